Background: an optimization exercise with open tools, aiming at small area. Do not read the settings as production practice.
Only simulation tests tie the RTL to the original design; equivalence was not proved.
Order is by start time. A run may have started before the one above it ended, and the first run may already hold edits.
Not every run is shown, and edits may drop behaviour that the tests do not exercise.
Power and IR drop assume default switching activity.

--- flow/run.sh ---
#!/bin/bash
# synth_recipe.tcl (not shown) runs the flow's synth.tcl, then flattens the netlist and writes it again
# the make line also repeats each setting of config.mk as NAME=value (left out here)
make -C /OpenROAD-flow-scripts/flow DESIGN_CONFIG=/design/flow/config.mk WORK_HOME=/design/flow/orfs CLKGATE_MAP_FILE= SYNTH_SCRIPT=/design/flow/synth_recipe.tcl finish
--- flow/config.mk ---
export PLATFORM = sky130hd
export DESIGN_NAME = beep_top
export DESIGN_NICKNAME = beep_top
export VERILOG_FILES = /design/flow/design.v
export SDC_FILE = /design/flow/constraint.sdc
export NUM_CORES = 4
export LEC_CHECK = 0
export CAP_MARGIN = 20
export CORE_MARGIN = 2
export CORE_UTILIZATION = 40
export SLEW_MARGIN = 20
--- flow/constraint.sdc ---
create_clock -name core_clock -period 10.0 [get_ports {clk}]
set_input_delay 2.0000 -clock core_clock [delete_from_list [all_inputs] [get_ports {clk}]]
set_output_delay 2.0000 -clock core_clock [all_outputs]
set_load 0.01 [all_outputs]
--- flow/design.v ---
package beep_pkg;
    typedef logic [3:0]                 digit_t;
    typedef logic [2:0]                 digit_idx_t;
    typedef logic [144-1:0]   seq_bits_t;
    typedef logic [7:0]                 seq_len_t;
    typedef logic [27:0]                beat_cnt_t;
    typedef logic [17:0]                half_t;
    typedef struct packed {
        logic       start;   
        logic       all;
        digit_idx_t idx;     
    } load_req_t;
    typedef struct packed {
        logic      valid;    
        seq_bits_t bits;
        seq_len_t  len;
    } seq_t;
endpackage
`timescale 1ns/1ps
module key_edge (
    input  logic                clk,
    input  logic                rst,
    input  logic                enable,
    input  logic                encode_key,
    input  logic [7:0]          digit_key,
    output beep_pkg::load_req_t req
);
    logic                 enc_dly;
    logic [7:0]           dig_dly;
    logic                 enc_edge;
    logic [7:0]           dig_edge;
    beep_pkg::digit_idx_t sel_idx;
    assign enc_edge = encode_key & ~enc_dly;
    assign dig_edge = digit_key & ~dig_dly;
    always_comb begin
        sel_idx = '0;
        for (int i = 7; i >= 0; i--) begin
            if (dig_edge[i])
                sel_idx = beep_pkg::digit_idx_t'(i);
        end
    end
    always_ff @(posedge clk or posedge rst) begin
        if (rst) begin
            enc_dly <= 1'b0;
            dig_dly <= '0;
            req     <= '0;
        end else if (!enable) begin
            enc_dly <= 1'b0;
            dig_dly <= '0;
            req     <= '0;
        end else begin
            enc_dly   <= encode_key;
            dig_dly   <= digit_key;
            req.start <= enc_edge | (|dig_edge);
            req.all   <= enc_edge;               
            req.idx   <= enc_edge ? '0 : sel_idx;
        end
    end
endmodule
`timescale 1ns/1ps
module digit_encoder (
    input  logic                clk,
    input  logic                rst,
    input  logic                enable,
    input  beep_pkg::load_req_t req,
    input  logic [31:0]         shown,
    output beep_pkg::seq_t      seq
);
    localparam int PAT_W = 18;   
    logic                 walking;
    beep_pkg::digit_idx_t pos;
    beep_pkg::digit_idx_t cur_idx;
    beep_pkg::digit_t     digit;
    beep_pkg::seq_bits_t  acc_bits;
    beep_pkg::seq_len_t   acc_len;
    beep_pkg::seq_bits_t  base_bits;
    beep_pkg::seq_len_t   base_len;
    beep_pkg::seq_bits_t  next_bits;
    beep_pkg::seq_len_t   next_len;
    logic [PAT_W-1:0]     pat;
    beep_pkg::seq_len_t   plen;
    assign cur_idx = req.start ? (req.all ? '0 : req.idx) : pos;
    assign digit   = shown[{cur_idx, 2'b00} +: 4];
    always_comb begin
        case (digit)
            4'h1: begin pat = PAT_W'(17'b0000_1101_1011_0110_1); plen = 8'd17; end
            4'h2: begin pat = PAT_W'(15'b000_1101_1011_0101); plen = 8'd15; end
            4'h3: begin pat = PAT_W'(15'b0000_1101_1010_101); plen = 8'd15; end
            4'h4: begin pat = PAT_W'(14'b0000_1101_0101_01); plen = 8'd14; end
            4'h5: begin pat = PAT_W'(13'b0000_1010_1010_1); plen = 8'd13; end
            4'h6: begin pat = PAT_W'(14'b0000_1010_1010_11); plen = 8'd14; end
            4'h7: begin pat = PAT_W'(15'b0000_1010_1011_011); plen = 8'd15; end
            4'h8: begin pat = PAT_W'(16'b0000_1010_1101_1011); plen = 8'd16; end
            4'h9: begin pat = PAT_W'(17'b0000_1011_0110_1101_1); plen = 8'd17; end
            4'ha: begin pat = PAT_W'(18'b0000_1101_1011_0110_11); plen = 8'd18; end
            default: begin
                pat  = '0;     
                plen = '0;
            end
        endcase
    end
    assign base_bits = req.start ? '0 : acc_bits;
    assign base_len  = req.start ? '0 : acc_len;
    assign next_bits = base_bits | (beep_pkg::seq_bits_t'(pat) << base_len);
    assign next_len  = base_len + plen;
    always_ff @(posedge clk or posedge rst) begin
        if (rst) begin
            walking  <= 1'b0;
            pos      <= '0;
            acc_bits <= '0;
            acc_len  <= '0;
            seq      <= '0;
        end else if (!enable) begin
            walking  <= 1'b0;
            pos      <= '0;
            acc_bits <= '0;
            acc_len  <= '0;
            seq      <= '0;
        end else begin
            seq.valid <= 1'b0;
            if (req.start && req.all) begin
                walking  <= 1'b1;      
                pos      <= beep_pkg::digit_idx_t'(1);
                acc_bits <= next_bits;
                acc_len  <= next_len;
            end else if (req.start) begin
                walking   <= 1'b0;
                seq.valid <= 1'b1;
                seq.bits  <= next_bits;
                seq.len   <= next_len;
            end else if (walking) begin
                acc_bits <= next_bits;
                acc_len  <= next_len;
                pos      <= pos + 1'b1;
                if (pos == beep_pkg::digit_idx_t'(8 - 1)) begin
                    walking   <= 1'b0;
                    seq.valid <= 1'b1;
                    seq.bits  <= next_bits;
                    seq.len   <= next_len;
                end
            end
        end
    end
endmodule
`timescale 1ns/1ps
module beat_sequencer (
    input  logic           clk,
    input  logic           rst,
    input  logic           enable,
    input  beep_pkg::seq_t seq,
    input  logic [2:0]     speed_choose,
    output logic           tone_on,
    output logic           playing
);
    beep_pkg::seq_bits_t bits_q;
    beep_pkg::seq_len_t  len_q;
    beep_pkg::seq_len_t  idx;
    beep_pkg::beat_cnt_t beat_len;
    beep_pkg::beat_cnt_t beat_sel;
    beep_pkg::beat_cnt_t cnt;
    always_comb begin
        case (speed_choose)
            3'b100:  beat_sel = beep_pkg::beat_cnt_t'(64);
            3'b010:  beat_sel = beep_pkg::beat_cnt_t'(32);
            3'b001:  beat_sel = beep_pkg::beat_cnt_t'(16);
            default: beat_sel = beep_pkg::beat_cnt_t'(64);
        endcase
    end
    assign playing = idx < len_q;
    assign tone_on = playing && bits_q[idx];
    always_ff @(posedge clk or posedge rst) begin
        if (rst) begin
            bits_q   <= '0;
            len_q    <= '0;
            idx      <= '0;
            beat_len <= '0;
            cnt      <= '0;
        end else if (!enable) begin
            bits_q   <= '0;
            len_q    <= '0;
            idx      <= '0;
            beat_len <= '0;
            cnt      <= '0;
        end else if (seq.valid) begin
            bits_q   <= seq.bits;    
            len_q    <= seq.len;
            beat_len <= beat_sel;    
            idx      <= '0;
            cnt      <= '0;
        end else if (playing) begin
            if (cnt == beat_len - 1'b1) begin
                cnt <= '0;
                idx <= idx + 1'b1;
            end else begin
                cnt <= cnt + 1'b1;
            end
        end
    end
endmodule
`timescale 1ns/1ps
module tone_gen (
    input  logic       clk,
    input  logic       rst,
    input  logic       enable,
    input  logic       tone_on,
    input  logic [7:0] freq_choose,
    output logic       beep
);
    beep_pkg::half_t half;
    beep_pkg::half_t phase;
    always_comb begin
        case (freq_choose)
            8'b0000_0001: half = beep_pkg::half_t'(9);
            8'b0000_0010: half = beep_pkg::half_t'(8);
            8'b0000_0100: half = beep_pkg::half_t'(7);
            8'b0000_1000: half = beep_pkg::half_t'(6);
            8'b0001_0000: half = beep_pkg::half_t'(5);
            8'b0010_0000: half = beep_pkg::half_t'(4);
            8'b0100_0000: half = beep_pkg::half_t'(3);
            8'b1000_0000: half = beep_pkg::half_t'(2);
            default:      half = '0;    
        endcase
    end
    always_ff @(posedge clk or posedge rst) begin
        if (rst) begin
            phase <= '0;
            beep  <= 1'b0;
        end else if (!enable) begin
            phase <= '0;
            beep  <= 1'b0;
        end else if (tone_on && half != '0) begin
            if (phase >= half - 1'b1) begin
                phase <= '0;
                beep  <= ~beep;
            end else begin
                phase <= phase + 1'b1;
            end
        end else begin
            phase <= '0;     
            beep  <= 1'b0;
        end
    end
endmodule
`timescale 1ns/1ps
module beep_top (
    input  logic        clk,
    input  logic        rst,
    input  logic        enable,
    input  logic [31:0] shown,
    input  logic        encode_key,
    input  logic [7:0]  digit_key,
    input  logic [7:0]  freq_choose,
    input  logic [2:0]  speed_choose,
    output logic        beep,
    output logic        playing
);
    beep_pkg::load_req_t req;
    beep_pkg::seq_t      seq;
    logic                tone_on;
    key_edge key_edge_i (
        .clk        (clk),
        .rst        (rst),
        .enable     (enable),
        .encode_key (encode_key),
        .digit_key  (digit_key),
        .req        (req)
    );
    digit_encoder digit_encoder_i (
        .clk    (clk),
        .rst    (rst),
        .enable (enable),
        .req    (req),
        .shown  (shown),
        .seq    (seq)
    );
    beat_sequencer beat_sequencer_i (
        .clk          (clk),
        .rst          (rst),
        .enable       (enable),
        .seq          (seq),
        .speed_choose (speed_choose),
        .tone_on      (tone_on),
        .playing      (playing)
    );
    tone_gen tone_gen_i (
        .clk         (clk),
        .rst         (rst),
        .enable      (enable),
        .tone_on     (tone_on),
        .freq_choose (freq_choose),
        .beep        (beep)
    );
endmodule
==> flow_summary.ini, run 1 <==
[timing]
fmaxAchievable_mhz = 164
tns_ns = 0
finalMaxSlewViolations = 0
whs_ns = 0.476
min_period_over_period_pct = 61.0
worst_pin_slew_ns = 1.11
finalSetupViolations = 0
hold_viol_final = 0
final.setup_skew_ns = 0.0658
rsz0062_at_grt = no
min_period_ns = 6.10
slew_headroom_pct = 25.7

[cts]
numClockSinks = 533
numCtsBuffers = 58
cts_root_buf = clkbuf_16
clk_pin_slew_ns = 0.06
clockBufferDepth = 3
cts_tree = done
cts_resized = 0
cts_hold_buf = 0
postCtsSetupRepairBufs = 0
clk_latency_ns = 0.66
cts-htree-levels = 2

[final_layout]
fin_area_sq_um = 30800
layout.nets = 2845
stdcell_count = 3672
fillers = 6480
finish.utilization_pct = 45.1
synthToLayoutAreaGrowth_pct = 12.0
drive_above_1_share_pct = 9.96
antennaDiodeCount = 0

[run_status]
status = timing/DRC/antenna clean

[floorplanning]
die_h_microns = 266
rows = 96
start_util_pct = 40.2
io_pins = 57
die_w_microns = 266
dieArea_sq_um = 70800
coreArea_sq_um = 68300

[setup_path]
required_ns = 10.56
crit_path_top_delay_cell = or4_1
crit_buf_inv = 1
critPathMaxStageDelay_ns = 0.62
end_kind = flop
crit_type = in -> reg
worstPathMaxFanout = 18
crit_chain = clkdlybuf4s50_1, or4_1, o21ai_0, o21ai_0, or3_1, ha_1, ha_1, a21o_1, a21o_1, a21o_1, a21o_1, a2111oi_0, o21ai_0, a211oi_1, o21ai_0, or2_2, nor2_1
path_delay_family = compound AO/OA/AOI/OAI gates
cp-start-kind = input pin
worst-endpoint-arrival_ns = 6.65
r2r_setup_slack_ns = 4.36

[synthesis]
synth_comb_area_leader = compound AO/OA/AOI/OAI gates
yosys.area.top_type = dfrtp_1
yosysWarnings = 4
synth_area_leaders = dfrtp_1 (49%), mux2i_1 (6.0%), nor2_1 (4.8%), o21ai_0 (4.7%), mux4_2 (3.9%)
yosys.area_share.simple_pct = 15.0
synth_mux_area_share_pct = 10.2
syn_inst = 2783
syn_nets = 2886
synth-main-ff-cell = dfrtp_1
synth.most_common_cell = dfrtp_1
syn_area_per_cell_sq_um = 9.88
async_flop_share_pct = 100
yosysTopAreaCellShare_pct = 48.5
synth-xor-area-share_pct = 1.66
synth-edff-count = 0
syn_area_sq_um = 27500
synth_seq_area_share_pct = 48.5
synth_fa_ha_area_share_pct = 2.21
ys_seq_elements = 533
synthTopCellsByCount = dfrtp_1 (533), nor2_1 (354), o21ai_0 (260)
ys_types = 108
synth_compound_area_share_pct = 18.9

[pwr]
peakVddDrop_v = 0.000141
cellPowerDensity_nw_per_um2 = 163
leakage_uw = 0.0129

[place]
place_area_sq_um = 28800
place.gp.congestion = 0.891
place_inst = 3563
dp_hpwl_mm = 52.9
io_buffers = 56

[route]
drt-initial-drc-count = 2084
drt_first_pass_iters = 5
wl_per_cell_microns = 22.6
antenna_left = 0
vias = 22140
via_per_inst = 6.03
drcViolationCount = 0
wl_mm = 82.9

[worst_hold_path]
min-delay-path-class = reg -> reg

[global_routing]
antenna_found_initial = 1
grt-ovfl-total = 0
grt_util_all_layers_pct = 23.5
grt_pass1_wl_mm = 132
first_global_vias = 21985
grt_max_degree = 147

[flow_run]
cap_viol_max_count = 0
[where the power goes]
part / internal, uW / switching, uW / total, uW / leakage (uW)
clock network: 1290 / 934 / 2230 / 0.00101
logic: 166 / 393 / 559 / 0.00456
registers: 2200 / 33.2 / 2230 / 0.00737
[state kept, by name (all words and copies together), names as in the netlist]
name / cells
tone_gen_i.phase: 18
digit_encoder_i.walking: 1
digit_encoder_i.pos: 3
beat_sequencer_i.bits_q: 144
key_edge_i.enc_dly: 1
key_edge_i.dig_dly: 8
beat_sequencer_i.beat_len: 3
digit_encoder_i.seq: 153
beat_sequencer_i.cnt: 28
beat_sequencer_i.idx: 8
digit_encoder_i.acc_len: 8
tone_gen_i.beep: 1
key_edge_i.req: 5
digit_encoder_i.acc_bits: 144
beat_sequencer_i.len_q: 8
[area by class of cell]
cell class	instances	area, sq um	share of cell area, %
Clock buffer	85	1780	5.79
Tap cell	882	1100	3.58
Clock inverter	23	236	0.768
Multi-Input combinational cell	2013	13300	43.1
Inverter	44	174	0.565
Sequential cell	533	13300	43.3
Timing Repair Buffer	92	882	2.86
[final timing paths]
kind	from	end	depth (start not counted)
worst max-delay path	freq_choose[0]	tone_gen_i.phase[12]$_DFF_PP0_	17
worst min-delay path	digit_encoder_i.acc_bits[26]$_DFFE_PP0P_	digit_encoder_i.acc_bits[26]$_DFFE_PP0P_	2
worst max register to register	key_edge_i.req[4]$_DFF_PP0_	digit_encoder_i.seq[62]$_DFFE_PP0P_	15
worst min register to register	digit_encoder_i.acc_bits[26]$_DFFE_PP0P_	digit_encoder_i.acc_bits[26]$_DFFE_PP0P_	2
max in group asynchronous	rst	digit_encoder_i.acc_bits[67]$_DFFE_PP0P_	4
min in group asynchronous	rst	beat_sequencer_i.idx[1]$_DFFE_PP0P_	3
[routing by layer]
layer	global-route usage (%)	part of all wire [%]	vias to the layer above
met3	3.98	7.1	161
li1	-	-	10007
met4	7.55	2.9	0
met2	36.8	46	831
met1	33.3	44	11141
met5	0	0	-
[worst min-delay path: cells and delay by family, from the launching register on]
family	cells	cell delay, ns
AOI/OAI and AO/OA	1	0.06
and+or+nand+nor	1	0.05
DFF	1	0.33
[kinds of logic after synthesis]
| family | count (synthesis) |
|---|---|
| compound gates | 789 |
| buf+inv | 237 |
| flops | 533 |
| simple gates | 906 |
| mux | 218 |
| fa+ha+maj | 48 |
| xor+xnor | 52 |
[stage by stage]
stage / setup slack [ns] / power [uW]
6_report: 3.90 / 5020
5_1_grt: 3.55 / 5190
4_1_cts: 3.96 / 5050
3_5_place_dp: 3.31 / 2820
3_3_place_gp: 3.30 / 2810
2_1_floorplan: 0.754 / 2630
[placed cells by master, fill, tap and decap left out, types with 6 or more instances in the layout]
| cell | n |
|---|---|
| nand2_1 | 242 |
| a2111oi_0 | 7 |
| o211ai_1 | 9 |
| nand3_1 | 60 |
| a22oi_1 | 74 |
| a31oi_1 | 10 |
| a21o_1 | 15 |
| nand4_1 | 22 |
| clkbuf_8 | 23 |
| a22o_1 | 17 |
| ha_1 | 47 |
| and3_1 | 40 |
| dfrtp_1 | 529 |
| a21oi_1 | 149 |
| a221oi_1 | 19 |
| o211ai_2 | 6 |
| a211oi_2 | 6 |
| o21ai_0 | 259 |
| nor2b_1 | 23 |
| inv_1 | 39 |
| xor2_1 | 29 |
| or4_1 | 6 |
| and2_1 | 13 |
| a21oi_2 | 9 |
| clkinv_2 | 12 |
| clkdlybuf4s50_1 | 55 |
| mux2i_1 | 165 |
| nor2_1 | 352 |
| buf_4 | 32 |
| clkbuf_16 | 58 |
| o21ai_1 | 41 |
| xnor2_1 | 23 |
| a211oi_1 | 38 |
| mux4_2 | 47 |
| nor4_1 | 28 |
| nor3_1 | 38 |
| o22ai_1 | 13 |
| or3_1 | 13 |
| nand2b_1 | 29 |
| a32oi_1 | 6 |
==> inputs of run 2 (changes only) <==
==> flow/design.v (replaced) <==
package beep_pkg;
    typedef logic [3:0] digit_t;
    typedef logic [2:0] digit_idx_t;
    function automatic logic audible(input digit_t d);
        audible = d != 4'h0 && d <= 4'ha;
    endfunction
    function automatic logic [1:0] beat_rom(input digit_t d, input logic [4:0] pos);
        case ({d, pos})
            9'h020: beat_rom = 2'b10;
            9'h021: beat_rom = 2'b00;
            9'h022: beat_rom = 2'b10;
            9'h023: beat_rom = 2'b10;
            9'h024: beat_rom = 2'b00;
            9'h025: beat_rom = 2'b10;
            9'h026: beat_rom = 2'b10;
            9'h027: beat_rom = 2'b00;
            9'h028: beat_rom = 2'b10;
            9'h029: beat_rom = 2'b10;
            9'h02a: beat_rom = 2'b00;
            9'h02b: beat_rom = 2'b10;
            9'h02c: beat_rom = 2'b10;
            9'h02d: beat_rom = 2'b00;
            9'h02e: beat_rom = 2'b00;
            9'h02f: beat_rom = 2'b00;
            9'h030: beat_rom = 2'b01;
            9'h040: beat_rom = 2'b10;
            9'h041: beat_rom = 2'b00;
            9'h042: beat_rom = 2'b10;
            9'h043: beat_rom = 2'b00;
            9'h044: beat_rom = 2'b10;
            9'h045: beat_rom = 2'b10;
            9'h046: beat_rom = 2'b00;
            9'h047: beat_rom = 2'b10;
            9'h048: beat_rom = 2'b10;
            9'h049: beat_rom = 2'b00;
            9'h04a: beat_rom = 2'b10;
            9'h04b: beat_rom = 2'b10;
            9'h04c: beat_rom = 2'b00;
            9'h04d: beat_rom = 2'b00;
            9'h04e: beat_rom = 2'b01;
            9'h060: beat_rom = 2'b10;
            9'h061: beat_rom = 2'b00;
            9'h062: beat_rom = 2'b10;
            9'h063: beat_rom = 2'b00;
            9'h064: beat_rom = 2'b10;
            9'h065: beat_rom = 2'b00;
            9'h066: beat_rom = 2'b10;
            9'h067: beat_rom = 2'b10;
            9'h068: beat_rom = 2'b00;
            9'h069: beat_rom = 2'b10;
            9'h06a: beat_rom = 2'b10;
            9'h06b: beat_rom = 2'b00;
            9'h06c: beat_rom = 2'b00;
            9'h06d: beat_rom = 2'b00;
            9'h06e: beat_rom = 2'b01;
            9'h080: beat_rom = 2'b10;
            9'h081: beat_rom = 2'b00;
            9'h082: beat_rom = 2'b10;
            9'h083: beat_rom = 2'b00;
            9'h084: beat_rom = 2'b10;
            9'h085: beat_rom = 2'b00;
            9'h086: beat_rom = 2'b10;
            9'h087: beat_rom = 2'b00;
            9'h088: beat_rom = 2'b10;
            9'h089: beat_rom = 2'b10;
            9'h08a: beat_rom = 2'b00;
            9'h08b: beat_rom = 2'b00;
            9'h08c: beat_rom = 2'b00;
            9'h08d: beat_rom = 2'b01;
            9'h0a0: beat_rom = 2'b10;
            9'h0a1: beat_rom = 2'b00;
            9'h0a2: beat_rom = 2'b10;
            9'h0a3: beat_rom = 2'b00;
            9'h0a4: beat_rom = 2'b10;
            9'h0a5: beat_rom = 2'b00;
            9'h0a6: beat_rom = 2'b10;
            9'h0a7: beat_rom = 2'b00;
            9'h0a8: beat_rom = 2'b10;
            9'h0a9: beat_rom = 2'b00;
            9'h0aa: beat_rom = 2'b00;
            9'h0ab: beat_rom = 2'b00;
            9'h0ac: beat_rom = 2'b01;
            9'h0c0: beat_rom = 2'b10;
            9'h0c1: beat_rom = 2'b10;
            9'h0c2: beat_rom = 2'b00;
            9'h0c3: beat_rom = 2'b10;
            9'h0c4: beat_rom = 2'b00;
            9'h0c5: beat_rom = 2'b10;
            9'h0c6: beat_rom = 2'b00;
            9'h0c7: beat_rom = 2'b10;
            9'h0c8: beat_rom = 2'b00;
            9'h0c9: beat_rom = 2'b10;
            9'h0ca: beat_rom = 2'b00;
            9'h0cb: beat_rom = 2'b00;
            9'h0cc: beat_rom = 2'b00;
            9'h0cd: beat_rom = 2'b01;
            9'h0e0: beat_rom = 2'b10;
            9'h0e1: beat_rom = 2'b10;
            9'h0e2: beat_rom = 2'b00;
            9'h0e3: beat_rom = 2'b10;
            9'h0e4: beat_rom = 2'b10;
            9'h0e5: beat_rom = 2'b00;
            9'h0e6: beat_rom = 2'b10;
            9'h0e7: beat_rom = 2'b00;
            9'h0e8: beat_rom = 2'b10;
            9'h0e9: beat_rom = 2'b00;
            9'h0ea: beat_rom = 2'b10;
            9'h0eb: beat_rom = 2'b00;
            9'h0ec: beat_rom = 2'b00;
            9'h0ed: beat_rom = 2'b00;
            9'h0ee: beat_rom = 2'b01;
            9'h100: beat_rom = 2'b10;
            9'h101: beat_rom = 2'b10;
            9'h102: beat_rom = 2'b00;
            9'h103: beat_rom = 2'b10;
            9'h104: beat_rom = 2'b10;
            9'h105: beat_rom = 2'b00;
            9'h106: beat_rom = 2'b10;
            9'h107: beat_rom = 2'b10;
            9'h108: beat_rom = 2'b00;
            9'h109: beat_rom = 2'b10;
            9'h10a: beat_rom = 2'b00;
            9'h10b: beat_rom = 2'b10;
            9'h10c: beat_rom = 2'b00;
            9'h10d: beat_rom = 2'b00;
            9'h10e: beat_rom = 2'b00;
            9'h10f: beat_rom = 2'b01;
            9'h120: beat_rom = 2'b10;
            9'h121: beat_rom = 2'b10;
            9'h122: beat_rom = 2'b00;
            9'h123: beat_rom = 2'b10;
            9'h124: beat_rom = 2'b10;
            9'h125: beat_rom = 2'b00;
            9'h126: beat_rom = 2'b10;
            9'h127: beat_rom = 2'b10;
            9'h128: beat_rom = 2'b00;
            9'h129: beat_rom = 2'b10;
            9'h12a: beat_rom = 2'b10;
            9'h12b: beat_rom = 2'b00;
            9'h12c: beat_rom = 2'b10;
            9'h12d: beat_rom = 2'b00;
            9'h12e: beat_rom = 2'b00;
            9'h12f: beat_rom = 2'b00;
            9'h130: beat_rom = 2'b01;
            9'h140: beat_rom = 2'b10;
            9'h141: beat_rom = 2'b10;
            9'h142: beat_rom = 2'b00;
            9'h143: beat_rom = 2'b10;
            9'h144: beat_rom = 2'b10;
            9'h145: beat_rom = 2'b00;
            9'h146: beat_rom = 2'b10;
            9'h147: beat_rom = 2'b10;
            9'h148: beat_rom = 2'b00;
            9'h149: beat_rom = 2'b10;
            9'h14a: beat_rom = 2'b10;
            9'h14b: beat_rom = 2'b00;
            9'h14c: beat_rom = 2'b10;
            9'h14d: beat_rom = 2'b10;
            9'h14e: beat_rom = 2'b00;
            9'h14f: beat_rom = 2'b00;
            9'h150: beat_rom = 2'b00;
            9'h151: beat_rom = 2'b01;
            default: beat_rom = 2'bxx;
        endcase
    endfunction
endpackage
`timescale 1ns/1ps
module key_edge (
    input  logic                 clk,
    input  logic                 rst,
    input  logic                 enable,
    input  logic                 encode_key,
    input  logic [7:0]           digit_key,
    output logic                 press,       
    output logic                 enc_press,   
    output beep_pkg::digit_idx_t sel_idx      
);
    logic       enc_dly;
    logic [7:0] dig_dly;
    logic [7:0] dig_edge;
    assign enc_press = encode_key & ~enc_dly;
    assign dig_edge  = digit_key & ~dig_dly;
    assign press     = enc_press | (|dig_edge);
    always_comb begin
        sel_idx = '0;
        for (int i = 7; i >= 0; i--) begin
            if (dig_edge[i])
                sel_idx = beep_pkg::digit_idx_t'(i);
        end
    end
    always_ff @(posedge clk or posedge rst) begin
        if (rst) begin
            enc_dly <= 1'b0;
            dig_dly <= '0;
        end else if (!enable) begin
            enc_dly <= 1'b0;
            dig_dly <= '0;
        end else begin
            enc_dly <= encode_key;
            dig_dly <= digit_key;
        end
    end
endmodule
`timescale 1ns/1ps
module digit_encoder (
    input  logic                 clk,
    input  logic                 rst,
    input  logic                 enable,
    input  logic                 press,
    input  logic                 enc_press,
    input  beep_pkg::digit_idx_t sel_idx,
    input  logic [31:0]          shown,
    output logic                 load,
    output logic [31:0]          wq,
    output logic [3:0]           cnt_q
);
    logic                 act;    
    logic                 all;    
    beep_pkg::digit_idx_t ptr;    
    beep_pkg::digit_t     digit;
    logic                 aud;
    logic                 last;
    assign digit = shown[{ptr, 2'b00} +: 4];
    assign aud   = beep_pkg::audible(digit);
    assign last  = !all || ptr == beep_pkg::digit_idx_t'(8 - 1);
    always_ff @(posedge clk or posedge rst) begin
        if (rst) begin
            act  <= 1'b0;
            load <= 1'b0;
        end else if (!enable) begin
            act  <= 1'b0;
            load <= 1'b0;
        end else begin
            load <= act && last;
            act  <= press || (act && !last);
        end
    end
    always_ff @(posedge clk) begin
        if (press) begin
            all <= enc_press;
            ptr <= enc_press ? '0 : sel_idx;
        end else begin
            ptr <= ptr + 1'b1;
        end
        if (act) begin
            cnt_q <= ((all && ptr != '0) ? cnt_q : 4'd0) + 4'(aud);
            if (aud)
                wq <= {wq[27:0], digit};
        end
    end
endmodule
`timescale 1ns/1ps
module beat_sequencer (
    input  logic        clk,
    input  logic        rst,
    input  logic        enable,
    input  logic        load,
    input  logic [31:0] wq,
    input  logic [3:0]  cnt_q,
    input  logic [2:0]  speed_choose,
    output logic        tone_on,
    output logic        playing
);
    logic             run;       
    logic [31:0]      slots;
    logic [2:0]       cur;       
    logic [4:0]       pos;       
    logic [5:0]       cnt;       
    logic             fast;
    logic             mid;
    logic [1:0]       rom;
    logic             beat_end;
    logic             seq_end;
    assign rom      = beep_pkg::beat_rom(slots[{cur, 2'b00} +: 4], pos);
    assign beat_end = &cnt[3:0] && (fast || (cnt[4] && (mid || cnt[5])));
    assign seq_end  = beat_end && rom[0] && cur == '0;
    assign playing = run;
    assign tone_on = run && rom[1];
    always_ff @(posedge clk or posedge rst) begin
        if (rst) begin
            run <= 1'b0;
        end else if (!enable) begin
            run <= 1'b0;
        end else if (load) begin
            run <= cnt_q != '0;
        end else if (seq_end) begin
            run <= 1'b0;
        end
    end
    always_ff @(posedge clk) begin
        if (load) begin
            slots <= wq;
            cur   <= 3'(cnt_q - 1'b1);
            pos   <= '0;
            cnt   <= '0;
            fast  <= speed_choose == 3'b001;
            mid   <= speed_choose == 3'b010;
        end else begin
            cnt <= cnt + 1'b1;
            if (beat_end) begin
                if (rom[0]) begin
                    pos <= '0;
                    cur <= cur - 1'b1;
                end else begin
                    pos <= pos + 1'b1;
                end
            end
        end
    end
endmodule
`timescale 1ns/1ps
module tone_gen (
    input  logic       clk,
    input  logic       rst,
    input  logic       enable,
    input  logic       tone_on,
    input  logic [7:0] freq_choose,
    output logic       beep
);
    logic [3:0] lim;     
    logic [3:0] phase;   
    logic       lim_ok;  
    logic       go;
    logic       wrap;
    always_comb begin
        lim_ok = 1'b1;
        case (freq_choose)
            8'b0000_0001: lim = 4'(9 - 1);
            8'b0000_0010: lim = 4'(8 - 1);
            8'b0000_0100: lim = 4'(7 - 1);
            8'b0000_1000: lim = 4'(6 - 1);
            8'b0001_0000: lim = 4'(5 - 1);
            8'b0010_0000: lim = 4'(4 - 1);
            8'b0100_0000: lim = 4'(3 - 1);
            8'b1000_0000: lim = 4'(2 - 1);
            default: begin
                lim    = 'x;
                lim_ok = 1'b0;
            end
        endcase
    end
    assign go   = tone_on && lim_ok;
    assign wrap = phase >= lim;
    always_ff @(posedge clk or posedge rst) begin
        if (rst) begin
            beep <= 1'b0;
        end else if (!enable) begin
            beep <= 1'b0;
        end else if (go) begin
            if (wrap)
                beep <= ~beep;
        end else begin
            beep <= 1'b0;
        end
    end
    always_ff @(posedge clk) begin
        if (go && !wrap)
            phase <= phase + 1'b1;
        else
            phase <= '0;
    end
endmodule
`timescale 1ns/1ps
module beep_top (
    input  logic        clk,
    input  logic        rst,
    input  logic        enable,
    input  logic [31:0] shown,
    input  logic        encode_key,
    input  logic [7:0]  digit_key,
    input  logic [7:0]  freq_choose,
    input  logic [2:0]  speed_choose,
    output logic        beep,
    output logic        playing
);
    logic                 press;
    logic                 enc_press;
    beep_pkg::digit_idx_t sel_idx;
    logic                 load;
    logic [31:0]          wq;
    logic [3:0]           cnt_q;
    logic                 tone_on;
    key_edge key_edge_i (
        .clk        (clk),
        .rst        (rst),
        .enable     (enable),
        .encode_key (encode_key),
        .digit_key  (digit_key),
        .press      (press),
        .enc_press  (enc_press),
        .sel_idx    (sel_idx)
    );
    digit_encoder digit_encoder_i (
        .clk       (clk),
        .rst       (rst),
        .enable    (enable),
        .press     (press),
        .enc_press (enc_press),
        .sel_idx   (sel_idx),
        .shown     (shown),
        .load      (load),
        .wq        (wq),
        .cnt_q     (cnt_q)
    );
    beat_sequencer beat_sequencer_i (
        .clk          (clk),
        .rst          (rst),
        .enable       (enable),
        .load         (load),
        .wq           (wq),
        .cnt_q        (cnt_q),
        .speed_choose (speed_choose),
        .tone_on      (tone_on),
        .playing      (playing)
    );
    tone_gen tone_gen_i (
        .clk         (clk),
        .rst         (rst),
        .enable      (enable),
        .tone_on     (tone_on),
        .freq_choose (freq_choose),
        .beep        (beep)
    );
endmodule
==> flow_summary.ini, run 2 <==
[run_status]
status = timing/DRC/antenna clean

[route]
via_per_inst = 5.09
drcViolationCount = 0
drt_first_pass_iters = 6
antenna_left = 0
wl_per_cell_microns = 14.6
wl_mm = 9.16
vias = 3188
drt-initial-drc-count = 189

[synthesis]
synth.most_common_cell = edfxtp_1
yosysTopAreaCellShare_pct = 43.6
synth-main-ff-cell = edfxtp_1
yosysWarnings = 4
async_flop_share_pct = 12.4
ys_seq_elements = 105
yosys.area.top_type = edfxtp_1
syn_inst = 401
ys_types = 66
synth-edff-count = 74
synthTopCellsByCount = edfxtp_1 (74), nor2_1 (28), nand2_1 (26)
synth_seq_area_share_pct = 57.1
syn_nets = 473
syn_area_sq_um = 5090
synth_area_leaders = edfxtp_1 (44%), dfxtp_1 (7.1%), dfrtp_1 (6.4%), mux4_2 (5.7%), ha_1 (4.2%)
syn_area_per_cell_sq_um = 12.7

[timing]
worst_pin_slew_ns = 0.856
tns_ns = 0
fmaxAchievable_mhz = 230
final.setup_skew_ns = 0.00740
min_period_over_period_pct = 43.4
rsz0062_at_grt = no
hold_viol_final = 0
min_period_ns = 4.34
finalSetupViolations = 0
slew_headroom_pct = 42.9
fin_ws_ns = 5.66
finalMaxSlewViolations = 0

[cts]
postCtsSetupRepairBufs = 0
clk_latency_ns = 0.34
numCtsBuffers = 9
cts_hold_buf = 0
cts_resized = 0
cts_root_buf = clkbuf_16
clockBufferDepth = 2
cts_tree = done
cts-htree-levels = 3
clk_pin_slew_ns = 0.07
numClockSinks = 105

[final_layout]
antennaDiodeCount = 0
drive_above_1_share_pct = 9.47
synthToLayoutAreaGrowth_pct = 19.2
final_cell_mix = edfxtp_1 (74), clkdlybuf4s50_1 (56), nor2_1 (28)
fillers = 1131
layout.nets = 521
final_common_cell = edfxtp_1
top_regs = beat_sequencer_i.slots (32), digit_encoder_i.wq (32), key_edge_i.dig_dly (8)
finish.utilization_pct = 48.5

[setup_path]
required_ns = 10.03
path_common_cell = nand2_1
cp-start-kind = input pin
r2r_setup_slack_ns = 6.87
critPathMaxStageDelay_ns = 0.65
end_kind = flop
crit_path_top_delay_cell = and2_1
crit_chain = clkdlybuf4s50_1, mux4_2, nand2_1, nand2_1, a21oi_1, nand2_1, o21ai_0, and2_1, buf_4
worst-endpoint-arrival_ns = 4.37
crit_type = in -> reg
worstPathMaxFanout = 17

[place]
place.gp.congestion = 0.765
post-place-ws_ns = 5.25
io_buffers = 56
dp_hpwl_mm = 6.41

[pwr]
swShare_pct = 24.0
leakage_uw = 0.00219
peakVddDrop_v = 0.0000800
pwr-share-seq_pct = 53.6
p_comb_share_pct = 11.7
netSwitchingPower_uw = 245
power_frac_clock_pct = 34.6
cellPowerDensity_nw_per_um2 = 168
internal_power_uw = 776

[global_routing]
grt_max_degree = 54
first_global_vias = 3193
antenna_found_initial = 0
grt-ovfl-total = 0
grt_util_all_layers_pct = 14.2
grt_pass1_wl_mm = 15.1

[worst_hold_path]
min-delay-path-class = reg -> reg

[floorplanning]
die_w_microns = 117
io_pins = 57
dieArea_sq_um = 13700
coreArea_sq_um = 12500
die_h_microns = 117
start_util_pct = 40.7
rows = 41

[flow_run]
cap_viol_max_count = 0
[run 2: worst max-delay path: cells and delay by family]
kind / cells / cell delay, ns
buf+inv: 2 / 0.79
mux: 1 / 0.47
simple gates: 4 / 0.87
compound gates: 2 / 0.22
[run 2: kinds of logic (layout without fill, tap and decap cells)]
kind of cell	Yosys count	in the layout	synth area share, %
buffers and inverters	35	88	3.24
and+or+nand+nor	132	132	13.8
xor gates and xnor gates	17	17	2.92
muxes	33	33	10.1
adders and majority gates	17	17	4.17
DFF	105	105	57.1
AOI/OAI and AO/OA	62	62	8.74
[run 2: worst paths after layout]
path                                                        endpoint  cells past startpoint                              start
worst max-delay path                digit_encoder_i.wq[11]$_DFFE_PP_                      9                          shown[14]
worst min register to register  beat_sequencer_i.slots[29]$_DFFE_PP_                      0   digit_encoder_i.wq[29]$_DFFE_PP_
max in group asynchronous             digit_encoder_i.load$_DFF_PP0_                      2                                rst
worst max register to register     beat_sequencer_i.cur[1]$_DFFE_PP_                      7  beat_sequencer_i.cur[0]$_DFFE_PP_
min in group asynchronous            key_edge_i.dig_dly[6]$_DFF_PP0_                      2                                rst
worst min-delay path            beat_sequencer_i.slots[29]$_DFFE_PP_                      0   digit_encoder_i.wq[29]$_DFFE_PP_
[run 2: layout make-up]
cell class / count / area [sq um] / area share, %
flip-flops and latches: 105 / 2910 / 47.9
multi-input cells: 261 / 2020 / 33.3
repair buffers: 57 / 568 / 9.35
clock buffers: 9 / 225 / 3.71
well taps: 172 / 215 / 3.54
clock inverters: 7 / 75.1 / 1.24
inverters: 15 / 56.3 / 0.927
[run 2: metal layers]
layer,routed length [microns],global-route usage [%]
met5,0,0
met2,4420,23.8
met3,391,2.57
met1,4210,18.6
met4,142,5.18
[run 2: power groups by stage]
stage	clock, uW	combinational, uW	sequential (uW)
floorplan	0	87.8	542
global placement	0	117	556
detailed placement	0	121	558
CTS	363	122	549
global route	379	134	554
finish	354	120	548
[run 2: through the flow]
stage	instances	power, uW	hold WS (ns)	instance area (sq um)
CTS	626	1030	0.423	6070
floorplan	401	630	0.400	5090
global placement	610	673	0.403	5770
detailed placement	610	679	0.406	5770
global route	626	1070	0.430	6070
finish	626	1020	0.420	6070
==> inputs of run 3 (changes only) <==
==> flow/design.v (replaced) <==
package beep_pkg;
    typedef logic [3:0] digit_t;
    typedef logic [2:0] digit_idx_t;
    function automatic logic audible(input digit_t d);
        audible = d != 4'h0 && d <= 4'ha;
    endfunction
    function automatic logic [3:0] morse_code(input digit_t d);
        if (!audible(d))
            morse_code = 4'h0;
        else if (d >= 4'h6)
            morse_code = {1'b1, 3'(d - 4'h5)};
        else
            morse_code = {1'b0, d[2:0]};
    endfunction
endpackage
`timescale 1ns/1ps
module key_edge (
    input  logic                 clk,
    input  logic                 rst,
    input  logic                 enable,
    input  logic                 encode_key,
    input  logic [7:0]           digit_key,
    output logic                 press,       
    output logic                 enc_press,   
    output beep_pkg::digit_idx_t sel_idx      
);
    logic       enc_dly;
    logic [7:0] dig_dly;
    logic [7:0] dig_edge;
    assign enc_press = encode_key & ~enc_dly;
    assign dig_edge  = digit_key & ~dig_dly;
    assign press     = enc_press | (|dig_edge);
    always_comb begin
        sel_idx = '0;
        for (int i = 7; i >= 0; i--) begin
            if (dig_edge[i])
                sel_idx = beep_pkg::digit_idx_t'(i);
        end
    end
    always_ff @(posedge clk or posedge rst) begin
        if (rst) begin
            enc_dly <= 1'b0;
            dig_dly <= '0;
        end else if (!enable) begin
            enc_dly <= 1'b0;
            dig_dly <= '0;
        end else begin
            enc_dly <= encode_key;
            dig_dly <= digit_key;
        end
    end
endmodule
`timescale 1ns/1ps
module digit_encoder (
    input  logic                 clk,
    input  logic                 rst,
    input  logic                 enable,
    input  logic                 press,
    input  logic                 enc_press,
    input  beep_pkg::digit_idx_t sel_idx,
    input  logic [31:0]          shown,
    output logic                 load,
    output logic                 load_all,
    output logic [31:0]          wq,
    output logic                 any_q,
    output beep_pkg::digit_idx_t low_q
);
    logic                 act;    
    logic                 all;    
    beep_pkg::digit_idx_t ptr;    
    beep_pkg::digit_t     digit;
    logic                 aud;
    logic                 last;
    assign digit = shown[{ptr, 2'b00} +: 4];
    assign aud   = beep_pkg::audible(digit);
    assign last  = !all || ptr == beep_pkg::digit_idx_t'(8 - 1);
    always_ff @(posedge clk or posedge rst) begin
        if (rst) begin
            act  <= 1'b0;
            load <= 1'b0;
        end else if (!enable) begin
            act  <= 1'b0;
            load <= 1'b0;
        end else begin
            load <= act && last;
            act  <= press || (act && !last);
        end
    end
    always_ff @(posedge clk) begin
        if (press) begin
            all <= enc_press;
            ptr <= enc_press ? '0 : sel_idx;
        end else begin
            ptr <= ptr + 1'b1;
        end
        load_all <= all;
        wq       <= {wq[27:0], beep_pkg::morse_code(digit)};
        if (act) begin
            any_q <= (all && ptr != '0 && any_q) || aud;
            if (aud)
                low_q <= all ? ~ptr : '0;
        end
    end
endmodule
`timescale 1ns/1ps
module beat_sequencer (
    input  logic                 clk,
    input  logic                 rst,
    input  logic                 enable,
    input  logic                 load,
    input  logic                 load_all,
    input  logic [31:0]          wq,
    input  logic                 any_q,
    input  beep_pkg::digit_idx_t low_q,
    input  logic [2:0]           speed_choose,
    output logic                 tone_on,
    output logic                 playing
);
    logic        run;       
    logic [31:0] slots;
    logic [2:0]  cur;       
    logic [2:0]  low;       
    logic [2:0]  sym;       
    logic [1:0]  ph;        
    logic [5:0]  cnt;       
    logic        fast;
    logic        mid;
    logic [3:0]  code;
    logic        gap;
    logic        long_end;  
    logic        ph_end;
    logic        dig_end;
    logic        beat_end;
    assign code     = slots[{cur, 2'b00} +: 4];
    assign gap      = sym[2] && sym[0];
    assign long_end = gap ? !(code == 4'd2) : code[3] ^ (sym >= code[2:0]);
    assign ph_end   = long_end ? ph[1] : ph[0];
    assign dig_end  = beat_end && gap && ph_end;
    assign beat_end = &cnt[3:0] && (fast || (cnt[4] && (mid || cnt[5])));
    assign playing = run;
    assign tone_on = run && !gap && !ph_end;
    always_ff @(posedge clk or posedge rst) begin
        if (rst) begin
            run <= 1'b0;
        end else if (!enable) begin
            run <= 1'b0;
        end else if (load) begin
            run <= any_q;
        end else if (dig_end && cur == low) begin
            run <= 1'b0;
        end
    end
    always_ff @(posedge clk) begin
        if (load) begin
            slots <= wq;
            low   <= low_q;
            cur   <= load_all ? 3'd7 : 3'd0;
            sym   <= '0;
            ph    <= '0;
            cnt   <= '0;
            fast  <= speed_choose == 3'b001;
            mid   <= speed_choose == 3'b010;
        end else begin
            cnt <= cnt + 1'b1;
            if (dig_end || code[2:0] == '0)
                cur <= cur - 1'b1;
            if (beat_end) begin
                if (ph_end) begin
                    ph  <= '0;
                    sym <= dig_end ? '0 : sym + 1'b1;
                end else begin
                    ph <= ph + 1'b1;
                end
            end
        end
    end
endmodule
`timescale 1ns/1ps
module tone_gen (
    input  logic       clk,
    input  logic       rst,
    input  logic       enable,
    input  logic       tone_on,
    input  logic [7:0] freq_choose,
    output logic       beep
);
    logic [3:0] lim;     
    logic [3:0] phase;   
    logic       lim_ok;  
    logic       go;
    logic       wrap;
    always_comb begin
        lim_ok = 1'b1;
        case (freq_choose)
            8'b0000_0001: lim = 4'(9 - 1);
            8'b0000_0010: lim = 4'(8 - 1);
            8'b0000_0100: lim = 4'(7 - 1);
            8'b0000_1000: lim = 4'(6 - 1);
            8'b0001_0000: lim = 4'(5 - 1);
            8'b0010_0000: lim = 4'(4 - 1);
            8'b0100_0000: lim = 4'(3 - 1);
            8'b1000_0000: lim = 4'(2 - 1);
            default: begin
                lim    = 'x;
                lim_ok = 1'b0;
            end
        endcase
    end
    assign go   = tone_on && lim_ok;
    assign wrap = phase >= lim;
    always_ff @(posedge clk or posedge rst) begin
        if (rst) begin
            beep <= 1'b0;
        end else if (!enable) begin
            beep <= 1'b0;
        end else if (go) begin
            if (wrap)
                beep <= ~beep;
        end else begin
            beep <= 1'b0;
        end
    end
    always_ff @(posedge clk) begin
        if (go && !wrap)
            phase <= phase + 1'b1;
        else
            phase <= '0;
    end
endmodule
`timescale 1ns/1ps
module beep_top (
    input  logic        clk,
    input  logic        rst,
    input  logic        enable,
    input  logic [31:0] shown,
    input  logic        encode_key,
    input  logic [7:0]  digit_key,
    input  logic [7:0]  freq_choose,
    input  logic [2:0]  speed_choose,
    output logic        beep,
    output logic        playing
);
    logic                 press;
    logic                 enc_press;
    beep_pkg::digit_idx_t sel_idx;
    logic                 load;
    logic [31:0]          wq;
    logic                 load_all;
    logic                 any_q;
    beep_pkg::digit_idx_t low_q;
    logic                 tone_on;
    key_edge key_edge_i (
        .clk        (clk),
        .rst        (rst),
        .enable     (enable),
        .encode_key (encode_key),
        .digit_key  (digit_key),
        .press      (press),
        .enc_press  (enc_press),
        .sel_idx    (sel_idx)
    );
    digit_encoder digit_encoder_i (
        .clk       (clk),
        .rst       (rst),
        .enable    (enable),
        .press     (press),
        .enc_press (enc_press),
        .sel_idx   (sel_idx),
        .shown     (shown),
        .load      (load),
        .load_all  (load_all),
        .wq        (wq),
        .any_q     (any_q),
        .low_q     (low_q)
    );
    beat_sequencer beat_sequencer_i (
        .clk          (clk),
        .rst          (rst),
        .enable       (enable),
        .load         (load),
        .load_all     (load_all),
        .wq           (wq),
        .any_q        (any_q),
        .low_q        (low_q),
        .speed_choose (speed_choose),
        .tone_on      (tone_on),
        .playing      (playing)
    );
    tone_gen tone_gen_i (
        .clk         (clk),
        .rst         (rst),
        .enable      (enable),
        .tone_on     (tone_on),
        .freq_choose (freq_choose),
        .beep        (beep)
    );
endmodule
==> flow/flow/run.sh (new file) <==
#!/bin/bash
# Layout flow: the standard flow with
#  - an area-oriented ABC script in synthesis (flip-flops unchanged),
#  - buf_1 port buffers,
#  - clock tree synthesis without dummy loads.
# Each step's full output goes to a log file in the work folder.
set -euo pipefail
export FLOW_WORK_DIR=$PWD
export FLOW_FLOW_DIR=$PWD/flow
bash standard.sh synth SYNTH_SCRIPT=$FLOW_FLOW_DIR/synth_area.tcl > synth.log 2>&1
bash standard.sh finish SYNTH_SCRIPT=$FLOW_FLOW_DIR/synth_area.tcl \
  "BUFFER_PORTS_ARGS=-buffer_cell sky130_fd_sc_hd__buf_1" \
  "CTS_ARGS=-sink_clustering_enable -repair_clock_nets -dont_use_dummy_load -buf_list sky130_fd_sc_hd__clkbuf_8" \
  > layout.log 2>&1
==> flow/flow/area.script (new file) <==
strash
&get -n
&fraig -x
&put
scorr
dc2
strash
&get -n
&dch -f
&nf -R 1000
&put
==> flow/flow/synth_area.tcl (new file) <==
# The standard flow's synthesis (synth_recipe.tcl in the work folder) with one change: ABC maps the
# combinational logic with an area-oriented script (flow/area.script) and no delay target.
# The flip-flops are mapped before ABC runs, so they are the standard synthesis's.
proc abc {args} {
  set out {}
  set skip 0
  foreach a $args {
    if {$skip} { set skip 0; continue }
    if {$a eq "-script" || $a eq "-D"} { set skip 1; continue }
    lappend out $a
  }
  yosys abc -script $::env(FLOW_FLOW_DIR)/area.script {*}$out
}
source $::env(FLOW_WORK_DIR)/synth_recipe.tcl
==> flow/standard.sh (new file) <==
#!/bin/bash
# synth_recipe.tcl (not shown) runs the flow's synth.tcl, then flattens the netlist and writes it again
# the make line also repeats each setting of config.mk as NAME=value (left out here)
make -C /OpenROAD-flow-scripts/flow DESIGN_CONFIG=/design/flow/config.mk WORK_HOME=/design/flow/orfs CLKGATE_MAP_FILE= SYNTH_SCRIPT=/design/flow/synth_recipe.tcl "${@:-finish}"
--- a/flow/config.mk
+++ b/flow/config.mk
@@ -7,5 +7,6 @@
 export LEC_CHECK = 0
 export CAP_MARGIN = 20
 export CORE_MARGIN = 2
-export CORE_UTILIZATION = 40
+export CORE_UTILIZATION = 70
+export CTS_BUF_LIST = sky130_fd_sc_hd__clkbuf_4
 export SLEW_MARGIN = 20
removed: flow/run.sh
==> flow_summary.ini, run 3 <==
[run_status]
status = timing/DRC/antenna clean

[timing]
min_period_ns = 4.21
worst_pin_slew_ns = 1.07
hold_viol_final = 0
slew_headroom_pct = 28.8
tns_ns = 0
min_period_over_period_pct = 42.1
final.setup_skew_ns = 0.0381
finalMaxSlewViolations = 0
rsz0062_at_grt = no
fmaxAchievable_mhz = 237
finalSetupViolations = 0
fin_ws_ns = 5.79

[final_layout]
fin_area_sq_um = 4720
finish.utilization_pct = 79.7
final_cell_mix = buf_1 (56), dfxtp_1 (51), edfxtp_1 (45)
antennaDiodeCount = 0
layout.nets = 455
synthToLayoutAreaGrowth_pct = 10.0
final_common_cell = buf_1
drive_above_1_share_pct = 6.81
top_regs = beat_sequencer_i.slots (32), digit_encoder_i.wq (32), key_edge_i.dig_dly (8)

[route]
drt-initial-drc-count = 136
wl_per_cell_microns = 14.8
via_per_inst = 5.72
antenna_left = 0
vias = 2613
drcViolationCount = 0
drt_first_pass_iters = 4
wl_mm = 6.74

[pwr]
leakage_uw = 0.00177
totalPowerFinal_uw = 1000
cellPowerDensity_nw_per_um2 = 213
peakVddDrop_v = 0.000222

[place]
dp_hpwl_mm = 4.78
io_buffers = 56
place_area_sq_um = 4590
post-place-ws_ns = 5.59
place.gp.congestion = 0.782

[synthesis]
synth-edff-count = 45
syn_area_per_cell_sq_um = 13.5
ys_seq_elements = 109
synth_area_leaders = edfxtp_1 (32%), dfxtp_1 (24%), mux4_2 (8.4%), dfrtp_1 (7.6%), ha_1 (4.7%)
synthTopCellsByCount = dfxtp_1 (51), edfxtp_1 (45), nor2_1 (21)
syn_area_sq_um = 4290
synth.most_common_cell = dfxtp_1
yosysWarnings = 4
syn_nets = 388
syn_inst = 317
async_flop_share_pct = 11.9
yosys.area.top_type = edfxtp_1
synth-main-ff-cell = dfxtp_1
synth_seq_area_share_pct = 62.9
ys_types = 38
yosysTopAreaCellShare_pct = 31.5

[floorplanning]
die_h_microns = 82.3
die_w_microns = 82.3
rows = 28
io_pins = 57
coreArea_sq_um = 5920
start_util_pct = 72.4
dieArea_sq_um = 6770

[flow_run]
cap_viol_max_count = 0

[setup_path]
worst-endpoint-arrival_ns = 4.39
required_ns = 10.18
end_kind = flop
critPathLaunch = beat_sequencer_i.cur[0]$_DFFE_PP_
rr_startpoint = beat_sequencer_i.cur[0]$_DFFE_PP_
crit_type = reg -> reg
worstPathMaxFanout = 11
r2r_setup_slack_ns = 5.79
cp-start-kind = flop

[global_routing]
antenna_found_initial = 0
grt_pass1_wl_mm = 10.4
grt_most_used_layer = met2
gr-usage-met2_pct = 37.3
gr-usage-met3_pct = 6.63
grt_max_degree = 56
first_global_vias = 2414
grt_util_all_layers_pct = 21.0
use_met1_pct = 25.7
grt-ovfl-total = 0

[cts]
clk_pin_slew_ns = 0.11
postCtsSetupRepairBufs = 0
cts_hold_buf = 0
cts_tree = done
numClockSinks = 109
clk_latency_ns = 0.37
cts_root_buf = clkbuf_8
cts-htree-levels = 3
numCtsBuffers = 9
cts_resized = 0
clockBufferDepth = 2

[worst_hold_path]
min-delay-path-class = reg -> reg
hold_start = digit_encoder_i.wq[14]$_DFF_P_
run 3: changes by cell type after synthesis, sizes merged, moves of 5 or more:
cell | before | now
mux2i | 17 | 7
inv | 15 | 0
dfxtp | 18 | 51
nor2 | 29 | 21
clkbuf | 14 | 0
o21ai | 16 | 9
clkinv | 0 | 14
nand2 | 26 | 16
nand3 | 11 | 6
edfxtp | 74 | 45
buf | 6 | 0
run 3: cell type report:
cell class / count / area [sq um]
clock buffer: 9 / 124
fill: 352 / 1200
inverter: 14 / 52.6
multi-input combinational: 194 / 1540
sequential: 109 / 2700
tap: 75 / 93.8
timing repair buffer: 56 / 210
run 3: kinds of logic (layout without fill, tap and decap cells):
kind of cell    Yosys count  count (layout)  share of synthesized area [%]
simple gates            104             104                           13.1
mux                      23              23                           10.0
fa+ha+maj                16              16                           4.67
flops                   109             109                           62.9
xor+xnor                 10              10                           2.04
buf+inv                  14              79                           1.23
compound gates           41              41                           6.07
run 3: per-stage QoR:
| step | hold slack (ns) | std cells |
|---|---|---|
| 6_report | 0.344 | 457 |
| 3_3_place_gp | 0.328 | 448 |
| 3_5_place_dp | 0.333 | 448 |
| 4_1_cts | 0.343 | 457 |
| 2_1_floorplan | 0.327 | 317 |
| 5_1_grt | 0.345 | 457 |
run 3: final timing paths:
kind / endpoint / depth (start not counted)
worst min-delay path: digit_encoder_i.wq[18]$_DFF_P_ / 0
min in group asynchronous: key_edge_i.enc_dly$_DFF_PP0_ / 2
max in group asynchronous: digit_encoder_i.load$_DFF_PP0_ / 2
worst min register to register: digit_encoder_i.wq[18]$_DFF_P_ / 0
worst max register to register: beat_sequencer_i.run$_DFFE_PP0P_ / 15
worst max-delay path: beat_sequencer_i.run$_DFFE_PP0P_ / 15
run 3: worst max-delay path, cell delays in order, from the launching register on:
cell,delay [ns]
edfxtp_1,0.77
mux4_2,0.58
mux2i_1,0.30
ha_1,0.30
a21oi_1,0.14
nor2b_1,0.06
o21ai_0,0.19
xor2_1,0.19
a31oi_1,0.08
nand2b_1,0.17
a21boi_0,0.16
nor2b_1,0.33
and2_0,0.28
nand2_1,0.08
nor4_1,0.33
o31ai_1,0.12
run 3: layer usage:
layer	up-vias	wire, microns
met4	0	19
met2	79	3390
met1	1229	2980
li1	1300	-
met5	-	0
met3	5	362
run 3: report_power, final:
group	leakage, uW	total, uW	switching, uW	internal, uW
Sequential	0.00102	622	64.1	558
Clock	0.0000647	202	121	81.1
Combinational	0.000691	179	79.6	99.8
==> inputs of run 4 (changes only) <==
--- a/flow/design.v
+++ b/flow/design.v
@@ -24,11 +24,12 @@
     output logic                 enc_press,   
     output beep_pkg::digit_idx_t sel_idx      
 );
+    logic       fresh;
     logic       enc_dly;
     logic [7:0] dig_dly;
     logic [7:0] dig_edge;
-    assign enc_press = encode_key & ~enc_dly;
-    assign dig_edge  = digit_key & ~dig_dly;
+    assign enc_press = encode_key & (~enc_dly | fresh);
+    assign dig_edge  = digit_key & (~dig_dly | {8{fresh}});
     assign press     = enc_press | (|dig_edge);
     always_comb begin
         sel_idx = '0;
@@ -38,16 +39,14 @@
         end
     end
     always_ff @(posedge clk or posedge rst) begin
-        if (rst) begin
-            enc_dly <= 1'b0;
-            dig_dly <= '0;
-        end else if (!enable) begin
-            enc_dly <= 1'b0;
-            dig_dly <= '0;
-        end else begin
-            enc_dly <= encode_key;
-            dig_dly <= digit_key;
-        end
+        if (rst)
+            fresh <= 1'b1;
+        else
+            fresh <= !enable;
+    end
+    always_ff @(posedge clk) begin
+        enc_dly <= encode_key;
+        dig_dly <= digit_key;
     end
 endmodule
 `timescale 1ns/1ps
@@ -61,9 +60,9 @@
     input  logic [31:0]          shown,
     output logic                 load,
     output logic                 load_all,
-    output logic [31:0]          wq,
-    output logic                 any_q,
-    output beep_pkg::digit_idx_t low_q
+    output beep_pkg::digit_t     wtop,
+    output beep_pkg::digit_t     wlow,
+    output logic                 any_q
 );
     logic                 act;    
     logic                 all;    
@@ -71,8 +70,11 @@
     beep_pkg::digit_t     digit;
     logic                 aud;
     logic                 last;
+    logic [31:0]          wq;
     assign digit = shown[{ptr, 2'b00} +: 4];
     assign aud   = beep_pkg::audible(digit);
+    assign wtop  = wq[31:28];
+    assign wlow  = wq[3:0];
     assign last  = !all || ptr == beep_pkg::digit_idx_t'(8 - 1);
     always_ff @(posedge clk or posedge rst) begin
         if (rst) begin
@@ -95,11 +97,8 @@
         end
         load_all <= all;
         wq       <= {wq[27:0], beep_pkg::morse_code(digit)};
-        if (act) begin
+        if (act)
             any_q <= (all && ptr != '0 && any_q) || aud;
-            if (aud)
-                low_q <= all ? ~ptr : '0;
-        end
     end
 endmodule
 `timescale 1ns/1ps
@@ -109,34 +108,45 @@
     input  logic                 enable,
     input  logic                 load,
     input  logic                 load_all,
-    input  logic [31:0]          wq,
+    input  beep_pkg::digit_t     wtop,
+    input  beep_pkg::digit_t     wlow,
     input  logic                 any_q,
-    input  beep_pkg::digit_idx_t low_q,
     input  logic [2:0]           speed_choose,
     output logic                 tone_on,
     output logic                 playing
 );
     logic        run;       
     logic [31:0] slots;
-    logic [2:0]  cur;       
-    logic [2:0]  low;       
+    logic        fill;      
+    logic        all;       
     logic [2:0]  sym;       
     logic [1:0]  ph;        
     logic [5:0]  cnt;       
     logic        fast;
     logic        mid;
     logic [3:0]  code;
+    logic [3:0]  in;
     logic        gap;
     logic        long_end;  
     logic        ph_end;
     logic        dig_end;
     logic        beat_end;
-    assign code     = slots[{cur, 2'b00} +: 4];
+    logic        more;      
+    assign code     = slots[31:28];
+    assign more     = slots[27:0] != '0;
     assign gap      = sym[2] && sym[0];
     assign long_end = gap ? !(code == 4'd2) : code[3] ^ (sym >= code[2:0]);
     assign ph_end   = long_end ? ph[1] : ph[0];
     assign dig_end  = beat_end && gap && ph_end;
     assign beat_end = &cnt[3:0] && (fast || (cnt[4] && (mid || cnt[5])));
+    always_comb begin
+        if (load)
+            in = load_all ? wtop : wlow;
+        else if (fill && all)
+            in = wtop;
+        else
+            in = '0;
+    end
     assign playing = run;
     assign tone_on = run && !gap && !ph_end;
     always_ff @(posedge clk or posedge rst) begin
@@ -146,24 +156,25 @@
             run <= 1'b0;
         end else if (load) begin
             run <= any_q;
-        end else if (dig_end && cur == low) begin
+        end else if (dig_end && !more) begin
             run <= 1'b0;
         end
     end
     always_ff @(posedge clk) begin
+        if (load || fill || code[2:0] == '0 || dig_end)
+            slots <= {slots[27:0], in};
         if (load) begin
-            slots <= wq;
-            low   <= low_q;
-            cur   <= load_all ? 3'd7 : 3'd0;
-            sym   <= '0;
-            ph    <= '0;
-            cnt   <= '0;
-            fast  <= speed_choose == 3'b001;
-            mid   <= speed_choose == 3'b010;
+            fill <= 1'b1;
+            all  <= load_all;
+            sym  <= '0;
+            ph   <= '0;
+            cnt  <= '0;
+            fast <= speed_choose == 3'b001;
+            mid  <= speed_choose == 3'b010;
         end else begin
+            if (cnt[2:0] == 3'd6)
+                fill <= 1'b0;
             cnt <= cnt + 1'b1;
-            if (dig_end || code[2:0] == '0)
-                cur <= cur - 1'b1;
             if (beat_end) begin
                 if (ph_end) begin
                     ph  <= '0;
@@ -184,30 +195,30 @@
     input  logic [7:0] freq_choose,
     output logic       beep
 );
-    logic [3:0] lim;     
-    logic [3:0] phase;   
-    logic       lim_ok;  
+    logic [7:0] ph_t;    
     logic       go;
     logic       wrap;
+    logic [3:0] any2, many2;
+    logic [1:0] any4, many4;
+    logic       onehot;
     always_comb begin
-        lim_ok = 1'b1;
-        case (freq_choose)
-            8'b0000_0001: lim = 4'(9 - 1);
-            8'b0000_0010: lim = 4'(8 - 1);
-            8'b0000_0100: lim = 4'(7 - 1);
-            8'b0000_1000: lim = 4'(6 - 1);
-            8'b0001_0000: lim = 4'(5 - 1);
-            8'b0010_0000: lim = 4'(4 - 1);
-            8'b0100_0000: lim = 4'(3 - 1);
-            8'b1000_0000: lim = 4'(2 - 1);
-            default: begin
-                lim    = 'x;
-                lim_ok = 1'b0;
-            end
-        endcase
+        for (int j = 0; j < 4; j++) begin
+            any2[j]  = freq_choose[2*j] | freq_choose[2*j+1];
+            many2[j] = freq_choose[2*j] & freq_choose[2*j+1];
+        end
+        for (int j = 0; j < 2; j++) begin
+            any4[j]  = any2[2*j] | any2[2*j+1];
+            many4[j] = many2[2*j] | many2[2*j+1] | (any2[2*j] & any2[2*j+1]);
+        end
+        onehot = (any4[0] | any4[1]) & !(many4[0] | many4[1] | (any4[0] & any4[1]));
+    end
+    assign go = tone_on && onehot;
+    always_comb begin
+        wrap = 1'b0;
+        for (int i = 0; i < 8; i++)
+            if (freq_choose[i] && ph_t[7 - i])
+                wrap = 1'b1;
     end
-    assign go   = tone_on && lim_ok;
-    assign wrap = phase >= lim;
     always_ff @(posedge clk or posedge rst) begin
         if (rst) begin
             beep <= 1'b0;
@@ -222,9 +233,9 @@
     end
     always_ff @(posedge clk) begin
         if (go && !wrap)
-            phase <= phase + 1'b1;
+            ph_t <= {ph_t[6:0], 1'b1};
         else
-            phase <= '0;
+            ph_t <= '0;
     end
 endmodule
 `timescale 1ns/1ps
@@ -244,10 +255,10 @@
     logic                 enc_press;
     beep_pkg::digit_idx_t sel_idx;
     logic                 load;
-    logic [31:0]          wq;
+    beep_pkg::digit_t     wtop;
     logic                 load_all;
     logic                 any_q;
-    beep_pkg::digit_idx_t low_q;
+    beep_pkg::digit_t     wlow;
     logic                 tone_on;
     key_edge key_edge_i (
         .clk        (clk),
@@ -269,9 +280,9 @@
         .shown     (shown),
         .load      (load),
         .load_all  (load_all),
-        .wq        (wq),
-        .any_q     (any_q),
-        .low_q     (low_q)
+        .wtop      (wtop),
+        .wlow      (wlow),
+        .any_q     (any_q)
     );
     beat_sequencer beat_sequencer_i (
         .clk          (clk),
@@ -279,9 +290,9 @@
         .enable       (enable),
         .load         (load),
         .load_all     (load_all),
-        .wq           (wq),
+        .wtop         (wtop),
         .any_q        (any_q),
-        .low_q        (low_q),
+        .wlow         (wlow),
         .speed_choose (speed_choose),
         .tone_on      (tone_on),
         .playing      (playing)
==> flow_summary.ini, run 4 <==
[run_status]
status = timing/DRC/antenna clean

[floorplanning]
die_w_microns = 77.5
die_h_microns = 77.5
start_util_pct = 73.1
rows = 26
io_pins = 57
dieArea_sq_um = 6010
coreArea_sq_um = 5170

[setup_path]
rr_endpoint = beat_sequencer_i.slots[6]$_DFFE_PP_
rr_startpoint = beat_sequencer_i.sym[0]$_SDFFE_PP0P_
r2r_setup_slack_ns = 6.70
required_ns = 10.06
critPathLaunch = shown[0]
cp-start-kind = input pin
worst-endpoint-arrival_ns = 3.79
crit_type = in -> reg
worstPathMaxFanout = 5
reg2reg_depth = 15
end_kind = flop

[worst_hold_path]
hold_path_depth = 0
min-delay-path-class = reg -> reg
hold_path_end = digit_encoder_i.wq[5]$_DFF_P_
hold_start = digit_encoder_i.wq[1]$_SDFF_PN0_

[final_layout]
synthToLayoutAreaGrowth_pct = 11.3
seqCellArea_sq_um = 2540
top_regs = beat_sequencer_i.slots (32), digit_encoder_i.wq (32)
final_cell_mix = dfxtp_1 (65), buf_1 (56), edfxtp_1 (37)
drive_above_1_share_pct = 5.32
multi_input_area_sq_um = 1160
antennaDiodeCount = 0
layout.nets = 425
fillers = 285
finish.utilization_pct = 81.4
final_common_cell = dfxtp_1

[timing]
hold_viol_final = 0
finalSetupViolations = 0
slew_headroom_pct = 59.6
rsz0062_at_grt = no
min_period_over_period_pct = 37.3
fmaxAchievable_mhz = 268
final.setup_skew_ns = 0.0485
min_period_ns = 3.73
tns_ns = 0
finalMaxSlewViolations = 0
worst_pin_slew_ns = 0.605

[cts]
clockBufferDepth = 2
cts-htree-levels = 3
numCtsBuffers = 9
cts_root_buf = clkbuf_8
clk_latency_ns = 0.37
postCtsSetupRepairBufs = 0
cts_tree = done
cts_resized = 0
numClockSinks = 107
cts_hold_buf = 0
clk_pin_slew_ns = 0.09

[synthesis]
synth_area_leaders = dfxtp_1 (34%), edfxtp_1 (29%), mux4_2 (4.8%), ha_1 (3.6%), dfrtp_1 (2.6%)
yosysTopAreaCellShare_pct = 34.4
yosys.area.top_type = dfxtp_1
syn_area_sq_um = 3780
ys_types = 39
yosysWarnings = 4
ys_seq_elements = 107
synth_seq_area_share_pct = 67.1
synth.most_common_cell = dfxtp_1
synth-edff-count = 37
syn_inst = 291
synth-main-ff-cell = dfxtp_1
async_flop_share_pct = 4.67
syn_area_per_cell_sq_um = 13.0
synthTopCellsByCount = dfxtp_1 (65), edfxtp_1 (37), clkinv_1 (21), nand2_1 (21), nor2_1 (17)
syn_nets = 357

[route]
wl_per_cell_microns = 15.2
drt-initial-drc-count = 148
vias = 2456
antenna_left = 0
wl_mm = 6.51
drt_first_pass_iters = 4
drcViolationCount = 0
via_per_inst = 5.75

[place]
io_buffers = 56
place.gp.congestion = 0.807
dp_hpwl_mm = 4.57

[pwr]
totalPowerFinal_uw = 1010
leakage_uw = 0.00161
cellPowerDensity_nw_per_um2 = 241
peakVddDrop_v = 0.000220

[global_routing]
grt_pass1_wl_mm = 10.7
grt_util_all_layers_pct = 23.2
grt_max_degree = 33
antenna_found_initial = 0
first_global_vias = 2457
grt-ovfl-total = 0

[flow_run]
cap_viol_max_count = 0
run 4: cell count changes in the layout (fill, tap and decap cells not counted), sizes merged, moves of 5 or more:
| cell | before | now |
|---|---|---|
| mux4 | 16 | 8 |
| dfrtp | 13 | 4 |
| dfxtp | 51 | 65 |
| ha | 16 | 11 |
| nand2b | 9 | 3 |
| nand2 | 16 | 21 |
| edfxtp | 45 | 37 |
| nor4 | 3 | 10 |
| clkinv | 14 | 21 |
| nor2b | 13 | 2 |
| and3 | 8 | 3 |
run 4: how the worst max path moves through the flow:
stage	end	slack [ns]
floorplan	digit_encoder_i.wq[2]$_SDFF_PN0_	6.34
global placement	digit_encoder_i.any_q$_DFFE_PP_	6.17
detailed placement	digit_encoder_i.any_q$_DFFE_PP_	6.04
CTS	digit_encoder_i.any_q$_DFFE_PP_	6.28
global route	digit_encoder_i.any_q$_DFFE_PP_	6.14
finish	digit_encoder_i.any_q$_DFFE_PP_	6.27
run 4: cell families after synthesis:
logic type	Yosys count	synth area share [%]
DFF	107	67.1
adders and majority gates	11	3.64
xor gates and xnor gates	5	1.16
AOI/OAI and AO/OA	48	8.30
and+or+nand+nor	86	11.6
muxes	13	6.09
buffers and inverters	21	2.08
run 4: final cells by class:
class                           instances  area share, %
Clock buffer                            9           2.94
Inverter                               21           1.87
Multi-Input combinational cell        163           27.7
Sequential cell                       107           60.3
Tap cell                               70           2.08
Timing Repair Buffer                   57           5.17
run 4: metrics by stage:
step	std cells	hold slack, ns	area (sq um)	worst slack, ns
floorplan	291	0.310	3780	6.34
global placement	418	0.312	4090	6.17
detailed placement	418	0.315	4090	6.04
CTS	427	0.319	4210	6.28
global route	427	0.329	4210	6.14
finish	427	0.323	4210	6.27
run 4: layer usage:
layer / wire length (microns) / up-vias / track usage, %
li1: - / 1194 / -
met1: 2750 / 1183 / 27.5
met2: 3410 / 69 / 41.5
met3: 284 / 10 / 5.47
met4: 64 / 0 / 8.04
met5: 0 / - / 0
run 4: worst max-delay path: stages:
cell,delay (ns)
buf_1,0.11
mux4_2,0.49
mux2i_1,0.39
ha_1,0.29
nand2_1,0.07
a21oi_1,0.36
nand2_1,0.08
run 4: power by group:
group          internal [uW]  total (uW)  switching, uW
sequential               610         680           70.0
clock                   81.1         201            120
combinational           58.2         134           75.7
total                    749        1010            266
==> inputs of run 5 (changes only) <==
--- a/flow/design.v
+++ b/flow/design.v
@@ -121,6 +121,7 @@
     logic        all;       
     logic [2:0]  sym;       
     logic [1:0]  ph;        
+    logic [7:0]  sym_ge;    
     logic [5:0]  cnt;       
     logic        fast;
     logic        mid;
@@ -134,8 +135,9 @@
     logic        more;      
     assign code     = slots[31:28];
     assign more     = slots[27:0] != '0;
-    assign gap      = sym[2] && sym[0];
-    assign long_end = gap ? !(code == 4'd2) : code[3] ^ (sym >= code[2:0]);
+    assign sym_ge   = {2'b00, sym[2] & !sym[1], sym[2] & !sym[0], sym[2], sym[1] | sym[2], sym[0] | sym[2], 1'b1};
+    assign gap      = sym_ge[5];
+    assign long_end = gap ? !(code == 4'd2) : code[3] ^ sym_ge[code[2:0]];
     assign ph_end   = long_end ? ph[1] : ph[0];
     assign dig_end  = beat_end && gap && ph_end;
     assign beat_end = &cnt[3:0] && (fast || (cnt[4] && (mid || cnt[5])));
@@ -178,9 +180,9 @@
             if (beat_end) begin
                 if (ph_end) begin
                     ph  <= '0;
-                    sym <= dig_end ? '0 : sym + 1'b1;
+                    sym <= dig_end ? '0 : {sym[1:0], !sym[2]};
                 end else begin
-                    ph <= ph + 1'b1;
+                    ph <= {ph[0], 1'b1};
                 end
             end
         end
@@ -195,7 +197,8 @@
     input  logic [7:0] freq_choose,
     output logic       beep
 );
-    logic [7:0] ph_t;    
+    logic [4:0] jc;      
+    logic [8:0] ge;      
     logic       go;
     logic       wrap;
     logic [3:0] any2, many2;
@@ -214,9 +217,14 @@
     end
     assign go = tone_on && onehot;
     always_comb begin
+        ge[0] = 1'b1;
+        for (int k = 1; k <= 5; k++)
+            ge[k] = jc[k-1] | jc[4];
+        for (int k = 6; k <= 8; k++)
+            ge[k] = !jc[k-6] & jc[4];
         wrap = 1'b0;
         for (int i = 0; i < 8; i++)
-            if (freq_choose[i] && ph_t[7 - i])
+            if (freq_choose[i] && ge[8 - i])
                 wrap = 1'b1;
     end
     always_ff @(posedge clk or posedge rst) begin
@@ -233,9 +241,9 @@
     end
     always_ff @(posedge clk) begin
         if (go && !wrap)
-            ph_t <= {ph_t[6:0], 1'b1};
+            jc <= {jc[3:0], !jc[4]};
         else
-            ph_t <= '0;
+            jc <= '0;
     end
 endmodule
 `timescale 1ns/1ps
==> flow_summary.ini, run 5 <==
[final_layout]
final_cell_mix = dfxtp_1 (62), buf_1 (56), edfxtp_1 (37)
fin_area_sq_um = 4100
top_regs = beat_sequencer_i.slots (32), digit_encoder_i.wq (32), key_edge_i.dig_dly (8)
final_common_cell = dfxtp_1
antennaDiodeCount = 0
synthToLayoutAreaGrowth_pct = 11.9
drive_above_1_share_pct = 5.67
layout.nets = 417
stdcell_count = 423

[global_routing]
grt_pass1_wl_mm = 10.5
grt_max_degree = 33
grt-ovfl-total = 0
first_global_vias = 2408
antenna_found_initial = 0
grt_util_all_layers_pct = 23.3

[timing]
finalSetupViolations = 0
worst_pin_slew_ns = 0.605
rsz0062_at_grt = no
min_period_ns = 3.72
finalMaxSlewViolations = 0
fin_ws_ns = 6.28
slew_headroom_pct = 59.6
tns_ns = 0
min_period_over_period_pct = 37.2
hold_viol_final = 0
final.setup_skew_ns = 0.0358
fmaxAchievable_mhz = 269

[pwr]
pwr-share-seq_pct = 67.2
leakage_uw = 0.00151
power_frac_clock_pct = 19.5
p_comb_share_pct = 13.4
peakVddDrop_v = 0.000229
cellPowerDensity_nw_per_um2 = 246
netSwitchingPower_uw = 270
internal_power_uw = 737
swShare_pct = 26.8

[setup_path]
path_common_cell = nand2_1
worst-endpoint-arrival_ns = 3.80
rr_endpoint = digit_encoder_i.any_q$_DFFE_PP_
cp-start-kind = input pin
path_delay_family = multiplexers
crit_chain = buf_1, mux4_2, mux2i_1, ha_1, nand2_1, a21oi_1, nand2_1
reg2reg_depth = 6
crit_buf_inv = 1
end_kind = flop
critPathMaxStageDelay_ns = 0.47
crit_path_top_delay_cell = mux4_2
rr_startpoint = digit_encoder_i.ptr[0]$_DFF_P_
r2r_setup_slack_ns = 7.16
worstPathMaxFanout = 5
crit_type = in -> reg
required_ns = 10.08

[floorplanning]
rows = 26
coreArea_sq_um = 5070
dieArea_sq_um = 5820
die_w_microns = 76.3
io_pins = 57
die_h_microns = 76.3
start_util_pct = 72.1

[synthesis]
syn_nets = 349
syn_area_per_cell_sq_um = 12.8
ys_types = 40
ys_seq_elements = 104
yosysWarnings = 4
async_flop_share_pct = 4.81
synth-edff-count = 37
syn_area_sq_um = 3660
synth_seq_area_share_pct = 67.7
synth.most_common_cell = dfxtp_1
synth_area_leaders = dfxtp_1 (34%), edfxtp_1 (30%), mux4_2 (4.9%), dfrtp_1 (2.7%), ha_1 (2.4%)
synthTopCellsByCount = dfxtp_1 (62), edfxtp_1 (37), clkinv_1 (23)
syn_inst = 287
synth-main-ff-cell = dfxtp_1
yosysTopAreaCellShare_pct = 33.9
yosys.area.top_type = dfxtp_1

[place]
place.gp.congestion = 0.805
place_inst = 414
dp_hpwl_mm = 4.69
place_area_sq_um = 3970
io_buffers = 56
post-place-ws_ns = 5.95

[cts]
clk_latency_ns = 0.37
cts_resized = 0
cts_root_buf = clkbuf_8
cts_hold_buf = 0
numCtsBuffers = 9
postCtsSetupRepairBufs = 0
numClockSinks = 104
cts_tree = done
clockBufferDepth = 2
cts-htree-levels = 3
clk_pin_slew_ns = 0.10

[run_status]
status = timing/DRC/antenna clean

[route]
drt-initial-drc-count = 92
drcViolationCount = 0
vias = 2438
drt_first_pass_iters = 4
wl_per_cell_microns = 14.9
antenna_left = 0
via_per_inst = 5.76
wl_mm = 6.29

[worst_hold_path]
hold_path_end = digit_encoder_i.wq[21]$_DFF_P_
hold_path_depth = 0
min-delay-path-class = reg -> reg
hold_start = digit_encoder_i.wq[17]$_DFF_P_

[flow_run]
cap_viol_max_count = 0
==> run 5: cells by family after synthesis <==
group / share of synthesized area (%)
muxes: 6.02
and+or+nand+nor: 10.6
DFF: 67.7
AOI/OAI and AO/OA: 10.5
adders and majority gates: 2.39
xor gates and xnor gates: 0.479
buffers and inverters: 2.36
==> run 5: layout make-up <==
| class | count | area (sq um) |
|---|---|---|
| clock buffers | 9 | 124 |
| flip-flops and latches | 104 | 2480 |
| well taps | 70 | 87.6 |
| fillers | 312 | 977 |
| multi-input cells | 160 | 1100 |
| repair buffers | 57 | 218 |
| inverters | 23 | 86.3 |
==> run 5: metrics by stage <==
| step | hold WS (ns) | util, % | total power (uW) |
|---|---|---|---|
| 5_1_grt | 0.324 | 80.7 | 1050 |
| 2_1_floorplan | 0.310 | - | 757 |
| 6_report | 0.301 | 80.7 | 1010 |
| 3_5_place_dp | 0.313 | 78.3 | 818 |
| 4_1_cts | 0.313 | 80.7 | 1010 |
| 3_3_place_gp | 0.312 | 78.3 | 797 |
==> run 5: how the worst max path moves through the flow <==
stage	start	to	slack [ns]	cells after the start
CTS	shown[0]	digit_encoder_i.any_q$_DFFE_PP_	6.32	7
global route	shown[21]	digit_encoder_i.wq[1]$_SDFF_PN0_	6.22	9
detailed placement	shown[0]	digit_encoder_i.any_q$_DFFE_PP_	5.95	7
global placement	shown[0]	digit_encoder_i.any_q$_DFFE_PP_	6.16	7
finish	shown[0]	digit_encoder_i.any_q$_DFFE_PP_	6.28	7
floorplan	beat_sequencer_i.slots[30]$_DFFE_PP_	beat_sequencer_i.slots[0]$_DFFE_PP_	5.24	1
==> run 5: worst register-to-register path, delay by kind of cell (launching register included) <==
kind | cells | cell delay, ns
AO/OA/AOI/OAI | 1 | 0.38
adder cells (fa/ha/maj) | 1 | 0.29
flip-flops | 1 | 0.71
multiplexers | 2 | 1.02
AND/OR/NAND/NOR | 2 | 0.14
==> run 5: power by group through the flow <==
stage	logic, uW	clock network, uW	registers (uW)
after floorplan	95.0	0	662
after global placement	122	0	675
after detailed placement	133	0	685
after CTS	133	199	677
after global routing	150	214	690
final	135	196	676
==> run 5: metal layers <==
layer / global-route usage (%) / up-vias / share of wire [%]
li1: - / 1183 / -
met1: 25.2 / 1167 / 40
met2: 43.3 / 79 / 53
met3: 6.87 / 9 / 5.5
met4: 7.82 / 0 / 1.3
met5: 0 / - / 0
==> inputs of run 6 (changes only) <==
--- a/flow/design.v
+++ b/flow/design.v
@@ -116,7 +116,10 @@
     output logic                 playing
 );
     logic        run;       
-    logic [31:0] slots;
+    logic [31:0] ring;
+    logic [3:0]  cur;       
+    logic        seek;      
+    logic        more;      
     logic        fill;      
     logic        all;       
     logic [2:0]  sym;       
@@ -125,30 +128,28 @@
     logic [5:0]  cnt;       
     logic        fast;
     logic        mid;
-    logic [3:0]  code;
-    logic [3:0]  in;
+    logic [3:0]  cand;      
+    logic        take;      
     logic        gap;
     logic        long_end;  
     logic        ph_end;
     logic        dig_end;
     logic        beat_end;
-    logic        more;      
-    assign code     = slots[31:28];
-    assign more     = slots[27:0] != '0;
     assign sym_ge   = {2'b00, sym[2] & !sym[1], sym[2] & !sym[0], sym[2], sym[1] | sym[2], sym[0] | sym[2], 1'b1};
     assign gap      = sym_ge[5];
-    assign long_end = gap ? !(code == 4'd2) : code[3] ^ sym_ge[code[2:0]];
+    assign long_end = gap ? !(cur == 4'd2) : cur[3] ^ sym_ge[cur[2:0]];
     assign ph_end   = long_end ? ph[1] : ph[0];
     assign dig_end  = beat_end && gap && ph_end;
     assign beat_end = &cnt[3:0] && (fast || (cnt[4] && (mid || cnt[5])));
     always_comb begin
         if (load)
-            in = load_all ? wtop : wlow;
-        else if (fill && all)
-            in = wtop;
+            cand = load_all ? wtop : wlow;
+        else if (fill)
+            cand = all ? wtop : 4'h0;
         else
-            in = '0;
+            cand = ring[31:28];
     end
+    assign take = (load || seek || dig_end) && cand != 4'h0;
     assign playing = run;
     assign tone_on = run && !gap && !ph_end;
     always_ff @(posedge clk or posedge rst) begin
@@ -163,8 +164,14 @@
         end
     end
     always_ff @(posedge clk) begin
-        if (load || fill || code[2:0] == '0 || dig_end)
-            slots <= {slots[27:0], in};
+        ring <= {ring[27:0], take ? 4'h0 : cand};
+        seek <= (load || seek || dig_end) && !take;
+        if (take)
+            more <= 1'b0;
+        else if (cand != 4'h0)
+            more <= 1'b1;
+        if (take)
+            cur <= cand;
         if (load) begin
             fill <= 1'b1;
             all  <= load_all;
==> flow_summary.ini, run 6 <==
[run_status]
status = timing/DRC/antenna clean

[synthesis]
synth.most_common_cell = dfxtp_1
ys_seq_elements = 110
async_flop_share_pct = 4.55
yosys.area.top_type = dfxtp_1
syn_nets = 368
synth_area_leaders = dfxtp_1 (54%), edfxtp_1 (7.5%), mux4_2 (5.0%), clkinv_1 (2.8%), dfrtp_1 (2.8%)
yosysTopAreaCellShare_pct = 53.7
syn_area_per_cell_sq_um = 11.7
syn_area_sq_um = 3580
ys_types = 38
synthTopCellsByCount = dfxtp_1 (96), clkinv_1 (27), nor2_1 (22)
synth_seq_area_share_pct = 64.7
yosysWarnings = 4
synth-main-ff-cell = dfxtp_1
syn_inst = 306
synth-edff-count = 9

[timing]
fmaxAchievable_mhz = 275
fin_ws_ns = 6.37
min_period_ns = 3.63
finalMaxSlewViolations = 0
hold_viol_final = 0
tns_ns = 0
slew_headroom_pct = 45.2
worst_pin_slew_ns = 0.822
final.setup_skew_ns = 0.0387
min_period_over_period_pct = 36.3
rsz0062_at_grt = no
finalSetupViolations = 0

[worst_hold_path]
hold_start = beat_sequencer_i.ring[12]$_DFF_P_
hold_path_depth = 0
min-delay-path-class = reg -> reg

[setup_path]
crit_path_top_delay_cell = mux4_2
rr_startpoint = beat_sequencer_i.sym[2]$_SDFFE_PP0P_
worst-endpoint-arrival_ns = 3.83
crit_type = in -> reg
crit_chain = buf_1, mux4_2, mux2i_1, clkinv_1, ha_1, nor2_1, o21a_1, xnor2_1, nor2_1
required_ns = 10.20
cp-start-kind = input pin
end_kind = flop
critPathLaunch = shown[21]
path_common_cell = nor2_1
critPathMaxStageDelay_ns = 0.45
reg2reg_depth = 9
worstPathMaxFanout = 5

[global_routing]
grt_max_degree = 27
antenna_found_initial = 0
grt_pass1_wl_mm = 9.45
grt-ovfl-total = 0
first_global_vias = 2198
grt_util_all_layers_pct = 22.7

[route]
wl_per_cell_microns = 13.5
top_layer_used = met4
met2_length_mm = 3.00
antenna_left = 0
drcViolationCount = 0
vias = 2437
via_per_inst = 5.53
m1WireLength_mm = 2.54
route.met3.wl_microns = 280
wl_mm = 5.94
drt-initial-drc-count = 113
drt_first_pass_iters = 5

[final_layout]
layout.nets = 435
fin_area_sq_um = 4000
top_regs = beat_sequencer_i.ring (32), digit_encoder_i.wq (32), key_edge_i.dig_dly (8)
synthToLayoutAreaGrowth_pct = 11.8
stdcell_count = 441
drive_above_1_share_pct = 4.85
antennaDiodeCount = 0
final_cell_mix = dfxtp_1 (96), buf_1 (56), clkinv_1 (27)
final_common_cell = dfxtp_1
fillers = 337

[floorplanning]
coreArea_sq_um = 5010
io_pins = 57
dieArea_sq_um = 5710
start_util_pct = 71.5
die_w_microns = 75.5
rows = 26
die_h_microns = 75.5

[cts]
numClockSinks = 110
clk_pin_slew_ns = 0.11
clk_latency_ns = 0.37
numCtsBuffers = 9
cts_hold_buf = 0
cts_resized = 0
clockBufferDepth = 2
postCtsSetupRepairBufs = 0
cts_root_buf = clkbuf_8
cts-htree-levels = 3
cts_tree = done

[pwr]
cellPowerDensity_nw_per_um2 = 227
totalPowerFinal_uw = 908
peakVddDrop_v = 0.000154
leakage_uw = 0.00152

[place]
place.gp.congestion = 0.865
dp_hpwl_mm = 4.28
post-place-ws_ns = 6.04
io_buffers = 56
place_inst = 432
place_area_sq_um = 3880

[flow_run]
cap_viol_max_count = 0
run 6: changes by cell type in the layout (fill, tap and decap cells not counted), moves of 3 or more:
cell / change
dfxtp_1: +34
edfxtp_1: -28
a311oi_1: +5
nor4_1: -5
a211oi_1: +4
a22o_1: -4
and3_1: +4
clkinv_1: +4
nor3_1: -4
nand2b_1: +3
run 6: metal layers:
layer	vias to the layer above	GRT usage, %
li1	1208	-
met1	1147	26.3
met2	72	39.2
met3	10	6.61
met4	0	9.94
met5	-	0
run 6: cell families (layout without fill, tap and decap cells):
| group | count (synthesis) | after routing | synth area share, % |
|---|---|---|---|
| xor gates and xnor gates | 3 | 3 | 0.734 |
| DFF | 110 | 110 | 64.7 |
| muxes | 14 | 14 | 6.71 |
| buffers and inverters | 27 | 92 | 2.83 |
| and+or+nand+nor | 82 | 82 | 11.5 |
| AOI/OAI and AO/OA | 63 | 63 | 11.1 |
| adders and majority gates | 7 | 7 | 2.44 |
run 6: cell type report:
class                      instances  area (sq um)  share of cell area, %
sequential                       110          2320                   57.9
multi-input combinational        169          1160                   29.0
timing repair buffer              56           210                   5.25
clock buffer                       9           124                   3.09
inverter                          27           101                   2.53
tap                               70          87.6                   2.19
run 6: final timing paths:
| path | end | slack [ns] |
|---|---|---|
| setup / recovery | digit_encoder_i.wq[0]$_SDFF_PN0_ | 6.37 |
| hold / removal | beat_sequencer_i.ring[16]$_DFF_P_ | 0.31 |
| setup reg to reg | beat_sequencer_i.cur[1]$_DFFE_PP_ | 6.64 |
| hold reg to reg | beat_sequencer_i.ring[16]$_DFF_P_ | 0.31 |
| max in group asynchronous | key_edge_i.fresh$_DFF_PP1_ | 8.30 |
| min in group asynchronous | tone_gen_i.beep$_DFFE_PP0P_ | 1.49 |
run 6: critical path: cells and delay by family:
kind	cells	cell delay, ns
mux	2	0.75
compound gates	1	0.24
buf+inv	2	0.23
fa+ha+maj	1	0.23
simple gates	2	0.20
xor+xnor	1	0.17
run 6: stage by stage:
step / hold slack [ns] / utilization, %
floorplan: 0.310 / -
global placement: 0.310 / 77.4
detailed placement: 0.312 / 77.4
CTS: 0.306 / 79.9
global route: 0.306 / 79.9
finish: 0.306 / 79.9
run 6: power by group:
group          switching (uW)  leakage (uW)  internal (uW)
combinational            55.1      0.000512           51.0
sequential               49.1      0.000948            553
clock                     119     0.0000647           81.0
==> inputs of run 7 (changes only) <==
--- a/flow/design.v
+++ b/flow/design.v
@@ -59,13 +59,13 @@
     input  beep_pkg::digit_idx_t sel_idx,
     input  logic [31:0]          shown,
     output logic                 load,
-    output logic                 load_all,
+    output logic                 sampled,    
+    output logic                 all,        
     output beep_pkg::digit_t     wtop,
     output beep_pkg::digit_t     wlow,
     output logic                 any_q
 );
     logic                 act;    
-    logic                 all;    
     beep_pkg::digit_idx_t ptr;    
     beep_pkg::digit_t     digit;
     logic                 aud;
@@ -76,6 +76,7 @@
     assign wtop  = wq[31:28];
     assign wlow  = wq[3:0];
     assign last  = !all || ptr == beep_pkg::digit_idx_t'(8 - 1);
+    assign sampled = act && last;
     always_ff @(posedge clk or posedge rst) begin
         if (rst) begin
             act  <= 1'b0;
@@ -84,7 +85,7 @@
             act  <= 1'b0;
             load <= 1'b0;
         end else begin
-            load <= act && last;
+            load <= sampled;
             act  <= press || (act && !last);
         end
     end
@@ -95,7 +96,6 @@
         end else begin
             ptr <= ptr + 1'b1;
         end
-        load_all <= all;
         wq       <= {wq[27:0], beep_pkg::morse_code(digit)};
         if (act)
             any_q <= (all && ptr != '0 && any_q) || aud;
@@ -107,7 +107,8 @@
     input  logic                 rst,
     input  logic                 enable,
     input  logic                 load,
-    input  logic                 load_all,
+    input  logic                 sampled,
+    input  logic                 sampled_all,
     input  beep_pkg::digit_t     wtop,
     input  beep_pkg::digit_t     wlow,
     input  logic                 any_q,
@@ -143,7 +144,7 @@
     assign beat_end = &cnt[3:0] && (fast || (cnt[4] && (mid || cnt[5])));
     always_comb begin
         if (load)
-            cand = load_all ? wtop : wlow;
+            cand = all ? wtop : wlow;
         else if (fill)
             cand = all ? wtop : 4'h0;
         else
@@ -172,9 +173,10 @@
             more <= 1'b1;
         if (take)
             cur <= cand;
+        if (sampled)
+            all <= sampled_all;
         if (load) begin
             fill <= 1'b1;
-            all  <= load_all;
             sym  <= '0;
             ph   <= '0;
             cnt  <= '0;
@@ -271,7 +273,8 @@
     beep_pkg::digit_idx_t sel_idx;
     logic                 load;
     beep_pkg::digit_t     wtop;
-    logic                 load_all;
+    logic                 sampled;
+    logic                 all;
     logic                 any_q;
     beep_pkg::digit_t     wlow;
     logic                 tone_on;
@@ -294,7 +297,8 @@
         .sel_idx   (sel_idx),
         .shown     (shown),
         .load      (load),
-        .load_all  (load_all),
+        .sampled   (sampled),
+        .all       (all),
         .wtop      (wtop),
         .wlow      (wlow),
         .any_q     (any_q)
@@ -304,7 +308,8 @@
         .rst          (rst),
         .enable       (enable),
         .load         (load),
-        .load_all     (load_all),
+        .sampled      (sampled),
+        .sampled_all  (all),
         .wtop         (wtop),
         .any_q        (any_q),
         .wlow         (wlow),
==> flow/flow/area.script (replaced) <==
strash
&get -n
&fraig -x
&put
scorr
dc2
strash
&get -n
&dch -f
&nf -R 1000
&put
strash
&get -n
&dch -f
&nf -R 1000
&put
strash
&get -n
&dch -f
&nf -R 1000
&put
==> flow_summary.ini, run 7 <==
[route]
drt_first_pass_iters = 4
antenna_left = 0
via_per_inst = 5.57
drcViolationCount = 0
wl_per_cell_microns = 14.6
drt-initial-drc-count = 95
vias = 2501
wl_mm = 6.57

[synthesis]
syn_inst = 317
syn_area_per_cell_sq_um = 11.2
synth_seq_area_share_pct = 64.5
synth-edff-count = 9
synthTopCellsByCount = dfxtp_1 (95), o21ai_0 (29), clkinv_1 (28), nor2_1 (28), nand2_1 (25)
synth_area_leaders = dfxtp_1 (53%), edfxtp_1 (7.6%), mux4_2 (5.1%), o21ai_0 (4.1%), clkinv_1 (2.9%)
synth.most_common_cell = dfxtp_1
ys_types = 36
yosys.area.top_type = dfxtp_1
synth-main-ff-cell = dfxtp_1
yosysTopAreaCellShare_pct = 53.4
syn_area_sq_um = 3560
async_flop_share_pct = 4.59
syn_nets = 379
yosysWarnings = 4
ys_seq_elements = 109

[cts]
postCtsSetupRepairBufs = 0
cts_root_buf = clkbuf_8
numClockSinks = 109
clockBufferDepth = 2
cts-htree-levels = 3
numCtsBuffers = 9
cts_tree = done
cts_hold_buf = 0
clk_latency_ns = 0.36
clk_pin_slew_ns = 0.09
cts_resized = 0

[timing]
finalSetupViolations = 0
final.setup_skew_ns = 0.0250
min_period_ns = 3.81
rsz0062_at_grt = no
fmaxAchievable_mhz = 263
min_period_over_period_pct = 38.1
slew_headroom_pct = 47.4
worst_pin_slew_ns = 0.790
hold_viol_final = 0
finalMaxSlewViolations = 0
tns_ns = 0

[setup_path]
path_depth = 11
cp-start-kind = input pin
end_kind = flop
critPathMaxStageDelay_ns = 0.45
worstPathMaxFanout = 5
crit_buf_inv = 2
reg2reg_depth = 10
crit_chain = buf_1, mux4_2, mux2i_1, clkinv_1, ha_1, nor2_1, o21a_1, nor2_1, o21ai_0, nand2_1, nor2_1
path_delay_family = multiplexers
worst-endpoint-arrival_ns = 4.11
path_common_cell = nor2_1
crit_path_top_delay_cell = mux4_2
required_ns = 10.30
crit_type = in -> reg

[floorplanning]
coreArea_sq_um = 4820
start_util_pct = 74.0
rows = 25
die_w_microns = 75.4
die_h_microns = 75.4
io_pins = 57
dieArea_sq_um = 5680

[worst_hold_path]
hold_path_depth = 0
min-delay-path-class = reg -> reg

[pwr]
leakage_uw = 0.00156
cellPowerDensity_nw_per_um2 = 238
totalPowerFinal_uw = 949
peakVddDrop_v = 0.000128

[final_layout]
synthToLayoutAreaGrowth_pct = 11.7
antennaDiodeCount = 0
final_common_cell = dfxtp_1
layout.nets = 446
stdcell_count = 449
final_cell_mix = dfxtp_1 (95), buf_1 (56), o21ai_0 (29)
drive_above_1_share_pct = 4.71
fin_area_sq_um = 3980
top_regs = beat_sequencer_i.ring (32), digit_encoder_i.wq (32), key_edge_i.dig_dly (8)

[global_routing]
grt_max_degree = 26
grt_pass1_wl_mm = 10.7
first_global_vias = 2500
antenna_found_initial = 0
grt_util_all_layers_pct = 26.0
grt-ovfl-total = 0

[run_status]
status = timing/DRC/antenna clean

[place]
place.gp.congestion = 0.831
dp_hpwl_mm = 4.93
io_buffers = 56
place_area_sq_um = 3860
place_inst = 440

[flow_run]
cap_viol_max_count = 0
-- run 7: power by group --
group	switching, uW	total [uW]	internal [uW]
sequential	55.3	623	568
clock	119	200	81.0
combinational	69.2	125	56.1
total	244	949	705
-- run 7: metal layers --
metal / wire [microns] / global-route usage [%] / part of all wire [%] / vias to the layer above
met5: 0 / 0 / 0 / -
met4: 205 / 10.7 / 3.1 / 0
met3: 274 / 7.54 / 4.2 / 21
met2: 3590 / 50.8 / 55 / 75
met1: 2500 / 25.1 / 38 / 1180
li1: - / - / - / 1225
-- run 7: stage by stage --
stage               hold WS [ns]  worst slack [ns]  util, %
CTS                        0.316              6.27     82.7
global route               0.317              6.09     82.7
global placement           0.309              6.16     80.1
floorplan                  0.310              6.32        -
finish                     0.319              6.19     82.7
detailed placement         0.312              5.90     80.1
-- run 7: cell type report --
type                       instances  area [sq um]
clock buffer                       9           124
inverter                          28           105
fill                             301           835
tap                               67          83.8
multi-input combinational        180          1160
timing repair buffer              56           210
sequential                       109          2300
-- run 7: final timing paths --
kind                       slack, ns                                 start                           endpoint
hold reg to reg                 0.32   beat_sequencer_i.ring[2]$_SDFF_PP0_   beat_sequencer_i.ring[6]$_DFF_P_
setup reg to reg                6.65  beat_sequencer_i.sym[2]$_SDFFE_PP0P_  beat_sequencer_i.cur[2]$_DFFE_PP_
min in group asynchronous       1.50                                   rst        tone_gen_i.beep$_DFFE_PP0P_
setup / recovery                6.19                             shown[25]   digit_encoder_i.wq[2]$_SDFF_PN0_
max in group asynchronous       8.29                                   rst         key_edge_i.fresh$_DFF_PP1_
hold / removal                  0.32   beat_sequencer_i.ring[2]$_SDFF_PP0_   beat_sequencer_i.ring[6]$_DFF_P_
-- run 7: logic make-up after synthesis --
family	synth area share, %
buffers and inverters	2.95
flip-flops	64.5
adder cells (fa/ha/maj)	2.46
AND/OR/NAND/NOR	12.4
XOR/XNOR	0.983
AO/OA/AOI/OAI	10.0
multiplexers	6.74
==> inputs of run 8 (changes only) <==
--- a/flow/design.v
+++ b/flow/design.v
@@ -97,8 +97,7 @@
             ptr <= ptr + 1'b1;
         end
         wq       <= {wq[27:0], beep_pkg::morse_code(digit)};
-        if (act)
-            any_q <= (all && ptr != '0 && any_q) || aud;
+        any_q    <= (all && ptr != '0 && any_q) || aud;
     end
 endmodule
 `timescale 1ns/1ps
--- a/flow/config.mk
+++ b/flow/config.mk
@@ -8,5 +8,4 @@
 export CAP_MARGIN = 20
 export CORE_MARGIN = 2
 export CORE_UTILIZATION = 70
-export CTS_BUF_LIST = sky130_fd_sc_hd__clkbuf_4
 export SLEW_MARGIN = 20
==> flow_summary.ini, run 8 <==
[timing]
fmaxAchievable_mhz = 270
slew_headroom_pct = 47.4
finalMaxSlewViolations = 0
final.setup_skew_ns = 0.0328
min_period_ns = 3.70
rsz0062_at_grt = no
hold_viol_final = 0
tns_ns = 0
worst_pin_slew_ns = 0.789
finalSetupViolations = 0
min_period_over_period_pct = 37.0

[flow_run]
cap_viol_max_count = 0

[global_routing]
grt-ovfl-total = 0
grt_util_all_layers_pct = 24.9
grt_max_degree = 26
first_global_vias = 2388
grt_pass1_wl_mm = 10.1
antenna_found_initial = 0

[pwr]
swShare_pct = 25.5
power_frac_clock_pct = 21.2
netSwitchingPower_uw = 241
internal_power_uw = 704
cellPowerDensity_nw_per_um2 = 238
p_comb_share_pct = 13.1
totalPowerFinal_uw = 945
leakage_uw = 0.00156
peakVddDrop_v = 0.000135
pwr-share-seq_pct = 65.8

[cts]
cts-htree-levels = 3
cts_resized = 0
clockBufferDepth = 2
clk_pin_slew_ns = 0.10
cts_root_buf = clkbuf_8
numCtsBuffers = 9
postCtsSetupRepairBufs = 0
cts_tree = done
cts_hold_buf = 0
numClockSinks = 109
clk_latency_ns = 0.37

[setup_path]
crit_path_top_delay_cell = mux4_2
end_kind = flop
crit_buf_inv = 2
crit_type = in -> reg
path_delay_family = multiplexers
required_ns = 10.31
critPathMaxStageDelay_ns = 0.46
worst-endpoint-arrival_ns = 4.01
worstPathMaxFanout = 5
path_common_cell = nor2_1
cp-start-kind = input pin
crit_chain = buf_1, mux4_2, mux2i_1, clkinv_1, ha_1, nor2_1, o21a_1, nor2_1, o21ai_0, nand2_1, nor2_1

[floorplanning]
coreArea_sq_um = 4820
rows = 25
io_pins = 57
die_w_microns = 75.3
dieArea_sq_um = 5660
die_h_microns = 75.3
start_util_pct = 73.8

[place]
dp_hpwl_mm = 4.65
place_inst = 440
io_buffers = 56
place_area_sq_um = 3850
place.gp.congestion = 0.859

[final_layout]
synthToLayoutAreaGrowth_pct = 11.8
drive_above_1_share_pct = 4.71
antennaDiodeCount = 0
final_cell_mix = dfxtp_1 (96), buf_1 (56), o21ai_0 (29)
final_common_cell = dfxtp_1
stdcell_count = 449
seqCellArea_sq_um = 2290
fillers = 306
top_regs = beat_sequencer_i.ring (32), digit_encoder_i.wq (32), key_edge_i.dig_dly (8)
multi_input_area_sq_um = 1160
layout.nets = 446
fin_area_sq_um = 3970

[worst_hold_path]
min-delay-path-class = reg -> reg

[synthesis]
synth_seq_area_share_pct = 64.4
synth_area_leaders = dfxtp_1 (54%), edfxtp_1 (6.8%), mux4_2 (5.1%), o21ai_0 (4.1%), clkinv_1 (3.0%)
syn_inst = 317
syn_area_per_cell_sq_um = 11.2
synthTopCellsByCount = dfxtp_1 (96), o21ai_0 (29), clkinv_1 (28), nor2_1 (28), nand2_1 (25)
synth.most_common_cell = dfxtp_1
syn_nets = 379
synth-edff-count = 8
yosys.area.top_type = dfxtp_1
syn_area_sq_um = 3550
yosysWarnings = 4
yosysTopAreaCellShare_pct = 54.1
ys_seq_elements = 109
ys_types = 36
synth-main-ff-cell = dfxtp_1
async_flop_share_pct = 4.59

[route]
drt_first_pass_iters = 4
via_per_inst = 5.56
antenna_left = 0
vias = 2495
wl_mm = 6.17
wl_per_cell_microns = 13.7
drcViolationCount = 0
drt-initial-drc-count = 119

[run_status]
status = timing/DRC/antenna clean
[run 8: cell count changes in the layout (fill, tap and decap cells not counted), sizes merged]
cell / before / now
edfxtp: 9 / 8
dfxtp: 95 / 96
[run 8: metrics by stage]
step	util, %	setup slack (ns)	hold WS, ns
2_1_floorplan	-	6.32	0.310
3_3_place_gp	79.9	6.16	0.310
3_5_place_dp	79.9	5.97	0.312
4_1_cts	82.5	6.32	0.303
5_1_grt	82.5	6.15	0.300
6_report	82.5	6.30	0.295
[run 8: cell type report]
class                           instances  share of cell area (%)
Clock buffer                            9                    3.12
Tap cell                               67                    2.11
Sequential cell                       109                    57.6
Multi-Input combinational cell        180                    29.2
Inverter                               28                    2.65
Timing Repair Buffer                   56                    5.29
[run 8: power groups by stage]
stage	Clock, uW	Sequential (uW)	Combinational [uW]
after floorplan	0	610	90.4
after global placement	0	623	113
after detailed placement	0	631	122
after CTS	205	623	124
after global routing	220	635	141
final	200	621	124
[run 8: path summary, 6_finish.rpt]
check / start / endpoint / slack, ns / depth (start not counted)
worst min-delay path: digit_encoder_i.wq[5]$_DFF_P_ / digit_encoder_i.wq[9]$_DFF_P_ / 0.29 / 0
worst max register to register: beat_sequencer_i.sym[1]$_SDFFE_PP0P_ / beat_sequencer_i.cur[0]$_DFFE_PP_ / 6.71 / 10
worst max-delay path: shown[21] / digit_encoder_i.wq[2]$_SDFF_PN0_ / 6.30 / 11
max in group asynchronous: rst / key_edge_i.fresh$_DFF_PP1_ / 8.29 / 2
worst min register to register: digit_encoder_i.wq[5]$_DFF_P_ / digit_encoder_i.wq[9]$_DFF_P_ / 0.29 / 0
min in group asynchronous: rst / tone_gen_i.beep$_DFFE_PP0P_ / 1.50 / 2
[run 8: metal layers]
layer,GRT usage (%),up-vias,wire (microns)
li1,-,1227,-
met1,25.2,1168,2400
met2,46.4,81,3330
met3,8.57,19,300
met4,9.94,0,142
met5,0,-,0
[run 8: logic make-up after synthesis]
logic type,synth area share (%)
flip-flops,64.4
AND/OR/NAND/NOR,12.4
AO/OA/AOI/OAI,10.1
buffers and inverters,2.96
multiplexers,6.76
adder cells (fa/ha/maj),2.46
XOR/XNOR,0.985

[separate check: timing with driven ports]
Ports are ideal in the flow. The routed layouts listed here were re-timed in OpenROAD.
Step 1: set_driving_cell puts a clkbuf_16 on clk and a buf_2 on each other input, an assumption about the parent block.
Step 2 adds t to the input delays and takes it off the output delays; t is the mean of the earliest and latest rising clock arrival at the registers after step 1. Input paths then give back, and output paths get back, about the clock's delay inside the block.
Three values: ideal, step 1, step 2; two values: the first two.
run	t (ns)	setup WS [ns]	hold WS [ns]	worst register clock-pin slew, ns	worst slew at a driven data input, ns
run 1	0.692	3.905 / 3.945 / 3.253	0.476 / 0.476 / 0.476	0.07 / 0.07	0.04
run 2	0.378	5.659 / 5.675 / 5.297	0.420 / 0.420 / 0.420	0.07 / 0.07	0.04
run 3	0.374	5.787 / 5.787 / 5.580	0.344 / 0.344 / 0.344	0.11 / 0.11	0.04
run 4	0.370	6.272 / 6.274 / 5.904	0.323 / 0.323 / 0.323	0.12 / 0.12	0.04
run 5	0.373	6.278 / 6.285 / 5.912	0.301 / 0.301 / 0.301	0.10 / 0.10	0.03
run 6	0.382	6.370 / 6.377 / 5.996	0.306 / 0.306 / 0.306	0.11 / 0.11	0.03
run 7	0.373	6.193 / 6.196 / 5.823	0.319 / 0.319 / 0.319	0.09 / 0.09	0.04
run 8	0.379	6.303 / 6.310 / 5.932	0.295 / 0.295 / 0.295	0.10 / 0.10	0.04
After both steps setup and hold are still met in every run listed. The setup slack of run 1, which loses most, moves by +0.040 ns with the drivers and by -0.652 ns with both steps.
